This is an optimization exercise on Yosys and OpenROAD, whose aim is small area and a short achievable clock period, not a production implementation.
The RTL was checked by simulation tests, not by an equivalence proof against the original design.
The runs stand in the order in which they began. Some may have run side by side, so a run need not build on the results above it, and the first need not be the original design.
Some runs may be left out. An edit can pass the tests and still lose a function that they never use.
Power figures rest on the tool's default switching activity, not on a simulated workload.

File: flow/run.sh
#!/bin/bash
# synth_recipe.tcl (not shown) runs the flow's synth.tcl, then flattens the netlist and writes it again
# the make line also repeats each setting of config.mk as NAME=value (left out here)
make -C /OpenROAD-flow-scripts/flow DESIGN_CONFIG=/design/flow/config.mk WORK_HOME=/design/flow/orfs CLKGATE_MAP_FILE= SYNTH_SCRIPT=/design/flow/synth_recipe.tcl finish
File: flow/config.mk
export PLATFORM = sky130hd
export DESIGN_NAME = offload_hub
export DESIGN_NICKNAME = offload_hub
export VERILOG_FILES = /design/flow/design.v
export SDC_FILE = /design/flow/constraint.sdc
export NUM_CORES = 4
export LEC_CHECK = 0
export CAP_MARGIN = 20
export CORE_MARGIN = 2
export CORE_UTILIZATION = 40
export SLEW_MARGIN = 20
File: flow/constraint.sdc
create_clock -name core_clock -period 7.0 [get_ports {clk_i}]
set_input_delay 1.4000 -clock core_clock [delete_from_list [all_inputs] [get_ports {clk_i}]]
set_output_delay 1.4000 -clock core_clock [all_outputs]
set_load 0.01 [all_outputs]
File: flow/design.v
package offload_pkg;
  localparam int unsigned NumExt      = 4;
  localparam int unsigned NumRsp      = 5;
  localparam int unsigned IdWidth     = 5;
  localparam int unsigned DataWidth   = 32;
  localparam int unsigned TargetWidth = 3;
  localparam int unsigned RspIdxWidth = $clog2(NumRsp);
  localparam int unsigned NumSsrs      = 3;
  localparam int unsigned NumCfgRegs   = 8;
  localparam int unsigned SsrIdxWidth  = 5;
  localparam int unsigned RegIdxWidth  = 7;
  localparam int unsigned CfgAddrWidth = SsrIdxWidth + RegIdxWidth;
  localparam int unsigned SsrSelWidth  = $clog2(NumSsrs);
  localparam int unsigned RegSelWidth  = $clog2(NumCfgRegs);
  localparam logic [6:0] SsrCfgOpcode = 7'h2b;
  typedef enum logic [TargetWidth-1:0] {
    TgtFpu    = 3'd0,
    TgtMulDiv = 3'd1,
    TgtDma    = 3'd2,
    TgtIpu    = 3'd3,
    TgtSsr    = 3'd4
  } target_e;
  typedef enum logic [2:0] {
    OpScfgri = 3'd1,
    OpScfgwi = 3'd2,
    OpScfgr  = 3'd5,
    OpScfgw  = 3'd6
  } ssr_op_e;
  typedef enum logic [1:0] {
    KindRead    = 2'd0,
    KindWrite   = 2'd1,
    KindIllegal = 2'd2
  } cfg_kind_e;
endpackage
`timescale 1ns/10ps
module offload_decode (
  input  logic                                    acc_qvalid_i,
  input  offload_pkg::target_e                    acc_qtarget_i,
  input  logic [offload_pkg::DataWidth-1:0]       acc_qop_i,
  input  logic [offload_pkg::DataWidth-1:0]       acc_qargb_i,
  output logic                                    acc_qready_o,
  output logic [offload_pkg::NumExt-1:0]          ext_qvalid_o,
  input  logic [offload_pkg::NumExt-1:0]          ext_qready_i,
  output logic                                    cfg_valid_o,
  input  logic                                    cfg_ready_i,
  output offload_pkg::cfg_kind_e                  cfg_kind_o,
  output logic [offload_pkg::SsrIdxWidth-1:0]     cfg_ssr_o,
  output logic [offload_pkg::RegIdxWidth-1:0]     cfg_reg_o
);
  offload_pkg::ssr_op_e                   ssr_op;
  logic                                   is_cfg_opcode;
  logic [offload_pkg::CfgAddrWidth-1:0]   cfg_addr;
  always_comb begin
    ext_qvalid_o = '0;
    cfg_valid_o  = 1'b0;
    acc_qready_o = 1'b0;
    case (acc_qtarget_i)
      offload_pkg::TgtFpu,
      offload_pkg::TgtMulDiv,
      offload_pkg::TgtDma,
      offload_pkg::TgtIpu: begin
        ext_qvalid_o[acc_qtarget_i[1:0]] = acc_qvalid_i;
        acc_qready_o = ext_qready_i[acc_qtarget_i[1:0]];
      end
      default: begin
        cfg_valid_o  = acc_qvalid_i;
        acc_qready_o = cfg_ready_i;
      end
    endcase
  end
  assign ssr_op        = offload_pkg::ssr_op_e'(acc_qop_i[14:12]);
  assign is_cfg_opcode = (acc_qtarget_i == offload_pkg::TgtSsr) &&
                         (acc_qop_i[6:0] == offload_pkg::SsrCfgOpcode);
  always_comb begin
    cfg_kind_o = offload_pkg::KindIllegal;
    cfg_addr   = acc_qop_i[31:20];
    if (is_cfg_opcode) begin
      case (ssr_op)
        offload_pkg::OpScfgri: cfg_kind_o = offload_pkg::KindRead;
        offload_pkg::OpScfgwi: cfg_kind_o = offload_pkg::KindWrite;
        offload_pkg::OpScfgr: begin
          cfg_kind_o = offload_pkg::KindRead;
          cfg_addr   = acc_qargb_i[offload_pkg::CfgAddrWidth-1:0];
        end
        offload_pkg::OpScfgw: begin
          cfg_kind_o = offload_pkg::KindWrite;
          cfg_addr   = acc_qargb_i[offload_pkg::CfgAddrWidth-1:0];
        end
        default: cfg_kind_o = offload_pkg::KindIllegal;
      endcase
    end
  end
  assign cfg_ssr_o = cfg_addr[offload_pkg::SsrIdxWidth-1:0];
  assign cfg_reg_o = cfg_addr[offload_pkg::CfgAddrWidth-1:offload_pkg::SsrIdxWidth];
endmodule
`timescale 1ns/10ps
module ssr_cfg_unit (
  input  logic                                  clk_i,
  input  logic                                  rst_ni,
  input  logic                                  cfg_valid_i,
  output logic                                  cfg_ready_o,
  input  offload_pkg::cfg_kind_e                cfg_kind_i,
  input  logic [offload_pkg::SsrIdxWidth-1:0]   cfg_ssr_i,
  input  logic [offload_pkg::RegIdxWidth-1:0]   cfg_reg_i,
  input  logic [offload_pkg::IdWidth-1:0]       cfg_id_i,
  input  logic [offload_pkg::DataWidth-1:0]     cfg_wdata_i,
  output logic                                  rsp_valid_o,
  input  logic                                  rsp_ready_i,
  output logic [offload_pkg::IdWidth-1:0]       rsp_id_o,
  output logic [offload_pkg::DataWidth-1:0]     rsp_data_o,
  output logic                                  rsp_error_o
);
  logic [offload_pkg::DataWidth-1:0] cfg_q [offload_pkg::NumSsrs][offload_pkg::NumCfgRegs];
  logic [offload_pkg::SsrSelWidth-1:0] ssr_sel;
  logic [offload_pkg::RegSelWidth-1:0] reg_sel;
  logic                                in_range;
  logic                                accept;
  logic                                cfg_we;
  logic [offload_pkg::DataWidth-1:0]   old_data;
  logic                                rsp_valid_q;
  logic [offload_pkg::IdWidth-1:0]     rsp_id_q;
  logic [offload_pkg::DataWidth-1:0]   rsp_data_q;
  logic                                rsp_error_q;
  assign in_range =
      (cfg_ssr_i < offload_pkg::SsrIdxWidth'(offload_pkg::NumSsrs)) &&
      (cfg_reg_i < offload_pkg::RegIdxWidth'(offload_pkg::NumCfgRegs));
  assign ssr_sel  = cfg_ssr_i[offload_pkg::SsrSelWidth-1:0];
  assign reg_sel  = cfg_reg_i[offload_pkg::RegSelWidth-1:0];
  assign old_data = in_range ? cfg_q[ssr_sel][reg_sel] : '0;
  assign cfg_ready_o = ~rsp_valid_q | rsp_ready_i;
  assign accept      = cfg_valid_i & cfg_ready_o;
  assign cfg_we      = accept & in_range & (cfg_kind_i == offload_pkg::KindWrite);
  always_ff @(posedge clk_i or negedge rst_ni) begin
    if (!rst_ni) begin
      for (int s = 0; s < offload_pkg::NumSsrs; s++) begin
        for (int r = 0; r < offload_pkg::NumCfgRegs; r++) begin
          cfg_q[s][r] <= '0;
        end
      end
    end else if (cfg_we) begin
      cfg_q[ssr_sel][reg_sel] <= cfg_wdata_i;
    end
  end
  always_ff @(posedge clk_i or negedge rst_ni) begin
    if (!rst_ni) begin
      rsp_valid_q <= 1'b0;
    end else if (cfg_ready_o) begin
      rsp_valid_q <= cfg_valid_i;
    end
  end
  always_ff @(posedge clk_i) begin
    if (accept) begin
      case (cfg_kind_i)
        offload_pkg::KindWrite: begin
          rsp_id_q    <= '0;
          rsp_data_q  <= old_data;
          rsp_error_q <= 1'b0;
        end
        offload_pkg::KindRead: begin
          rsp_id_q    <= cfg_id_i;
          rsp_data_q  <= old_data;
          rsp_error_q <= 1'b0;
        end
        default: begin
          rsp_id_q    <= cfg_id_i;
          rsp_data_q  <= '0;
          rsp_error_q <= 1'b1;
        end
      endcase
    end
  end
  assign rsp_valid_o = rsp_valid_q;
  assign rsp_id_o    = rsp_id_q;
  assign rsp_data_o  = rsp_data_q;
  assign rsp_error_o = rsp_error_q;
endmodule
`timescale 1ns/10ps
module offload_arbiter (
  input  logic                                                       clk_i,
  input  logic                                                       rst_ni,
  input  logic [offload_pkg::NumRsp-1:0]                             inp_valid_i,
  output logic [offload_pkg::NumRsp-1:0]                             inp_ready_o,
  input  logic [offload_pkg::NumRsp-1:0][offload_pkg::IdWidth-1:0]   inp_id_i,
  input  logic [offload_pkg::NumRsp-1:0][offload_pkg::DataWidth-1:0] inp_data_i,
  input  logic [offload_pkg::NumRsp-1:0]                             inp_error_i,
  output logic                                                       oup_valid_o,
  input  logic                                                       oup_ready_i,
  output logic [offload_pkg::IdWidth-1:0]                            oup_id_o,
  output logic [offload_pkg::DataWidth-1:0]                          oup_data_o,
  output logic                                                       oup_error_o
);
  logic [offload_pkg::RspIdxWidth-1:0] rr_q;
  logic [offload_pkg::RspIdxWidth-1:0] gnt_q;
  logic                                lock_q;
  logic [offload_pkg::RspIdxWidth-1:0] gnt_idx;
  logic                                stall;
  always_comb begin
    int unsigned cand;
    logic        found;
    gnt_idx = rr_q;
    found   = 1'b0;
    for (int unsigned i = 0; i < offload_pkg::NumRsp; i++) begin
      cand = int'(rr_q) + i;
      if (cand >= offload_pkg::NumRsp) begin
        cand = cand - offload_pkg::NumRsp;
      end
      if (!found && inp_valid_i[cand]) begin
        gnt_idx = offload_pkg::RspIdxWidth'(cand);
        found   = 1'b1;
      end
    end
    if (lock_q) begin
      gnt_idx = gnt_q;
    end
  end
  assign oup_valid_o = inp_valid_i[gnt_idx];
  assign oup_id_o    = inp_id_i[gnt_idx];
  assign oup_data_o  = inp_data_i[gnt_idx];
  assign oup_error_o = inp_error_i[gnt_idx];
  assign stall       = oup_valid_o & ~oup_ready_i;
  always_comb begin
    inp_ready_o          = '0;
    inp_ready_o[gnt_idx] = oup_valid_o & oup_ready_i;
  end
  always_ff @(posedge clk_i or negedge rst_ni) begin
    if (!rst_ni) begin
      rr_q   <= '0;
      gnt_q  <= '0;
      lock_q <= 1'b0;
    end else begin
      lock_q <= stall;
      if (stall) begin
        gnt_q <= gnt_idx;
      end
      if (oup_valid_o && oup_ready_i) begin
        if (gnt_idx == offload_pkg::RspIdxWidth'(offload_pkg::NumRsp - 1)) begin
          rr_q <= '0;
        end else begin
          rr_q <= gnt_idx + 1'b1;
        end
      end
    end
  end
endmodule
`timescale 1ns/10ps
module offload_hub (
  input  logic                                                       clk_i,
  input  logic                                                       rst_ni,
  input  logic                                                       acc_qvalid_i,
  output logic                                                       acc_qready_o,
  input  logic [offload_pkg::TargetWidth-1:0]                        acc_qtarget_i,
  input  logic [offload_pkg::IdWidth-1:0]                            acc_qid_i,
  input  logic [offload_pkg::DataWidth-1:0]                          acc_qop_i,
  input  logic [offload_pkg::DataWidth-1:0]                          acc_qarga_i,
  input  logic [offload_pkg::DataWidth-1:0]                          acc_qargb_i,
  output logic                                                       acc_pvalid_o,
  input  logic                                                       acc_pready_i,
  output logic [offload_pkg::IdWidth-1:0]                            acc_pid_o,
  output logic [offload_pkg::DataWidth-1:0]                          acc_pdata_o,
  output logic                                                       acc_perror_o,
  output logic [offload_pkg::NumExt-1:0]                             ext_qvalid_o,
  input  logic [offload_pkg::NumExt-1:0]                             ext_qready_i,
  output logic [offload_pkg::IdWidth-1:0]                            ext_qid_o,
  output logic [offload_pkg::DataWidth-1:0]                          ext_qop_o,
  output logic [offload_pkg::DataWidth-1:0]                          ext_qarga_o,
  output logic [offload_pkg::DataWidth-1:0]                          ext_qargb_o,
  input  logic [offload_pkg::NumExt-1:0]                             ext_pvalid_i,
  output logic [offload_pkg::NumExt-1:0]                             ext_pready_o,
  input  logic [offload_pkg::NumExt-1:0][offload_pkg::IdWidth-1:0]   ext_pid_i,
  input  logic [offload_pkg::NumExt-1:0][offload_pkg::DataWidth-1:0] ext_pdata_i,
  input  logic [offload_pkg::NumExt-1:0]                             ext_perror_i
);
  logic                                cfg_valid;
  logic                                cfg_ready;
  offload_pkg::cfg_kind_e              cfg_kind;
  logic [offload_pkg::SsrIdxWidth-1:0] cfg_ssr;
  logic [offload_pkg::RegIdxWidth-1:0] cfg_reg;
  logic                                ssr_pvalid;
  logic                                ssr_pready;
  logic [offload_pkg::IdWidth-1:0]     ssr_pid;
  logic [offload_pkg::DataWidth-1:0]   ssr_pdata;
  logic                                ssr_perror;
  logic [offload_pkg::NumRsp-1:0]      rsp_ready;
  assign ext_qid_o   = acc_qid_i;
  assign ext_qop_o   = acc_qop_i;
  assign ext_qarga_o = acc_qarga_i;
  assign ext_qargb_o = acc_qargb_i;
  offload_decode i_offload_decode (
    .acc_qvalid_i  (acc_qvalid_i),
    .acc_qtarget_i (offload_pkg::target_e'(acc_qtarget_i)),
    .acc_qop_i     (acc_qop_i),
    .acc_qargb_i   (acc_qargb_i),
    .acc_qready_o  (acc_qready_o),
    .ext_qvalid_o  (ext_qvalid_o),
    .ext_qready_i  (ext_qready_i),
    .cfg_valid_o   (cfg_valid),
    .cfg_ready_i   (cfg_ready),
    .cfg_kind_o    (cfg_kind),
    .cfg_ssr_o     (cfg_ssr),
    .cfg_reg_o     (cfg_reg)
  );
  ssr_cfg_unit i_ssr_cfg_unit (
    .clk_i       (clk_i),
    .rst_ni      (rst_ni),
    .cfg_valid_i (cfg_valid),
    .cfg_ready_o (cfg_ready),
    .cfg_kind_i  (cfg_kind),
    .cfg_ssr_i   (cfg_ssr),
    .cfg_reg_i   (cfg_reg),
    .cfg_id_i    (acc_qid_i),
    .cfg_wdata_i (acc_qarga_i),
    .rsp_valid_o (ssr_pvalid),
    .rsp_ready_i (ssr_pready),
    .rsp_id_o    (ssr_pid),
    .rsp_data_o  (ssr_pdata),
    .rsp_error_o (ssr_perror)
  );
  offload_arbiter i_offload_arbiter (
    .clk_i       (clk_i),
    .rst_ni      (rst_ni),
    .inp_valid_i ({ssr_pvalid, ext_pvalid_i}),
    .inp_ready_o (rsp_ready),
    .inp_id_i    ({ssr_pid, ext_pid_i}),
    .inp_data_i  ({ssr_pdata, ext_pdata_i}),
    .inp_error_i ({ssr_perror, ext_perror_i}),
    .oup_valid_o (acc_pvalid_o),
    .oup_ready_i (acc_pready_i),
    .oup_id_o    (acc_pid_o),
    .oup_data_o  (acc_pdata_o),
    .oup_error_o (acc_perror_o)
  );
  assign ext_pready_o = rsp_ready[offload_pkg::NumExt-1:0];
  assign ssr_pready   = rsp_ready[offload_pkg::NumRsp-1];
endmodule
==> results.cfg, run 1 <==
[logic_synthesis]
synth_top_flop_cell = dfrtp_1
yosys_warnings = 4
ys_top_cells_by_count = dfrtp_1 (776), mux2_1 (570), a22oi_1 (229)
synth_area_leaders = dfrtp_1 (49%), mux2_1 (16%), mux2_2 (4.9%), a22oi_1 (4.3%), edfxtp_1 (2.9%)
synth_cells = 3061
synth-edff-count = 38
synth.most_common_cell = dfrtp_1
async_reset_ff_frac = 0.953
synthesis.area_sq_um = 39600
synth_area_leader_cell = dfrtp_1
ys_seq_area_frac = 0.519
yosysUniqueCellTypes = 84
synth_top_area_frac = 0.491
synth_seq_cells = 814
avgSynthCellArea_sq_um = 12.9

[setup_path]
cp.depth = 16
cp_max_fo = 23
reg2regPathDepth = 21
path_delay_family = buffers and inverters
r2r_start = i_offload_arbiter.rr_q[1]
crit_chain = clkdlybuf4s50_1 -> mux4_2 -> and3_1 -> o21a_1 -> o21ba_2 -> o21ai_2 -> o41ai_1 -> buf_4 -> a31oi_4 -> buf_6 -> nor2b_1 -> a211oi_1 -> a21oi_2 -> buf_4 -> a22o_1 -> clkdlybuf4s50_1
critPathKind = input port to output pin
crit_buf_inv = 5
cp.required_ns = 5.60
worstPathArrival_ns = 5.40
endpoint_kind = output pin
crit_start = ext_pvalid_i[0]
slowest_stage = clkdlybuf4s50_1
max_stage_delay_ns = 0.54
cp-start-kind = input port

[timing]
clock_skew_ns = 0.0196
setup-violations-final = 0
tightest_slew_ns = 1.13
relSlewSlack = 0.245
finalHoldViolations = 0
finalCriticalPeriod_ns = 6.80
final_max_slew_viol_count = 0
fmax_mhz = 147
finalCritPeriodShare = 0.972

[floorplan]
die_h_um = 319
design.die.area_sq_um = 101000
io_pins = 417
fp-row-count = 115
initial_core_util = 0.403
die_x_um = 319
core_area_sq_um = 98300

[pwr]
p_per_area_nw_per_um2 = 439
ir_drop_mv = 0.725
p_leak_uw = 0.0232

[finish]
instances_no_fill = 4695
layout-drive-gt1-share = 0.186
n_fill_cell = 8635
stdcell_area_sq_um = 48000
area_growth_pct = 21.3
nets = 3630

[route]
drtAntennaViolNets = 0
detail_route.wl_per_cell_um = 28.4
drc = 0
num_vias = 27975
dr.first_iter.drc_count = 2465
drt-total-wl_mm = 133
first_pass_iters = 6
via_per_inst = 5.96

[global_route]
grt_pass1_wl_mm = 196
overflow = 0
grt_pass1_vias = 28227
globalRouteTotalUtil = 0.259
grt_max_degree = 168
antenna_found_initial = 4

[placed_design]
port_buffers = 356
dp_cells = 4531
postPlaceCellArea_sq_um = 44900
dpl.hpwl_mm = 82.5
gp_congestion = 0.889

[clock_network]
cts_max_path_buffers = 3
root_buffer = clkbuf_16
clk_latency_ns = 0.64
cts_hold_buf = 0
cts_buffers = 87
cts.sinks = 814
cts.clk_slew.worst_paths_ns = 0.06
cts_tree = built
htreeDepth = 3

[status]
status = no timing/DRC/antenna violations

[run]
max-cap-violations = 0

[hold_path]
hp-class = flip-flop to flip-flop
min_from = i_ssr_cfg_unit.cfg_q[23][15]
whs_path_depth = 1
==> report_power, final <==
group	internal [uW]	switching, uW
Sequential	4840	53.8
Combinational	5590	5860
Clock	2750	1970
Total	13200	7880
==> cell families after synthesis <==
group                    count (synthesis)  synth area share
AND/OR/NAND/NOR                        341            0.0490
adder cells (fa/ha/maj)                 24           0.00778
AO/OA/AOI/OAI                          659             0.125
XOR/XNOR                                 8           0.00177
buffers and inverters                  389            0.0595
multiplexers                           826             0.237
flip-flops                             814             0.519
==> stage by stage <==
stage                     hold WS [ns]  power [uW]  setup TNS [ns]  setup slack [ns]  utilization
after detailed placement         0.481       16200          -0.227            -0.194        0.457
after global routing             0.500       22200        -0.00161          -0.00161        0.488
after floorplan                  0.464       11400               0             0.274            -
after CTS                        0.494       21000               0            0.0298        0.487
final                            0.490       21100               0             0.195        0.488
after global placement           0.473       16100          -0.162            -0.150        0.457
==> cell usage in the layout, fill, tap and decap left out, drive strengths merged, types with 5 or more instances in the layout <==
| cell | count |
|---|---|
| a2111oi | 5 |
| a211oi | 44 |
| a21oi | 86 |
| a221oi | 62 |
| a22o | 101 |
| a22oi | 229 |
| a31oi | 33 |
| and2 | 7 |
| buf | 198 |
| bufinv | 6 |
| clkbuf | 127 |
| clkdlybuf4s50 | 351 |
| clkinv | 20 |
| dfrtp | 776 |
| edfxtp | 38 |
| ha | 23 |
| inv | 26 |
| mux2 | 772 |
| mux2i | 50 |
| nand2 | 50 |
| nand2b | 15 |
| nand3 | 23 |
| nand3b | 5 |
| nand4 | 58 |
| nor2 | 78 |
| nor2b | 50 |
| nor3 | 21 |
| nor3b | 5 |
| nor4 | 7 |
| o21ai | 47 |
| o22ai | 5 |
| o32ai | 6 |
| or3 | 6 |
| xnor2 | 7 |
==> repair_timing <==
action,in CTS,in global routing
setup endpoints to repair,32,20
pin swaps,0,2
gates resized for setup,9,16
setup buffers,3,2
==> per-layer routing <==
| metal | track usage | vias to the layer above | wire, um |
|---|---|---|---|
| met4 | 0.0667 | 0 | 2980 |
| li1 | - | 11953 | - |
| met1 | 0.369 | 14742 | 60100 |
| met2 | 0.410 | 1070 | 61100 |
| met3 | 0.0428 | 210 | 8990 |
| met5 | 0 | - | 0 |
==> sequential cells by signal, indices dropped and copies added, names as in the netlist <==
name                        cells
i_ssr_cfg_unit.rsp_id_q         5
i_offload_arbiter.gnt_q         3
i_offload_arbiter.lock_q        1
i_ssr_cfg_unit.rsp_data_q      32
i_offload_arbiter.rr_q          3
i_ssr_cfg_unit.rsp_error_q      1
i_ssr_cfg_unit.rsp_valid_q      1
i_ssr_cfg_unit.cfg_q          768
==> area by class of cell <==
cell class,instances,area [sq um],area share
multi-input combinational,1858,17000,0.354
tap,1287,1610,0.0335
clock buffer,127,2540,0.0529
sequential,814,20600,0.428
antenna,1,2.50,0.0000521
timing repair buffer,553,5820,0.121
inverter,24,93.8,0.00196
clock inverter,31,367,0.00764
==> final timing paths <==
kind / to / slack, ns
max: acc_pdata_o[0] / 0.20
min: i_ssr_cfg_unit.cfg_q[23][15] / 0.49
max reg2reg: i_ssr_cfg_unit.cfg_q[10][7] / 1.38
min reg2reg: i_ssr_cfg_unit.cfg_q[23][15] / 0.49
max in group asynchronous: i_offload_arbiter.rr_q[1] / 4.57
min in group asynchronous: i_ssr_cfg_unit.cfg_q[15][30] / 0.83
==> inputs of run 2 (changes only) <==
==> flow/design.v (replaced) <==
package offload_pkg;
  localparam int unsigned NumExt      = 4;
  localparam int unsigned NumRsp      = 5;
  localparam int unsigned IdWidth     = 5;
  localparam int unsigned DataWidth   = 32;
  localparam int unsigned TargetWidth = 3;
  localparam int unsigned RspIdxWidth = $clog2(NumRsp);
  localparam int unsigned NumSsrs      = 3;
  localparam int unsigned NumCfgRegs   = 8;
  localparam int unsigned SsrIdxWidth  = 5;
  localparam int unsigned RegIdxWidth  = 7;
  localparam int unsigned CfgAddrWidth = SsrIdxWidth + RegIdxWidth;
  localparam int unsigned SsrSelWidth  = $clog2(NumSsrs);
  localparam int unsigned RegSelWidth  = $clog2(NumCfgRegs);
  localparam logic [6:0] SsrCfgOpcode = 7'h2b;
  typedef enum logic [TargetWidth-1:0] {
    TgtFpu    = 3'd0,
    TgtMulDiv = 3'd1,
    TgtDma    = 3'd2,
    TgtIpu    = 3'd3,
    TgtSsr    = 3'd4
  } target_e;
  typedef enum logic [2:0] {
    OpScfgri = 3'd1,
    OpScfgwi = 3'd2,
    OpScfgr  = 3'd5,
    OpScfgw  = 3'd6
  } ssr_op_e;
  typedef enum logic [1:0] {
    KindRead    = 2'd0,
    KindWrite   = 2'd1,
    KindIllegal = 2'd2
  } cfg_kind_e;
endpackage
`timescale 1ns/10ps
module offload_hub (
  input  logic                                                       clk_i,
  input  logic                                                       rst_ni,
  input  logic                                                       acc_qvalid_i,
  output logic                                                       acc_qready_o,
  input  logic [offload_pkg::TargetWidth-1:0]                        acc_qtarget_i,
  input  logic [offload_pkg::IdWidth-1:0]                            acc_qid_i,
  input  logic [offload_pkg::DataWidth-1:0]                          acc_qop_i,
  input  logic [offload_pkg::DataWidth-1:0]                          acc_qarga_i,
  input  logic [offload_pkg::DataWidth-1:0]                          acc_qargb_i,
  output logic                                                       acc_pvalid_o,
  input  logic                                                       acc_pready_i,
  output logic [offload_pkg::IdWidth-1:0]                            acc_pid_o,
  output logic [offload_pkg::DataWidth-1:0]                          acc_pdata_o,
  output logic                                                       acc_perror_o,
  output logic [offload_pkg::NumExt-1:0]                             ext_qvalid_o,
  input  logic [offload_pkg::NumExt-1:0]                             ext_qready_i,
  output logic [offload_pkg::IdWidth-1:0]                            ext_qid_o,
  output logic [offload_pkg::DataWidth-1:0]                          ext_qop_o,
  output logic [offload_pkg::DataWidth-1:0]                          ext_qarga_o,
  output logic [offload_pkg::DataWidth-1:0]                          ext_qargb_o,
  input  logic [offload_pkg::NumExt-1:0]                             ext_pvalid_i,
  output logic [offload_pkg::NumExt-1:0]                             ext_pready_o,
  input  logic [offload_pkg::NumExt-1:0][offload_pkg::IdWidth-1:0]   ext_pid_i,
  input  logic [offload_pkg::NumExt-1:0][offload_pkg::DataWidth-1:0] ext_pdata_i,
  input  logic [offload_pkg::NumExt-1:0]                             ext_perror_i
);
  localparam int unsigned NumRsp = offload_pkg::NumRsp;
  localparam int unsigned NumW   = offload_pkg::NumSsrs * offload_pkg::NumCfgRegs;
  localparam int unsigned DW     = offload_pkg::DataWidth;
  localparam int unsigned IW     = offload_pkg::IdWidth;
  assign ext_qid_o   = acc_qid_i;
  assign ext_qop_o   = acc_qop_i;
  assign ext_qarga_o = acc_qarga_i;
  assign ext_qargb_o = acc_qargb_i;
  logic [NumRsp-1:0] rr_q;       
  logic [NumRsp-1:0] gnt_q;      
  logic              lock_q;
  logic              rsp_valid_q;
  logic [IW-1:0]     rsp_id_q;
  logic [DW-1:0]     rsp_data_q;
  logic              rsp_error_q;
  logic [DW-1:0]     cfg_q [NumW];
  logic [NumRsp-1:0] v;
  logic [NumRsp-1:0] en;         
  logic [NumRsp-1:0] blk [NumRsp];  
  logic [NumRsp-1:0] sel;
  assign v = {rsp_valid_q, ext_pvalid_i};
  always_comb begin
    for (int i = 0; i < NumRsp; i++) begin
      en[i] = ~lock_q | gnt_q[i];
      for (int j = 0; j < NumRsp; j++) begin
        blk[i][j] = 1'b0;
        for (int p = 0; p < NumRsp; p++) begin
          if (((j - p + NumRsp) % NumRsp) < ((i - p + NumRsp) % NumRsp)) begin
            blk[i][j] = blk[i][j] | rr_q[p];
          end
        end
        blk[i][j] = blk[i][j] & ~lock_q;
      end
      sel[i] = v[i] & en[i] & ~|(v & blk[i]);
    end
  end
  assign acc_pvalid_o = |sel;
  always_comb begin
    acc_pid_o    = '0;
    acc_pdata_o  = '0;
    acc_perror_o = 1'b0;
    for (int i = 0; i < offload_pkg::NumExt; i++) begin
      acc_pid_o    = acc_pid_o    | (ext_pid_i[i]   & {IW{sel[i]}});
      acc_pdata_o  = acc_pdata_o  | (ext_pdata_i[i] & {DW{sel[i]}});
      acc_perror_o = acc_perror_o | (ext_perror_i[i] & sel[i]);
    end
    acc_pid_o    = acc_pid_o    | (rsp_id_q   & {IW{sel[4]}});
    acc_pdata_o  = acc_pdata_o  | (rsp_data_q & {DW{sel[4]}});
    acc_perror_o = acc_perror_o | (rsp_error_q & sel[4]);
  end
  assign ext_pready_o = sel[3:0] & {4{acc_pready_i}};
  always_ff @(posedge clk_i or negedge rst_ni) begin
    if (!rst_ni) begin
      rr_q   <= NumRsp'(1);
      lock_q <= 1'b0;
    end else begin
      lock_q <= acc_pvalid_o & ~acc_pready_i;
      if (acc_pvalid_o && acc_pready_i) begin
        rr_q <= {sel[NumRsp-2:0], sel[NumRsp-1]};
      end
    end
  end
  always_ff @(posedge clk_i) begin
    if (acc_pvalid_o && !acc_pready_i) begin
      gnt_q <= sel;
    end
  end
  logic        cfg_ready;
  logic        cfg_valid;
  logic        accept;
  logic [2:0]  f3;
  logic        legal;
  logic        is_write;
  logic [11:0] addr;
  logic [NumW-1:0] hit;
  assign cfg_ready = ~rsp_valid_q | (en[4] & ~|(v & blk[4]) & acc_pready_i);
  assign cfg_valid = acc_qvalid_i & acc_qtarget_i[2];
  assign accept    = cfg_valid & cfg_ready;
  always_comb begin
    ext_qvalid_o = '0;
    if (!acc_qtarget_i[2]) begin
      ext_qvalid_o[acc_qtarget_i[1:0]] = acc_qvalid_i;
      acc_qready_o = ext_qready_i[acc_qtarget_i[1:0]];
    end else begin
      acc_qready_o = cfg_ready;
    end
  end
  assign f3       = acc_qop_i[14:12];
  assign legal    = (acc_qtarget_i == 3'd4) && (acc_qop_i[6:0] == offload_pkg::SsrCfgOpcode) &&
                    (f3[1] ^ f3[0]) && !(f3[2] & f3[1] & f3[0]);
  assign is_write = f3[1];
  assign addr     = f3[2] ? acc_qargb_i[11:0] : acc_qop_i[31:20];
  always_comb begin
    for (int s = 0; s < offload_pkg::NumSsrs; s++) begin
      for (int r = 0; r < offload_pkg::NumCfgRegs; r++) begin
        hit[s*offload_pkg::NumCfgRegs + r] = legal && (addr[4:0] == 5'(s)) && (addr[11:5] == 7'(r));
      end
    end
  end
  logic [DW-1:0] old_data;
  always_comb begin
    old_data = '0;
    for (int k = 0; k < NumW; k++) begin
      old_data = old_data | (cfg_q[k] & {DW{hit[k]}});
    end
  end
  logic [DW-1:0] wdata;
  assign wdata = acc_qarga_i & {DW{rst_ni}};
  for (genvar k = 0; k < NumW; k++) begin : g_word
    logic we;
    assign we = (accept & is_write & hit[k]) | ~rst_ni;
    always_ff @(posedge clk_i) begin
      if (we) cfg_q[k] <= wdata;
    end
  end
  always_ff @(posedge clk_i or negedge rst_ni) begin
    if (!rst_ni) begin
      rsp_valid_q <= 1'b0;
    end else if (cfg_ready) begin
      rsp_valid_q <= cfg_valid;
    end
  end
  always_ff @(posedge clk_i) begin
    if (accept) begin
      rsp_id_q    <= (legal & is_write) ? '0 : acc_qid_i;
      rsp_data_q  <= old_data;
      rsp_error_q <= ~legal;
    end
  end
endmodule
==> run 2 against run 1 <==
- still clean
- sequential cell count is 4 higher
- via count is 19% lower
- worst setup slack better by 0.90 ns
- total power is 41% lower
- core utilization is 1.2 points higher
- maximum frequency is 15% higher
- highest routed layer is now met5
==> results.cfg, run 2 <==
[route]
drc = 0
drt-total-wl_mm = 130
detail_route.wl_per_cell_um = 36.9
num_vias = 22580
dr.first_iter.drc_count = 3733
drtAntennaViolNets = 0
via_per_inst = 6.39
first_pass_iters = 9

[logic_synthesis]
yosys_warnings = 3
synth_area_leaders = edfxtp_1 (74%), a22oi_1 (3.7%), a222oi_1 (2.7%), buf_4 (2.7%), nand2_1 (1.8%)
synth_seq_cells = 818
yosysUniqueCellTypes = 80
synth_top_flop_cell = edfxtp_1
ys_seq_area_frac = 0.742
synth_top_area_frac = 0.737
async_reset_ff_frac = 0.00856
synth-edff-count = 811
synth_cells = 2042
synth.most_common_cell = edfxtp_1
synth_area_leader_cell = edfxtp_1
ys_top_cells_by_count = edfxtp_1 (811), a22oi_1 (162), nand2_1 (155)
synthesis.area_sq_um = 33100
avgSynthCellArea_sq_um = 16.2

[timing]
relSlewSlack = 0.209
final_max_slew_viol_count = 0
setup-violations-final = 0
finalCritPeriodShare = 0.844
fmax_mhz = 169
finalHoldViolations = 0
clock_skew_ns = 0.0299
finalCriticalPeriod_ns = 5.91
worst_slack_ns = 1.09
totalNegativeSetupSlack_ns = 0
rsz0062_at_grt = no
tightest_slew_ns = 1.19

[placed_design]
port_buffers = 356
pre_cts_ws_ns = 1.10
dpl.hpwl_mm = 87.7
gp_congestion = 0.945

[setup_path]
cp.required_ns = 5.60
cp-start-kind = input port
worstPathArrival_ns = 4.51
endpoint_kind = output pin
critPathKind = input port to output pin
cp_max_fo = 41

[floorplan]
fp-row-count = 105
design.die.area_sq_um = 85000
die_x_um = 291
die_h_um = 291
io_pins = 417
core_area_sq_um = 82000
initial_core_util = 0.403

[clock_network]
cts_tree = built
cts.clk_slew.worst_paths_ns = 0.06
cts.sinks = 818
cts_hold_buf = 0
htreeDepth = 3
postCtsResizedCells = 0
cts_buffers = 85
postCtsSetupBuffers = 0
root_buffer = clkbuf_16
cts_max_path_buffers = 3
clk_latency_ns = 0.66

[global_route]
grt_pass1_wl_mm = 178
grt_pass1_vias = 21848
overflow = 0
antenna_found_initial = 10
grt_max_degree = 42
globalRouteTotalUtil = 0.301

[finish]
nets = 2662
layout_commonest_cell = edfxtp_1
area_growth_pct = 24.1
n_fill_cell = 6811
layout_common_cells = edfxtp_1 (811), clkdlybuf4s50_1 (355), a22oi_1 (162), nand2_1 (155), buf_4 (110)
regMostFlops = cfg_q
layout-drive-gt1-share = 0.141
largest_reg_flops = 768
largest_registers = cfg_q x768, rsp_data_q x32

[run]
max-cap-violations = 0

[pwr]
p_per_area_nw_per_um2 = 303
p_leak_uw = 0.0135
ir_drop_mv = 0.179

[status]
status = no timing/DRC/antenna violations

[hold_path]
hp-class = flip-flop to flip-flop
==> run 2: power breakdown <==
group | leakage (uW) | total [uW] | internal [uW] | switching, uW
combinational | 0.00423 | 1900 | 788 | 1110
sequential | 0.00792 | 6020 | 5860 | 155
clock | 0.00133 | 4520 | 2610 | 1920
==> run 2: area by class of cell <==
class                   count  area, sq um  area share
flip-flops and latches    818        24500       0.598
multi-input cells         999         7610       0.185
repair buffers            483         4720       0.115
clock buffers             101         2210      0.0539
well taps                1070         1340      0.0326
clock inverters            53          578      0.0141
inverters                   6         22.5    0.000549
diodes                      2         5.00    0.000122
==> run 2: final timing paths <==
kind / start / to / slack [ns] / cells past startpoint
worst max-delay path: ext_pvalid_i[3] / acc_pdata_o[7] / 1.09 / 8
worst min-delay path: cfg_q[6][10] / rsp_data_q[10] / 0.57 / 2
worst max register to register: rr_q[1] / cfg_q[21][29] / 2.70 / 7
worst min register to register: cfg_q[6][10] / rsp_data_q[10] / 0.57 / 2
max in group asynchronous: rst_ni / rsp_valid_q / 5.69 / 1
min in group asynchronous: rst_ni / rr_q[1] / 0.80 / 1
==> run 2: logic make-up after synthesis <==
group | count (synthesis) | share of synthesized area
buffers and inverters | 225 | 0.0411
muxes | 41 | 0.0139
and+or+nand+nor | 391 | 0.0650
DFF | 818 | 0.742
xor gates and xnor gates | 1 | 0.000265
adders and majority gates | 1 | 0.000378
AOI/OAI and AO/OA | 565 | 0.137
==> run 2: stage by stage <==
stage / instances / instance area (sq um) / util / hold WS, ns / power (uW)
finish: 3532 / 41000 / 0.500 / 0.568 / 12400
global route: 3531 / 41000 / 0.500 / 0.600 / 12800
CTS: 3529 / 41000 / 0.500 / 0.566 / 12500
detailed placement: 3375 / 38200 / 0.466 / 0.550 / 8010
global placement: 3373 / 38200 / 0.466 / 0.542 / 7990
floorplan: 2042 / 33100 / - / 0.508 / 6950
==> run 2: routing by layer <==
metal	vias to the layer above	global-route usage	routed length (um)
li1	9146	-	-
met4	12	0.146	6610
met5	-	0.00284	96
met1	11315	0.390	47300
met2	1793	0.471	59700
met3	314	0.0818	16600
==> run 2: critical path, cell delays in order <==
cell	delay (ns)
clkdlybuf4s50_1	0.57
o21a_1	0.25
o32a_1	0.14
o21ai_0	0.15
o2111a_2	0.82
a222oi_1	0.35
nand2_1	0.22
clkdlybuf4s50_1	0.56
==> inputs of run 3 (changes only) <==
--- a/flow/config.mk
+++ b/flow/config.mk
@@ -8,4 +8,5 @@
 export CAP_MARGIN = 20
 export CORE_MARGIN = 2
 export CORE_UTILIZATION = 40
+export SETUP_SLACK_MARGIN = 3.2
 export SLEW_MARGIN = 20
==> run 3 against run 2 <==
- global-route usage rose by 3.7 points
- combinational power rose by 63%
- synthesized cell count did not move
- critical path depth rose by 1
- sequential cell count did not move
- worst setup slack improved by 1.0 ns
- first-iteration DRC count rose by 15%
==> results.cfg, run 3 <==
[hold_path]
hp-class = flip-flop to flip-flop

[logic_synthesis]
async_reset_ff_frac = 0.00856
synth_area_leader_cell = edfxtp_1
synth_seq_cells = 818
ys_top_cells_by_count = edfxtp_1 (811), a22oi_1 (162), nand2_1 (155)
synth_cells = 2042
synth.most_common_cell = edfxtp_1
synth-edff-count = 811
ys_seq_area_frac = 0.742
synth_top_flop_cell = edfxtp_1
avgSynthCellArea_sq_um = 16.2
yosys_warnings = 3
synth_top_area_frac = 0.737
synth_area_leaders = edfxtp_1 (74%), a22oi_1 (3.7%), a222oi_1 (2.7%), buf_4 (2.7%), nand2_1 (1.8%)
synthesis.area_sq_um = 33100
yosysUniqueCellTypes = 80

[finish]
area_growth_pct = 32.4
largest_reg_flops = 768
instances_no_fill = 3733
layout-drive-gt1-share = 0.265
fin_util = 0.534
largest_registers = cfg_q x768, rsp_data_q x32
seq_area_sq_um = 24500
regMostFlops = cfg_q
nets = 2854
layout_common_cells = edfxtp_1 (811), clkdlybuf4s50_1 (219), buf_4 (202), a22oi_1 (156), nand2_1 (132)
n_fill_cell = 6491
layout_commonest_cell = edfxtp_1
multi_input_area_sq_um = 8550

[route]
drt-total-wl_mm = 148
detail_route.wl_per_cell_um = 39.6
dr.first_iter.drc_count = 4305
via_per_inst = 6.67
drtAntennaViolNets = 0
drc = 0
num_vias = 24891
first_pass_iters = 9

[status]
status = no timing/DRC/antenna violations

[floorplan]
core_area_sq_um = 82000
io_pins = 417
die_x_um = 291
design.die.area_sq_um = 85000
die_h_um = 291
fp-row-count = 105
initial_core_util = 0.403

[global_route]
overflow = 0
antenna_found_initial = 11
globalRouteTotalUtil = 0.338
grt_pass1_wl_mm = 198
grt_max_degree = 70
grt_pass1_vias = 23559

[timing]
holdWs_ns = 0.552
setup-violations-final = 0
fmax_mhz = 205
totalNegativeSetupSlack_ns = 0
finalCriticalPeriod_ns = 4.89
finalHoldViolations = 0
finalCritPeriodShare = 0.698
final_max_slew_viol_count = 0
tightest_slew_ns = 1.22
clock_skew_ns = 0.0281
relSlewSlack = 0.189
rsz0062_at_grt = yes

[clock_network]
cts_max_path_buffers = 3
cts.sinks = 818
clk_latency_ns = 0.66
root_buffer = clkbuf_16
htreeDepth = 3
cts_tree = built
cts.clk_slew.worst_paths_ns = 0.06
cts_hold_buf = 0
cts_buffers = 82

[placed_design]
gp_congestion = 1.01
port_buffers = 356
dp_cells = 3366
dpl.hpwl_mm = 86.9

[pwr]
power_uw = 13600
ir_drop_mv = 0.187
p_leak_uw = 0.0151
p_per_area_nw_per_um2 = 311

[setup_path]
endpoint_kind = output pin
worstPathArrival_ns = 3.49
critPathKind = input port to output pin
cp-start-kind = input port
cp_max_fo = 6
cp.required_ns = 5.60

[run]
max-cap-violations = 0
## run 3: cell types whose count changed in the layout (fill, tap and decap cells not counted), moves of 17 or more
cell,before,now
buf_12,15,39
buf_2,0,35
buf_4,110,202
buf_6,1,69
clkdlybuf4s50_1,355,219
dlygate4sd2_1,0,68
nand2_1,155,132
nand2_2,0,17
## run 3: where the power goes
group | switching, uW | total (uW) | internal (uW) | leakage [uW]
Combinational | 1720 | 3090 | 1370 | 0.00585
Sequential | 196 | 6060 | 5860 | 0.00791
Clock | 1930 | 4460 | 2530 | 0.00131
## run 3: layer usage
layer,global-route usage,vias to the layer above,part of all wire
met5,0.00340,-,0.00051
met4,0.214,8,0.079
met3,0.106,537,0.13
met2,0.516,2295,0.44
met1,0.419,12480,0.35
li1,-,9571,-
## run 3: critical path, cell delays in order
cell      delay [ns]
buf_12          0.09
o21a_1          0.12
o32a_1          0.23
o21ai_4         0.08
o2111a_2        0.19
buf_12          0.15
a222oi_1        0.93
nand2_1         0.11
buf_2           0.18
## run 3: per-stage QoR
| stage | cell area [sq um] | setup WS, ns |
|---|---|---|
| 5_1_grt | 43700 | 2.19 |
| 4_1_cts | 43000 | 2.44 |
| 3_3_place_gp | 38400 | 1.15 |
| 3_5_place_dp | 38400 | 1.14 |
| 6_report | 43800 | 2.11 |
| 2_1_floorplan | 33900 | 2.76 |
## run 3: final cells by class
type / count / area share
tap: 1070 / 0.0306
multi-input combinational: 1013 / 0.196
sequential: 818 / 0.561
inverter: 6 / 0.000686
clock buffer: 94 / 0.0484
timing repair buffer: 664 / 0.150
clock inverter: 57 / 0.0136
antenna: 11 / 0.000629
## run 3: worst paths after layout
| path | from | to | slack, ns | depth (start not counted) |
|---|---|---|---|---|
| max | ext_pvalid_i[3] | acc_pdata_o[0] | 2.11 | 9 |
| max in group asynchronous | rst_ni | lock_q | 5.45 | 1 |
| min reg2reg | cfg_q[9][29] | rsp_data_q[29] | 0.55 | 2 |
| min in group asynchronous | rst_ni | rr_q[3] | 0.88 | 1 |
| min | cfg_q[9][29] | rsp_data_q[29] | 0.55 | 2 |
| max reg2reg | rr_q[1] | cfg_q[6][16] | 3.76 | 11 |
## run 3: kinds of logic (layout without fill, tap and decap cells)
family,after synthesis,after routing,share of synthesized area
compound gates,565,573,0.137
mux,41,42,0.0139
flops,818,818,0.742
xor+xnor,1,1,0.000265
simple gates,391,396,0.0650
fa+ha+maj,1,1,0.000378
buf+inv,225,821,0.0411
other cells,0,11,0
## run 3: timing repair
item / CTS / global route
endpoints found under the setup margin: 957 / 212
cloned: 21 / 2
pin swaps: 71 / 65
setup buffers: 148 / 33
gates resized for setup: 482 / 102
==> inputs of run 4 (changes only) <==
--- a/flow/design.v
+++ b/flow/design.v
@@ -32,6 +32,37 @@
     KindIllegal = 2'd2
   } cfg_kind_e;
 endpackage
+`timescale 1ns/10ps
+module offload_arb_mask (
+  input  logic [offload_pkg::NumRsp-1:0]                             rr_i,     
+  output logic [offload_pkg::NumRsp-1:0][offload_pkg::NumRsp-1:0]    blk_o     
+);
+  localparam int unsigned N = offload_pkg::NumRsp;
+  always_comb begin
+    for (int i = 0; i < N; i++) begin
+      for (int j = 0; j < N; j++) begin
+        blk_o[i][j] = 1'b0;
+        for (int p = 0; p < N; p++) begin
+          if (((j - p + N) % N) < ((i - p + N) % N)) begin
+            blk_o[i][j] = blk_o[i][j] | rr_i[p];
+          end
+        end
+      end
+    end
+  end
+endmodule
+module offload_arb_sel (
+  input  logic [offload_pkg::NumRsp-1:0]                             valid_i,
+  input  logic [offload_pkg::NumRsp-1:0]                             en_i,
+  input  logic [offload_pkg::NumRsp-1:0][offload_pkg::NumRsp-1:0]    blk_i,
+  output logic [offload_pkg::NumRsp-1:0]                             sel_o
+);
+  always_comb begin
+    for (int i = 0; i < offload_pkg::NumRsp; i++) begin
+      sel_o[i] = valid_i[i] & en_i[i] & ~|(valid_i & blk_i[i]);
+    end
+  end
+endmodule
 `timescale 1ns/10ps
 module offload_hub (
   input  logic                                                       clk_i,
@@ -69,62 +100,79 @@
   assign ext_qarga_o = acc_qarga_i;
   assign ext_qargb_o = acc_qargb_i;
   logic [NumRsp-1:0] rr_q;       
-  logic [NumRsp-1:0] gnt_q;      
-  logic              lock_q;
+  logic [NumRsp-1:0] en_q;       
+  logic [NumRsp-1:0][NumRsp-1:0] blk_q;  
   logic              rsp_valid_q;
   logic [IW-1:0]     rsp_id_q;
   logic [DW-1:0]     rsp_data_q;
   logic              rsp_error_q;
   logic [DW-1:0]     cfg_q [NumW];
-  logic [NumRsp-1:0] v;
-  logic [NumRsp-1:0] en;         
-  logic [NumRsp-1:0] blk [NumRsp];  
-  logic [NumRsp-1:0] sel;
-  assign v = {rsp_valid_q, ext_pvalid_i};
-  always_comb begin
-    for (int i = 0; i < NumRsp; i++) begin
-      en[i] = ~lock_q | gnt_q[i];
-      for (int j = 0; j < NumRsp; j++) begin
-        blk[i][j] = 1'b0;
-        for (int p = 0; p < NumRsp; p++) begin
-          if (((j - p + NumRsp) % NumRsp) < ((i - p + NumRsp) % NumRsp)) begin
-            blk[i][j] = blk[i][j] | rr_q[p];
-          end
-        end
-        blk[i][j] = blk[i][j] & ~lock_q;
-      end
-      sel[i] = v[i] & en[i] & ~|(v & blk[i]);
-    end
-  end
-  assign acc_pvalid_o = |sel;
-  always_comb begin
-    acc_pid_o    = '0;
-    acc_pdata_o  = '0;
-    acc_perror_o = 1'b0;
+  logic [NumRsp-1:0]              v;
+  logic [NumRsp-1:0]              en;
+  logic [NumRsp-1:0][NumRsp-1:0]  blk;
+  logic [NumRsp-1:0]              sel;
+  assign v   = {rsp_valid_q, ext_pvalid_i};
+  assign en  = en_q;
+  assign blk = blk_q;
+  localparam int unsigned PW    = DW + IW + 1;      
+  localparam int unsigned NGrp  = 4;                
+  localparam int unsigned GrpW  = (PW + NGrp - 1) / NGrp;
+  logic [NGrp:0][NumRsp-1:0]      sel_c;            
+  logic [NumRsp-1:0][PW-1:0]      pay;
+  logic [PW-1:0]                  pay_o;
+  for (genvar c = 0; c <= NGrp; c++) begin : g_sel
+    offload_arb_sel i_arb_sel (
+      .valid_i (v),
+      .en_i    (en),
+      .blk_i   (blk),
+      .sel_o   (sel_c[c])
+    );
+  end
+  assign sel = sel_c[NGrp];
+  assign acc_pvalid_o = |(v & en);
+  always_comb begin
     for (int i = 0; i < offload_pkg::NumExt; i++) begin
-      acc_pid_o    = acc_pid_o    | (ext_pid_i[i]   & {IW{sel[i]}});
-      acc_pdata_o  = acc_pdata_o  | (ext_pdata_i[i] & {DW{sel[i]}});
-      acc_perror_o = acc_perror_o | (ext_perror_i[i] & sel[i]);
-    end
-    acc_pid_o    = acc_pid_o    | (rsp_id_q   & {IW{sel[4]}});
-    acc_pdata_o  = acc_pdata_o  | (rsp_data_q & {DW{sel[4]}});
-    acc_perror_o = acc_perror_o | (rsp_error_q & sel[4]);
-  end
+      pay[i] = {ext_perror_i[i], ext_pid_i[i], ext_pdata_i[i]};
+    end
+    pay[4] = {rsp_error_q, rsp_id_q, rsp_data_q};
+    for (int b = 0; b < PW; b++) begin
+      pay_o[b] = 1'b0;
+      for (int i = 0; i < NumRsp; i++) begin
+        pay_o[b] = pay_o[b] | (pay[i][b] & sel_c[b / GrpW][i]);
+      end
+    end
+  end
+  assign {acc_perror_o, acc_pid_o, acc_pdata_o} = pay_o;
   assign ext_pready_o = sel[3:0] & {4{acc_pready_i}};
+  logic                           stall;
+  logic                           xfer;
+  logic [NumRsp-1:0]              rr_d;
+  logic [NumRsp-1:0][NumRsp-1:0]  blk_rr;
+  assign stall = acc_pvalid_o & ~acc_pready_i;
+  assign xfer  = acc_pvalid_o & acc_pready_i;
+  assign rr_d  = xfer ? {sel[NumRsp-2:0], sel[NumRsp-1]} : rr_q;
+  offload_arb_mask i_arb_mask (
+    .rr_i  (rr_d),
+    .blk_o (blk_rr)
+  );
   always_ff @(posedge clk_i or negedge rst_ni) begin
     if (!rst_ni) begin
-      rr_q   <= NumRsp'(1);
-      lock_q <= 1'b0;
+      rr_q  <= NumRsp'(1);
+      en_q  <= '1;
+      for (int i = 0; i < NumRsp; i++) begin
+        for (int j = 0; j < NumRsp; j++) begin
+          blk_q[i][j] <= (j < i);
+        end
+      end
     end else begin
-      lock_q <= acc_pvalid_o & ~acc_pready_i;
-      if (acc_pvalid_o && acc_pready_i) begin
-        rr_q <= {sel[NumRsp-2:0], sel[NumRsp-1]};
-      end
-    end
-  end
-  always_ff @(posedge clk_i) begin
-    if (acc_pvalid_o && !acc_pready_i) begin
-      gnt_q <= sel;
+      rr_q <= rr_d;
+      if (stall) begin
+        en_q  <= sel;
+        blk_q <= '0;
+      end else begin
+        en_q  <= '1;
+        blk_q <= blk_rr;
+      end
     end
   end
   logic        cfg_ready;
@@ -135,7 +183,7 @@
   logic        is_write;
   logic [11:0] addr;
   logic [NumW-1:0] hit;
-  assign cfg_ready = ~rsp_valid_q | (en[4] & ~|(v & blk[4]) & acc_pready_i);
+  assign cfg_ready = ~rsp_valid_q | (sel[4] & acc_pready_i);
   assign cfg_valid = acc_qvalid_i & acc_qtarget_i[2];
   assign accept    = cfg_valid & cfg_ready;
   always_comb begin
@@ -149,7 +197,7 @@
   end
   assign f3       = acc_qop_i[14:12];
   assign legal    = (acc_qtarget_i == 3'd4) && (acc_qop_i[6:0] == offload_pkg::SsrCfgOpcode) &&
-                    (f3[1] ^ f3[0]) && !(f3[2] & f3[1] & f3[0]);
+                    (f3[1] ^ f3[0]);
   assign is_write = f3[1];
   assign addr     = f3[2] ? acc_qargb_i[11:0] : acc_qop_i[31:20];
   always_comb begin
==> flow/flow/run.sh (new file) <==
#!/bin/bash
# Standard layout, with the port buffers inserted as plain buffers
# (resizable later) instead of the default delay cells.
set -euo pipefail
bash standard.sh synth > synth.log 2>&1
export BUFFER_PORTS_ARGS="-buffer_cell sky130_fd_sc_hd__buf_2"
bash standard.sh finish > layout.log 2>&1
==> flow/standard.sh (new file) <==
#!/bin/bash
# synth_recipe.tcl (not shown) runs the flow's synth.tcl, then flattens the netlist and writes it again
# the make line also repeats each setting of config.mk as NAME=value (left out here)
make -C /OpenROAD-flow-scripts/flow DESIGN_CONFIG=/design/flow/config.mk WORK_HOME=/design/flow/orfs CLKGATE_MAP_FILE= SYNTH_SCRIPT=/design/flow/synth_recipe.tcl "${@:-finish}"
--- a/flow/config.mk
+++ b/flow/config.mk
@@ -7,6 +7,10 @@
 export LEC_CHECK = 0
 export CAP_MARGIN = 20
 export CORE_MARGIN = 2
-export CORE_UTILIZATION = 40
+export CORE_UTILIZATION = 65
+export CTS_BUF_LIST = sky130_fd_sc_hd__clkbuf_8
+export PLACE_DENSITY = 0.75
 export SETUP_SLACK_MARGIN = 3.2
 export SLEW_MARGIN = 20
+export SYNTH_HIERARCHICAL = 1
+export SYNTH_MINIMUM_KEEP_SIZE = 0
removed: flow/run.sh
==> run 4 against run 3 <==
- core utilization grew 25 points
- largest cell class unchanged
- sequential share of layout area up 4.2 points
- critical endpoint is now acc_pdata_o[27]
- sequential power up 4.3%
- non-clock buffer count is 103 lower
- critical path depth is 1 lower
==> results.cfg, run 4 <==
[status]
status = no timing/DRC/antenna violations

[setup_path]
cp-start-kind = input port
worstPathArrival_ns = 2.89
critPathKind = input port to output pin
crit_start = ext_pvalid_i[0]
endpoint_kind = output pin
cp.required_ns = 5.60
cp_max_fo = 5
r2r_start = rsp_valid_q

[finish]
area_growth_pct = 19.1
largest_reg_flops = 768
fin_util = 0.779
layout-drive-gt1-share = 0.331
n_fill_cell = 2896
nets = 2907
largest_registers = cfg_q x768, rsp_data_q x32, blk_q x25
layout_commonest_cell = edfxtp_1
layout_common_cells = edfxtp_1 (806), buf_2 (348), a22oi_1 (164), nand2_1 (151), clkbuf_8 (140)
regMostFlops = cfg_q

[logic_synthesis]
ys_seq_area_frac = 0.718
synth_seq_cells = 842
synth.most_common_cell = edfxtp_1
yosys_warnings = 10
synth-edff-count = 806
synth_xor_xnor_area_share = 0.000250
avgSynthCellArea_sq_um = 16.1
synth_cells = 2178
synth_area_leader_cell = edfxtp_1
ys_top_cells_by_count = edfxtp_1 (806), a22oi_1 (169), nand2_1 (156)
async_reset_ff_frac = 0.0428
synth_compound_area_frac = 0.148
synthAdderAreaFrac = 0.000358
yosysUniqueCellTypes = 80
synth_area_leaders = edfxtp_1 (69%), a22oi_1 (3.6%), a22o_1 (3.3%), buf_4 (2.9%), a222oi_1 (2.6%)
synth_comb_area_leader = compound AO/OA/AOI/OAI gates
synth_top_flop_cell = edfxtp_1
synth_top_area_frac = 0.692
synth.area.mux_share = 0.00876
synthesis.area_sq_um = 35000
synth-simple-area-share = 0.0807

[clock_network]
htreeDepth = 4
cts_tree = built
cts_max_path_buffers = 3
cts.sinks = 842
root_buffer = clkbuf_8
cts_buffers = 133
clk_latency_ns = 0.79
cts.clk_slew.worst_paths_ns = 0.06

[route]
first_pass_iters = 13
drt-total-wl_mm = 122
detail_route.wl_per_cell_um = 35.5
num_vias = 25668
drtAntennaViolNets = 0
dr.first_iter.drc_count = 5448
via_per_inst = 7.47
drc = 0

[timing]
finalHoldViolations = 0
finalCritPeriodShare = 0.612
rsz0062_at_grt = yes
totalNegativeSetupSlack_ns = 0
fmax_mhz = 233
final_max_slew_viol_count = 0
clock_skew_ns = 0.0357
worst_slack_ns = 2.71
finalCriticalPeriod_ns = 4.29
setup-violations-final = 0
tightest_slew_ns = 1.23
relSlewSlack = 0.171

[run]
max-cap-violations = 0

[floorplan]
die_h_um = 236
core_area_sq_um = 53500
design.die.area_sq_um = 55700
die_x_um = 236
initial_core_util = 0.654
io_pins = 417
fp-row-count = 85

[placed_design]
port_buffers = 356
dpl.hpwl_mm = 75.4
pre_cts_ws_ns = 1.61
gp_congestion = 0.995

[pwr]
p_per_area_nw_per_um2 = 290
p_leak_uw = 0.0151
ir_drop_mv = 0.201

[global_route]
overflow = 0
grt_pass1_vias = 24348
grt_pass1_wl_mm = 169
globalRouteTotalUtil = 0.431
antenna_found_initial = 8
grt_max_degree = 42

[hold_path]
hp-class = flip-flop to flip-flop
min_from = cfg_q[15][27]
==> run 4: kinds of logic after synthesis <==
kind of cell	Yosys count
AOI/OAI and AO/OA	610
xor gates and xnor gates	1
adders and majority gates	1
buffers and inverters	246
DFF	842
muxes	25
other	1
and+or+nand+nor	452
==> run 4: metrics by stage <==
step                      hold WS [ns]  area, sq um  total power [uW]  instances
after floorplan                  0.524        35300              7230       2182
after global placement           0.554        37400              7790       3084
after detailed placement         0.552        37500              7870       3087
after CTS                        0.562        41200             11800       3404
after global routing             0.578        41700             12400       3436
final                            0.564        41700             12100       3437
==> run 4: per-module statistics from Yosys, one instance, submodules excluded <==
module | cells | flip-flops and latches | area, sq um
offload_arb_mask | 26 | 0 | 183
offload_arb_sel | 20 | 0 | 170
offload_hub | 2052 | 842 | 34000
==> run 4: cell type report <==
type / count / area [sq um] / share of cell area
diodes: 4 / 10.0 / 0.000240
clock buffers: 140 / 1930 / 0.0462
clock inverters: 94 / 405 / 0.00973
inverters: 6 / 22.5 / 0.000540
multi-input cells: 1094 / 9280 / 0.223
flip-flops and latches: 842 / 25100 / 0.603
well taps: 696 / 871 / 0.0209
repair buffers: 561 / 4040 / 0.0969
==> run 4: final timing paths <==
| path | to | slack (ns) | depth (start not counted) |
|---|---|---|---|
| hold / removal | rsp_data_q[27] | 0.56 | 2 |
| setup / recovery | acc_pdata_o[27] | 2.71 | 8 |
| min in group asynchronous | blk_q[24] | 0.69 | 1 |
| max in group asynchronous | blk_q[16] | 5.33 | 2 |
| setup reg to reg | cfg_q[11][30] | 3.58 | 11 |
| hold reg to reg | rsp_data_q[27] | 0.56 | 2 |
==> run 4: report_power, final <==
part           internal (uW)  switching (uW)  total, uW  leakage, uW
registers               6050             261       6320      0.00819
clock network           1880            1890       3770      0.00134
logic                    823            1160       1980      0.00557
total                   8750            3320      12100       0.0151
==> run 4: what timing repair did <==
item	CTS	global route
cloned	7	0
pin swaps	80	45
hold buffers	0	0
setup endpoints to repair	834	255
resized for setup	108	30
setup buffers	76	28
==> run 4: worst max-delay path, cell delays in order <==
cell and delay, ns:
buf_16 0.12, buf_6 0.11, a22o_1 0.23, nor4_4 0.34
buf_6 0.17, a222oi_1 0.07, nand2_1 0.25, buf_2 0.19
==> run 4: per-layer routing <==
metal	vias to the layer above	wire, um	share of wire	global-route usage
met4	6	8600	0.071	0.249
met3	564	20000	0.16	0.156
met1	12386	39500	0.32	0.556
met2	2714	53700	0.44	0.638
met5	-	45	0.00037	0
li1	9998	-	-	-
==> inputs of run 5 (changes only) <==
--- a/flow/design.v
+++ b/flow/design.v
@@ -52,14 +52,17 @@
   end
 endmodule
 module offload_arb_sel (
-  input  logic [offload_pkg::NumRsp-1:0]                             valid_i,
+  input  logic [offload_pkg::NumExt-1:0]                             valid_i,
   input  logic [offload_pkg::NumRsp-1:0]                             en_i,
-  input  logic [offload_pkg::NumRsp-1:0][offload_pkg::NumRsp-1:0]    blk_i,
+  input  logic [offload_pkg::NumRsp-1:0][offload_pkg::NumExt-1:0]    blk_i,
   output logic [offload_pkg::NumRsp-1:0]                             sel_o
 );
   always_comb begin
     for (int i = 0; i < offload_pkg::NumRsp; i++) begin
-      sel_o[i] = valid_i[i] & en_i[i] & ~|(valid_i & blk_i[i]);
+      sel_o[i] = en_i[i] & ~|(valid_i & blk_i[i]);
+      if (i < offload_pkg::NumExt) begin
+        sel_o[i] = sel_o[i] & valid_i[i];
+      end
     end
   end
 endmodule
@@ -100,20 +103,23 @@
   assign ext_qarga_o = acc_qarga_i;
   assign ext_qargb_o = acc_qargb_i;
   logic [NumRsp-1:0] rr_q;       
-  logic [NumRsp-1:0] en_q;       
+  logic [NumRsp-1:0] ek_q;       
   logic [NumRsp-1:0][NumRsp-1:0] blk_q;  
   logic              rsp_valid_q;
+  logic              rsp_valid_d;
   logic [IW-1:0]     rsp_id_q;
   logic [DW-1:0]     rsp_data_q;
   logic              rsp_error_q;
   logic [DW-1:0]     cfg_q [NumW];
-  logic [NumRsp-1:0]              v;
   logic [NumRsp-1:0]              en;
-  logic [NumRsp-1:0][NumRsp-1:0]  blk;
+  logic [NumRsp-1:0][NumRsp-2:0]  blk;
   logic [NumRsp-1:0]              sel;
-  assign v   = {rsp_valid_q, ext_pvalid_i};
-  assign en  = en_q;
-  assign blk = blk_q;
+  assign en  = ek_q;
+  always_comb begin
+    for (int i = 0; i < NumRsp; i++) begin
+      blk[i] = blk_q[i][NumRsp-2:0];
+    end
+  end
   localparam int unsigned PW    = DW + IW + 1;      
   localparam int unsigned NGrp  = 4;                
   localparam int unsigned GrpW  = (PW + NGrp - 1) / NGrp;
@@ -122,14 +128,14 @@
   logic [PW-1:0]                  pay_o;
   for (genvar c = 0; c <= NGrp; c++) begin : g_sel
     offload_arb_sel i_arb_sel (
-      .valid_i (v),
+      .valid_i (ext_pvalid_i),
       .en_i    (en),
       .blk_i   (blk),
       .sel_o   (sel_c[c])
     );
   end
   assign sel = sel_c[NGrp];
-  assign acc_pvalid_o = |(v & en);
+  assign acc_pvalid_o = |sel;
   always_comb begin
     for (int i = 0; i < offload_pkg::NumExt; i++) begin
       pay[i] = {ext_perror_i[i], ext_pid_i[i], ext_pdata_i[i]};
@@ -158,7 +164,7 @@
   always_ff @(posedge clk_i or negedge rst_ni) begin
     if (!rst_ni) begin
       rr_q  <= NumRsp'(1);
-      en_q  <= '1;
+      ek_q  <= {1'b0, {(NumRsp-1){1'b1}}};
       for (int i = 0; i < NumRsp; i++) begin
         for (int j = 0; j < NumRsp; j++) begin
           blk_q[i][j] <= (j < i);
@@ -167,10 +173,13 @@
     end else begin
       rr_q <= rr_d;
       if (stall) begin
-        en_q  <= sel;
+        ek_q  <= {sel[NumRsp-1] & rsp_valid_d, sel[NumRsp-2:0]};
         blk_q <= '0;
       end else begin
-        en_q  <= '1;
+        for (int i = 0; i < NumRsp - 1; i++) begin
+          ek_q[i] <= ~(rsp_valid_d & blk_rr[i][NumRsp-1]);
+        end
+        ek_q[NumRsp-1] <= rsp_valid_d;
         blk_q <= blk_rr;
       end
     end
@@ -183,7 +192,8 @@
   logic        is_write;
   logic [11:0] addr;
   logic [NumW-1:0] hit;
-  assign cfg_ready = ~rsp_valid_q | (sel[4] & acc_pready_i);
+  assign cfg_ready   = ~rsp_valid_q | (sel[4] & acc_pready_i);
+  assign rsp_valid_d = cfg_ready ? cfg_valid : rsp_valid_q;
   assign cfg_valid = acc_qvalid_i & acc_qtarget_i[2];
   assign accept    = cfg_valid & cfg_ready;
   always_comb begin
@@ -226,8 +236,8 @@
   always_ff @(posedge clk_i or negedge rst_ni) begin
     if (!rst_ni) begin
       rsp_valid_q <= 1'b0;
-    end else if (cfg_ready) begin
-      rsp_valid_q <= cfg_valid;
+    end else begin
+      rsp_valid_q <= rsp_valid_d;
     end
   end
   always_ff @(posedge clk_i) begin
==> run 5 against run 4 <==
- first-iteration DRC count is 6.1% lower
- highest routed layer unchanged
- still clean
- area after synthesis fell by 1.3%
- register-to-register slack barely moved
==> results.cfg, run 5 <==
[status]
status = no timing/DRC/antenna violations

[global_route]
antenna_found_initial = 10
overflow = 0
grtUsageMet2 = 0.669
grt_use_met3 = 0.276
grt_pass1_vias = 24086
grt_max_degree = 52
groute.layer.met1.usage = 0.584
globalRouteTotalUtil = 0.487
top_usage_layer = met2
grt_pass1_wl_mm = 180

[run]
max-cap-violations = 0

[clock_network]
root_buffer = clkbuf_8
cts.clk_slew.worst_paths_ns = 0.06
htreeDepth = 4
cts.sinks = 837
clk_latency_ns = 0.82
cts_max_path_buffers = 3
cts_buffers = 130
cts_hold_buf = 0
cts_tree = built

[finish]
area_growth_pct = 18.1
layout_common_cells = edfxtp_1 (806), buf_2 (336), a22oi_1 (183), buf_4 (154), clkbuf_8 (134)
largest_reg_flops = 768
regMostFlops = cfg_q
stdcell_area_sq_um = 40800
fin_util = 0.776
nets = 2841
layout-drive-gt1-share = 0.343
layout_commonest_cell = edfxtp_1
instances_no_fill = 3363
n_fill_cell = 3027
largest_registers = cfg_q x768, rsp_data_q x32, blk_q x20

[placed_design]
port_buffers = 356
postPlaceCellArea_sq_um = 36800
gp_congestion = 0.980
dpl.hpwl_mm = 82.0
dp_cells = 3021

[timing]
totalNegativeSetupSlack_ns = 0
relSlewSlack = 0.182
fmax_mhz = 227
finalCritPeriodShare = 0.629
rsz0062_at_grt = yes
tightest_slew_ns = 1.23
clock_skew_ns = 0.0337
finalHoldViolations = 0
holdWs_ns = 0.535
final_max_slew_viol_count = 0
setup-violations-final = 0
finalCriticalPeriod_ns = 4.40

[logic_synthesis]
avgSynthCellArea_sq_um = 16.3
yosys_warnings = 10
synthesis.area_sq_um = 34600
synth_cells = 2118

[route]
detail_route.wl_per_cell_um = 39.7
via_per_inst = 7.60
drt-total-wl_mm = 134
drc = 0
first_pass_iters = 10
dr.first_iter.drc_count = 5117
num_vias = 25559
drtAntennaViolNets = 0

[floorplan]
fp-row-count = 84
initial_core_util = 0.658
design.die.area_sq_um = 55000
core_area_sq_um = 52600
die_h_um = 235
io_pins = 417
die_x_um = 235

[setup_path]
critPathKind = input port to output pin
worstPathArrival_ns = 3.00
cp_max_fo = 6
endpoint_kind = output pin
cp.required_ns = 5.60
cp-start-kind = input port

[pwr]
p_per_area_nw_per_um2 = 293
ir_drop_mv = 0.206
p_leak_uw = 0.0147

[hold_path]
hp-class = flip-flop to flip-flop
run 5: what timing repair did:
action                                  4_1_cts  5_1_grt
endpoints found under the setup margin      805      168
resized for setup                           138       42
setup buffers                                60       29
pin swaps                                    79       58
cloned                                       16        1
run 5: critical path, cell delays in order:
cell	delay (ns)
buf_12	0.09
a222oi_1	0.09
and4b_2	0.33
a222oi_1	0.75
nand2_1	0.15
buf_2	0.18
run 5: metrics by stage:
| step | worst slack, ns | power, uW |
|---|---|---|
| 2_1_floorplan | 3.01 | 7200 |
| 3_3_place_gp | 1.38 | 7800 |
| 3_5_place_dp | 1.40 | 7850 |
| 4_1_cts | 2.84 | 11700 |
| 5_1_grt | 2.64 | 12200 |
| 6_report | 2.60 | 11900 |
run 5: report_power, final:
group	total [uW]	internal, uW	leakage, uW	switching, uW
clock	3740	1850	0.00131	1890
sequential	6320	6050	0.00811	268
combinational	1880	715	0.00529	1170
total	11900	8620	0.0147	3320
run 5: area by class of cell:
cell class / instances / area (sq um) / share of cell area
sequential: 837 / 25000 / 0.613
multi-input combinational: 1062 / 8990 / 0.220
timing repair buffer: 537 / 3590 / 0.0881
clock buffer: 134 / 1840 / 0.0452
tap: 688 / 861 / 0.0211
clock inverter: 91 / 459 / 0.0113
inverter: 4 / 25.0 / 0.000613
antenna: 10 / 25.0 / 0.000613
run 5: per-layer routing:
metal  up-vias  share of wire
met5         -        0.00090
met4        10          0.078
met3       671           0.19
met2      2872           0.41
met1     12205           0.31
li1       9801              -
run 5: final timing paths:
path                       cells after the start  slack [ns]       startpoint             end
max in group asynchronous                      2        5.08           rst_ni         ek_q[4]
min in group asynchronous                      2        1.49           rst_ni         rr_q[3]
setup / recovery                               6        2.60  ext_pvalid_i[2]  acc_pdata_o[4]
setup reg to reg                              10        3.59        blk_q[20]    cfg_q[8][11]
hold reg to reg                                2        0.54    cfg_q[12][26]  rsp_data_q[26]
hold / removal                                 2        0.54    cfg_q[12][26]  rsp_data_q[26]
==> inputs of run 6 (changes only) <==
--- a/flow/design.v
+++ b/flow/design.v
@@ -66,6 +66,15 @@
     end
   end
 endmodule
+module offload_ao22 (
+  input  logic a0_i,
+  input  logic b0_i,
+  input  logic a1_i,
+  input  logic b1_i,
+  output logic y_o
+);
+  assign y_o = (a0_i & b0_i) | (a1_i & b1_i);
+endmodule
 `timescale 1ns/10ps
 module offload_hub (
   input  logic                                                       clk_i,
@@ -141,12 +150,20 @@
       pay[i] = {ext_perror_i[i], ext_pid_i[i], ext_pdata_i[i]};
     end
     pay[4] = {rsp_error_q, rsp_id_q, rsp_data_q};
-    for (int b = 0; b < PW; b++) begin
-      pay_o[b] = 1'b0;
-      for (int i = 0; i < NumRsp; i++) begin
-        pay_o[b] = pay_o[b] | (pay[i][b] & sel_c[b / GrpW][i]);
-      end
-    end
+  end
+  for (genvar b = 0; b < PW; b++) begin : g_pay
+    logic y01, y23;
+    offload_ao22 i_ao01 (
+      .a0_i (sel_c[b / GrpW][0]), .b0_i (pay[0][b]),
+      .a1_i (sel_c[b / GrpW][1]), .b1_i (pay[1][b]),
+      .y_o  (y01)
+    );
+    offload_ao22 i_ao23 (
+      .a0_i (sel_c[b / GrpW][2]), .b0_i (pay[2][b]),
+      .a1_i (sel_c[b / GrpW][3]), .b1_i (pay[3][b]),
+      .y_o  (y23)
+    );
+    assign pay_o[b] = y01 | y23 | (sel_c[b / GrpW][4] & pay[4][b]);
   end
   assign {acc_perror_o, acc_pid_o, acc_pdata_o} = pay_o;
   assign ext_pready_o = sel[3:0] & {4{acc_pready_i}};
==> flow/flow/run.sh (replaced) <==
#!/bin/bash
# Standard layout, with the port buffers inserted as plain buffers
# (resizable later) instead of the default delay cells.
set -euo pipefail
bash standard.sh synth > synth.log 2>&1
export BUFFER_PORTS_ARGS="-buffer_cell sky130_fd_sc_hd__buf_1"
bash standard.sh finish > layout.log 2>&1
--- a/flow/config.mk
+++ b/flow/config.mk
@@ -8,9 +8,11 @@
 export CAP_MARGIN = 20
 export CORE_MARGIN = 2
 export CORE_UTILIZATION = 65
-export CTS_BUF_LIST = sky130_fd_sc_hd__clkbuf_8
+export CTS_BUF_LIST = sky130_fd_sc_hd__clkbuf_16
+export CTS_CLUSTER_DIAMETER = 60
+export CTS_CLUSTER_SIZE = 24
 export PLACE_DENSITY = 0.75
-export SETUP_SLACK_MARGIN = 3.2
+export SETUP_SLACK_MARGIN = 3.0
 export SLEW_MARGIN = 20
 export SYNTH_HIERARCHICAL = 1
 export SYNTH_MINIMUM_KEEP_SIZE = 0
==> run 6 against run 5 <==
- still clean
- via count fell by 4.6%
- register-to-register slack improved by 0.12 ns
- worst hold slack gained 0.082 ns
- global-route usage shrank 6.7 points
- sequential share of layout area increased by 2.9 points
==> results.cfg, run 6 <==
[setup_path]
cp_max_fo = 5
slowest_stage = a222oi_1
cp-start-kind = input port
max_stage_delay_ns = 0.46
worstPathArrival_ns = 3.03
cp.required_ns = 5.60
endpoint_kind = output pin
critPathKind = input port to output pin
crit_chain = buf_12 -> buf_6 -> a222oi_1 -> and4b_4 -> a22o_1 -> a211o_1 -> buf_2

[route]
via_per_inst = 7.62
drc = 0
drtAntennaViolNets = 0
drt-total-wl_mm = 116
dr.first_iter.drc_count = 4915
first_pass_iters = 8
num_vias = 24378
detail_route.wl_per_cell_um = 36.3

[finish]
layout_common_cells = edfxtp_1 (806), buf_1 (307), a22oi_1 (144), a22o_1 (129), buf_4 (103)
area_growth_pct = 13.4
largest_reg_flops = 768
nets = 2756
instances_no_fill = 3199
largest_registers = cfg_q x768, rsp_data_q x32, blk_q x20
layout-drive-gt1-share = 0.170
regMostFlops = cfg_q
layout_commonest_cell = edfxtp_1
fin_util = 0.743

[logic_synthesis]
yosys_warnings = 10
synthesis.area_sq_um = 34400
avgSynthCellArea_sq_um = 15.8
synth_cells = 2168

[clock_network]
clk_latency_ns = 0.65
cts_tree = built
cts.clk_slew.worst_paths_ns = 0.09
cts_buffers = 48
cts.sinks = 837
htreeDepth = 2
cts_max_path_buffers = 3
cts_hold_buf = 0
root_buffer = clkbuf_16

[timing]
tightest_slew_ns = 1.06
fmax_mhz = 226
clock_skew_ns = 0.0266
relSlewSlack = 0.292
finalCriticalPeriod_ns = 4.43
finalHoldViolations = 0
totalNegativeSetupSlack_ns = 0
finalCritPeriodShare = 0.632
rsz0062_at_grt = yes
setup-violations-final = 0
holdWs_ns = 0.617
final_max_slew_viol_count = 0

[global_route]
grt_pass1_wl_mm = 159
grt_pass1_vias = 22717
globalRouteTotalUtil = 0.420
overflow = 0
antenna_found_initial = 3
grt_max_degree = 57

[floorplan]
design.die.area_sq_um = 54700
initial_core_util = 0.655
fp-row-count = 84
core_area_sq_um = 52400
io_pins = 417
die_x_um = 234
die_h_um = 234

[pwr]
power_uw = 11200
p_per_area_nw_per_um2 = 287
p_leak_uw = 0.0132
ir_drop_mv = 0.260

[placed_design]
gp_congestion = 0.919
dpl.hpwl_mm = 69.2
dp_cells = 3068
port_buffers = 356

[status]
status = no timing/DRC/antenna violations

[run]
max-cap-violations = 0

[hold_path]
hp-class = flip-flop to flip-flop
## run 6: cell count changes in the layout (fill, tap and decap cells not counted), sizes merged, moves of 38 or more
cell	delta
a222oi	-38
a22o	+61
clkbuf	-85
buf	-45
nand3	+48
a22oi	-67
## run 6: worst paths after layout
path / from / to / slack, ns / depth (start not counted)
setup / recovery: ext_pvalid_i[0] / acc_pdata_o[4] / 2.57 / 7
hold / removal: cfg_q[10][14] / rsp_data_q[14] / 0.62 / 2
setup reg to reg: blk_q[20] / cfg_q[10][11] / 3.71 / 9
hold reg to reg: cfg_q[10][14] / rsp_data_q[14] / 0.62 / 2
max in group asynchronous: rst_ni / ek_q[0] / 5.53 / 2
min in group asynchronous: rst_ni / blk_q[18] / 0.68 / 1
## run 6: final cells by class
cell class              count  area (sq um)
diodes                      1          2.50
clock buffers              49          1230
clock inverters            24           328
fillers                  3175         13500
inverters                   6          22.5
multi-input cells        1102          8790
flip-flops and latches    837         25000
well taps                 688           861
repair buffers            492          2730
## run 6: layer usage
| layer | vias up | global-route usage | share of wire |
|---|---|---|---|
| li1 | 9586 | - | - |
| met1 | 11794 | 0.550 | 0.32 |
| met2 | 2476 | 0.616 | 0.44 |
| met4 | 8 | 0.244 | 0.073 |
| met5 | - | 0.0116 | 0.0011 |
| met3 | 514 | 0.143 | 0.16 |
## run 6: power breakdown
| part | switching, uW | internal (uW) | leakage [uW] |
|---|---|---|---|
| combinational | 1070 | 700 | 0.00434 |
| clock | 1690 | 1440 | 0.000745 |
| sequential | 234 | 6040 | 0.00811 |
| total | 3000 | 8180 | 0.0132 |
## run 6: worst max-delay path: cells and delay by family
family / cells / cell delay, ns
AO/OA/AOI/OAI: 3 / 0.80
AND/OR/NAND/NOR: 1 / 0.44
buffers and inverters: 3 / 0.37
## run 6: timing repair
action / CTS / global route
hold endpoints to repair: 0 / 0
pin swaps: 61 / 50
setup endpoints to repair: 668 / 229
setup buffers: 26 / 17
gates resized for setup: 134 / 50
gates cloned: 14 / 0
## run 6: through the flow
step / instance area, sq um / setup WS [ns]
after floorplan: 34600 / 2.70
after global placement: 36300 / 1.48
after detailed placement: 36300 / 1.50
after CTS: 38600 / 2.66
after global routing: 39000 / 2.52
final: 39000 / 2.57
==> inputs of run 7 (changes only) <==
--- a/flow/design.v
+++ b/flow/design.v
@@ -65,15 +65,6 @@
       end
     end
   end
-endmodule
-module offload_ao22 (
-  input  logic a0_i,
-  input  logic b0_i,
-  input  logic a1_i,
-  input  logic b1_i,
-  output logic y_o
-);
-  assign y_o = (a0_i & b0_i) | (a1_i & b1_i);
 endmodule
 `timescale 1ns/10ps
 module offload_hub (
@@ -150,20 +141,12 @@
       pay[i] = {ext_perror_i[i], ext_pid_i[i], ext_pdata_i[i]};
     end
     pay[4] = {rsp_error_q, rsp_id_q, rsp_data_q};
-  end
-  for (genvar b = 0; b < PW; b++) begin : g_pay
-    logic y01, y23;
-    offload_ao22 i_ao01 (
-      .a0_i (sel_c[b / GrpW][0]), .b0_i (pay[0][b]),
-      .a1_i (sel_c[b / GrpW][1]), .b1_i (pay[1][b]),
-      .y_o  (y01)
-    );
-    offload_ao22 i_ao23 (
-      .a0_i (sel_c[b / GrpW][2]), .b0_i (pay[2][b]),
-      .a1_i (sel_c[b / GrpW][3]), .b1_i (pay[3][b]),
-      .y_o  (y23)
-    );
-    assign pay_o[b] = y01 | y23 | (sel_c[b / GrpW][4] & pay[4][b]);
+    for (int b = 0; b < PW; b++) begin
+      pay_o[b] = 1'b0;
+      for (int i = 0; i < NumRsp; i++) begin
+        pay_o[b] = pay_o[b] | (pay[i][b] & sel_c[b / GrpW][i]);
+      end
+    end
   end
   assign {acc_perror_o, acc_pid_o, acc_pdata_o} = pay_o;
   assign ext_pready_o = sel[3:0] & {4{acc_pready_i}};
==> run 7 against run 6 <==
- still clean on timing, DRC and antenna
- cell count hardly changed
- cell area rose by 1.3%
- area after synthesis grew 0.59%
- sequential cell count is the same
- clock skew rose by 0.010 ns
- die area rose by 0.58%
- clock power fell by 3%
- non-clock buffer count grew 34
- register-to-register slack worse by 0.06 ns
- first-iteration DRC count is 9.8% higher
- total power is 0.74% higher
- sequential share of layout area down 0.81 points
- largest power group unchanged
==> results.cfg, run 7 <==
[status]
status = no timing/DRC/antenna violations

[floorplan]
initial_core_util = 0.658
io_pins = 417
die_h_um = 235
design.die.area_sq_um = 55000
fp-row-count = 84
core_area_sq_um = 52600
die_x_um = 235

[clock_network]
cts_max_path_buffers = 3
root_buffer = clkbuf_16
cts_buffers = 47
cts_tree = built
cts_hold_buf = 0
clk_latency_ns = 0.65
htreeDepth = 2
cts.sinks = 837
cts.clk_slew.worst_paths_ns = 0.09

[route]
drc = 0
via_per_inst = 7.82
dr.first_iter.drc_count = 5399
drtAntennaViolNets = 0
first_pass_iters = 12
drt-total-wl_mm = 131
num_vias = 25025
detail_route.wl_per_cell_um = 41.1

[pwr]
p_per_area_nw_per_um2 = 285
power_uw = 11300
ir_drop_mv = 0.289
p_leak_uw = 0.0133

[finish]
stdcell_area_sq_um = 39500
regMostFlops = cfg_q
nets = 2746
layout-drive-gt1-share = 0.196
instances_no_fill = 3200
layout_common_cells = edfxtp_1 (806), buf_1 (302), a22oi_1 (187), buf_4 (138), nand2_1 (117)
area_growth_pct = 14.2
largest_reg_flops = 768
largest_registers = cfg_q x768, rsp_data_q x32, blk_q x20
layout_commonest_cell = edfxtp_1

[placed_design]
postPlaceCellArea_sq_um = 36200
pre_cts_ws_ns = 1.32
dpl.hpwl_mm = 80.8
gp_congestion = 0.996
port_buffers = 356
dp_cells = 3018

[timing]
clock_skew_ns = 0.0366
finalCritPeriodShare = 0.619
finalHoldViolations = 0
finalCriticalPeriod_ns = 4.33
final_max_slew_viol_count = 0
setup-violations-final = 0
fmax_mhz = 231
relSlewSlack = 0.210
totalNegativeSetupSlack_ns = 0
rsz0062_at_grt = yes
tightest_slew_ns = 1.17
worst_slack_ns = 2.67

[setup_path]
cp.required_ns = 5.60
critPathKind = input port to output pin
reg2regPathDepth = 9
r2r_setup_slack_ns = 3.65
cp-start-kind = input port
endpoint_kind = output pin
r2r_start = blk_q[20]
worstReg2RegEnd = cfg_q[9][12]
slowest_stage = a222oi_1
cp_max_fo = 8
cpMostUsedCell = a222oi_1
crit_chain = buf_16 -> a222oi_1 -> buf_4 -> and4b_4 -> a222oi_1 -> nand2_1 -> buf_2
max_stage_delay_ns = 0.41
worstPathArrival_ns = 2.93

[global_route]
overflow = 0
grt_pass1_wl_mm = 177
globalRouteTotalUtil = 0.479
grt_pass1_vias = 22798
grt_max_degree = 53
antenna_found_initial = 12

[logic_synthesis]
avgSynthCellArea_sq_um = 16.3
synth_cells = 2118
synthesis.area_sq_um = 34600
yosys_warnings = 10

[hold_path]
min_from = cfg_q[22][29]
hold_path_end = rsp_data_q[29]
hp-class = flip-flop to flip-flop
whs_path_depth = 1

[run]
max-cap-violations = 0
run 7: area by class of cell:
type | count | area, sq um
flip-flops and latches | 837 | 25000
fillers | 3105 | 13100
multi-input cells | 1061 | 8920
repair buffers | 526 | 3140
clock buffers | 47 | 1180
well taps | 688 | 861
clock inverters | 27 | 318
diodes | 10 | 25.0
inverters | 4 | 20.0
run 7: how the worst max path moves through the flow:
| stage | from | end | slack (ns) |
|---|---|---|---|
| 6_report | ext_pvalid_i[0] | acc_pdata_o[3] | 2.67 |
| 3_5_place_dp | acc_qop_i[14] | cfg_q[7][31] | 1.32 |
| 3_3_place_gp | acc_qop_i[14] | cfg_q[7][13] | 1.32 |
| 2_1_floorplan | ext_pvalid_i[0] | cfg_q[18][0] | 2.99 |
| 5_1_grt | ext_pvalid_i[0] | acc_pdata_o[8] | 2.64 |
| 4_1_cts | ext_pvalid_i[0] | acc_pdata_o[24] | 2.78 |
run 7: routing by layer:
layer	part of all wire	track usage
met4	0.084	0.306
met2	0.41	0.650
met3	0.19	0.259
met5	0.0011	0.00893
met1	0.31	0.597
run 7: per-stage QoR:
stage	hold slack (ns)	utilization
floorplan	0.483	-
global placement	0.523	0.689
detailed placement	0.524	0.689
CTS	0.552	0.742
global route	0.574	0.751
finish	0.557	0.751
run 7: what timing repair did:
action | CTS | global route
setup endpoints to repair | 838 | 234
cloned | 11 | 1
hold endpoints to repair | 0 | 0
resized for setup | 179 | 52
pin swaps | 73 | 35
setup buffers | 66 | 20
run 7: worst max-delay path, delay by kind of cell:
family | cells | cell delay, ns
AND/OR/NAND/NOR | 2 | 0.49
buffers and inverters | 3 | 0.46
AO/OA/AOI/OAI | 2 | 0.59
run 7: report_power, final:
group	switching, uW	leakage [uW]	internal [uW]	total (uW)
clock network	1660	0.000735	1380	3050
logic	1160	0.00443	730	1890
registers	284	0.00811	6040	6320
total	3100	0.0133	8160	11300
==> inputs of run 8 (changes only) <==
--- a/flow/design.v
+++ b/flow/design.v
@@ -57,14 +57,44 @@
   input  logic [offload_pkg::NumRsp-1:0][offload_pkg::NumExt-1:0]    blk_i,
   output logic [offload_pkg::NumRsp-1:0]                             sel_o
 );
+  logic [offload_pkg::NumRsp-1:0][offload_pkg::NumExt-1:0] free;   
+  for (genvar i = 0; i < offload_pkg::NumRsp; i++) begin : g_row
+    for (genvar j = 0; j < offload_pkg::NumExt; j++) begin : g_col
+      if (i == j) begin : g_self
+        assign free[i][j] = 1'b1;
+      end else begin : g_other
+        offload_nand2 i_nand (
+          .a_i (valid_i[j]),
+          .b_i (blk_i[i][j]),
+          .y_o (free[i][j])
+        );
+      end
+    end
+  end
   always_comb begin
     for (int i = 0; i < offload_pkg::NumRsp; i++) begin
-      sel_o[i] = en_i[i] & ~|(valid_i & blk_i[i]);
+      sel_o[i] = en_i[i] & (&free[i]);
       if (i < offload_pkg::NumExt) begin
         sel_o[i] = sel_o[i] & valid_i[i];
       end
     end
   end
+endmodule
+module offload_nand2 (
+  input  logic a_i,
+  input  logic b_i,
+  output logic y_o
+);
+  assign y_o = ~(a_i & b_i);
+endmodule
+module offload_ao22 (
+  input  logic a0_i,
+  input  logic b0_i,
+  input  logic a1_i,
+  input  logic b1_i,
+  output logic y_o
+);
+  assign y_o = (a0_i & b0_i) | (a1_i & b1_i);
 endmodule
 `timescale 1ns/10ps
 module offload_hub (
@@ -141,12 +171,20 @@
       pay[i] = {ext_perror_i[i], ext_pid_i[i], ext_pdata_i[i]};
     end
     pay[4] = {rsp_error_q, rsp_id_q, rsp_data_q};
-    for (int b = 0; b < PW; b++) begin
-      pay_o[b] = 1'b0;
-      for (int i = 0; i < NumRsp; i++) begin
-        pay_o[b] = pay_o[b] | (pay[i][b] & sel_c[b / GrpW][i]);
-      end
-    end
+  end
+  for (genvar b = 0; b < PW; b++) begin : g_pay
+    logic y01, y23;
+    offload_ao22 i_ao01 (
+      .a0_i (sel_c[b / GrpW][0]), .b0_i (pay[0][b]),
+      .a1_i (sel_c[b / GrpW][1]), .b1_i (pay[1][b]),
+      .y_o  (y01)
+    );
+    offload_ao22 i_ao23 (
+      .a0_i (sel_c[b / GrpW][2]), .b0_i (pay[2][b]),
+      .a1_i (sel_c[b / GrpW][3]), .b1_i (pay[3][b]),
+      .y_o  (y23)
+    );
+    assign pay_o[b] = y01 | y23 | (sel_c[b / GrpW][4] & pay[4][b]);
   end
   assign {acc_perror_o, acc_pid_o, acc_pdata_o} = pay_o;
   assign ext_pready_o = sel[3:0] & {4{acc_pready_i}};
==> run 8 against run 7 <==
- via count decreased by 1.4%
- cell area decreased by 0.11%
- routed wire length decreased by 11%
- sequential power decreased by 0.8%
- still clean on timing, DRC and antenna
- critical path type unchanged
- sequential cell count decreased by 4
- worst hold slack improved by 0.039 ns
- synthesized cell count increased by 6.5%
- total power increased by 1.1%
- non-clock buffer count decreased by 18
- global-route usage decreased by 5.9 points
==> results.cfg, run 8 <==
[timing]
tightest_slew_ns = 1.16
fmax_mhz = 238
relSlewSlack = 0.224
final_max_slew_viol_count = 0
setup-violations-final = 0
finalCritPeriodShare = 0.601
totalNegativeSetupSlack_ns = 0
finalCriticalPeriod_ns = 4.21
finalHoldViolations = 0
clock_skew_ns = 0.0224
rsz0062_at_grt = yes

[setup_path]
cp-start-kind = input port
crit_chain = buf_8 -> buf_8 -> buf_6 -> buf_6 -> nand2_4 -> nand3_4 -> nor2_4 -> clkbuf_16 -> a22o_1 -> a211o_1 -> clkbuf_2
critPathKind = input port to output pin
crit_start = ext_pvalid_i[3]
slowest_stage = a211o_1
cp.required_ns = 5.60
worstPathArrival_ns = 2.81
reg2regPathDepth = 9
r2r_setup_slack_ns = 3.73
worstReg2RegEnd = cfg_q[23][17]
r2r_start = blk_q[20]
cp_max_fo = 5
endpoint_kind = output pin
max_stage_delay_ns = 0.24
cp-endpoint = acc_pdata_o[20]

[finish]
area_growth_pct = 14.9
n_fill_cell = 3050
layout_common_cells = edfxtp_1 (806), buf_1 (314), nand2_1 (173), a22oi_1 (145), a22o_1 (130)
layout-drive-gt1-share = 0.179
largest_reg_flops = 768
multi_input_area_sq_um = 9140
largest_registers = cfg_q x768, rsp_data_q x32, blk_q x16
seq_area_sq_um = 24900
stdcell_area_sq_um = 39400
regMostFlops = cfg_q
nets = 2856
layout_commonest_cell = edfxtp_1

[clock_network]
cts_max_path_buffers = 3
root_buffer = clkbuf_16
cts_hold_buf = 0
cts_buffers = 48
cts.clk_slew.worst_paths_ns = 0.09
clk_latency_ns = 0.63
cts.sinks = 833
cts_tree = built
htreeDepth = 2

[floorplan]
io_pins = 417
initial_core_util = 0.655
die_x_um = 234
fp-row-count = 84
design.die.area_sq_um = 54600
die_h_um = 234
core_area_sq_um = 52300

[pwr]
p_leak_uw = 0.0134
ir_drop_mv = 0.292
p_sw_uw = 3200
swShare = 0.281
seq_power_share = 0.550
p_comb_frac = 0.177
p_per_area_nw_per_um2 = 289
p_int_uw = 8190
clkPwrFrac = 0.273

[logic_synthesis]
synthesis.area_sq_um = 34300
yosys_warnings = 10
synth_cells = 2255
avgSynthCellArea_sq_um = 15.2

[placed_design]
port_buffers = 356
postPlaceCellArea_sq_um = 36300
gp_congestion = 0.956
dpl.hpwl_mm = 71.3

[route]
top_layer = met5
num_vias = 24679
detail_route.wl_per_cell_um = 35.3
drtAntennaViolNets = 0
via_per_inst = 7.46
drc = 0
met3_length_mm = 19.2
first_pass_iters = 8
dr.first_iter.drc_count = 4671
wl_met2_mm = 51.7
drt-total-wl_mm = 117
wl_met1_mm = 37.8

[global_route]
overflow = 0
grt_pass1_vias = 22490
globalRouteTotalUtil = 0.420
grt_max_degree = 48
grt_pass1_wl_mm = 159
antenna_found_initial = 6

[status]
status = no timing/DRC/antenna violations

[hold_path]
hp-class = flip-flop to flip-flop
whs_path_depth = 2
min_from = rsp_valid_q

[run]
max-cap-violations = 0
-- run 8: cell count changes in the layout (fill, tap and decap cells not counted), sizes merged, moves of 12 or more --
cell and delta:
a22o +61, and4b -24, nor2 +27, a222oi -63, o21ai -16, nand2 +88, nand3 +73, a22oi -67
a211o +36, and3 +12, buf -20, nor4 -12, a21oi +17
-- run 8: per-stage QoR --
stage	hold WS (ns)	cells	setup slack [ns]	power, uW	utilization
4_1_cts	0.597	3285	2.72	11100	0.742
6_report	0.595	3309	2.79	11400	0.753
3_5_place_dp	0.513	3160	1.57	7890	0.694
5_1_grt	0.636	3306	2.76	11700	0.753
2_1_floorplan	0.483	2255	2.70	7270	-
3_3_place_gp	0.505	3160	1.56	7820	0.694
-- run 8: area by class of cell --
class | count | area share
sequential | 833 | 0.632
clock buffer | 51 | 0.0324
tap | 688 | 0.0218
inverter | 6 | 0.000571
multi-input combinational | 1190 | 0.232
antenna | 3 | 0.000190
timing repair buffer | 508 | 0.0733
clock inverter | 30 | 0.00806
-- run 8: worst min-delay path by stage --
stage                     endpoint  slack [ns]
floorplan              rsp_valid_q        0.48
global placement       rsp_valid_q        0.51
detailed placement     rsp_valid_q        0.51
CTS                    rsp_valid_q        0.60
global route        rsp_data_q[15]        0.64
finish                 rsp_valid_q        0.60
-- run 8: layer usage --
metal  vias up  track usage
li1       9758            -
met1     11913        0.555
met2      2523        0.619
met3       479        0.134
met4         6        0.246
met5         -            0
-- run 8: power by group through the flow --
| stage | Clock, uW | Sequential (uW) | Combinational (uW) |
|---|---|---|---|
| after detailed placement | 0 | 6340 | 1560 |
| after global routing | 3260 | 6300 | 2100 |
| final | 3100 | 6270 | 2020 |
| after floorplan | 0 | 6240 | 1030 |
| after global placement | 0 | 6310 | 1510 |
| after CTS | 3080 | 6230 | 1790 |
-- run 8: critical path, delay by kind of cell --
kind | cells | cell delay (ns)
AO/OA/AOI/OAI | 2 | 0.47
AND/OR/NAND/NOR | 3 | 0.20
buffers and inverters | 6 | 0.73
-- run 8: what timing repair did --
item	in CTS	in global routing
endpoints found under the hold margin	0	0
setup buffers	36	20
gates resized for setup	141	112
gates cloned	8	1
setup endpoints to repair	791	401
pin swaps	35	81
==> inputs of run 9 (changes only) <==
--- a/flow/design.v
+++ b/flow/design.v
@@ -51,29 +51,34 @@
     end
   end
 endmodule
-module offload_arb_sel (
+module offload_arb_free (
   input  logic [offload_pkg::NumExt-1:0]                             valid_i,
-  input  logic [offload_pkg::NumRsp-1:0]                             en_i,
   input  logic [offload_pkg::NumRsp-1:0][offload_pkg::NumExt-1:0]    blk_i,
-  output logic [offload_pkg::NumRsp-1:0]                             sel_o
-);
-  logic [offload_pkg::NumRsp-1:0][offload_pkg::NumExt-1:0] free;   
+  output logic [offload_pkg::NumRsp-1:0][offload_pkg::NumExt-1:0]    free_o
+);
   for (genvar i = 0; i < offload_pkg::NumRsp; i++) begin : g_row
     for (genvar j = 0; j < offload_pkg::NumExt; j++) begin : g_col
       if (i == j) begin : g_self
-        assign free[i][j] = 1'b1;
+        assign free_o[i][j] = 1'b1;
       end else begin : g_other
         offload_nand2 i_nand (
           .a_i (valid_i[j]),
           .b_i (blk_i[i][j]),
-          .y_o (free[i][j])
+          .y_o (free_o[i][j])
         );
       end
     end
   end
+endmodule
+module offload_arb_sel (
+  input  logic [offload_pkg::NumExt-1:0]                             valid_i,
+  input  logic [offload_pkg::NumRsp-1:0]                             en_i,
+  input  logic [offload_pkg::NumRsp-1:0][offload_pkg::NumExt-1:0]    free_i,
+  output logic [offload_pkg::NumRsp-1:0]                             sel_o
+);
   always_comb begin
     for (int i = 0; i < offload_pkg::NumRsp; i++) begin
-      sel_o[i] = en_i[i] & (&free[i]);
+      sel_o[i] = en_i[i] & (&free_i[i]);
       if (i < offload_pkg::NumExt) begin
         sel_o[i] = sel_o[i] & valid_i[i];
       end
@@ -156,11 +161,17 @@
   logic [NGrp:0][NumRsp-1:0]      sel_c;            
   logic [NumRsp-1:0][PW-1:0]      pay;
   logic [PW-1:0]                  pay_o;
+  logic [NumRsp-1:0][NumRsp-2:0]  free;
+  offload_arb_free i_arb_free (
+    .valid_i (ext_pvalid_i),
+    .blk_i   (blk),
+    .free_o  (free)
+  );
   for (genvar c = 0; c <= NGrp; c++) begin : g_sel
     offload_arb_sel i_arb_sel (
       .valid_i (ext_pvalid_i),
       .en_i    (en),
-      .blk_i   (blk),
+      .free_i  (free),
       .sel_o   (sel_c[c])
     );
   end
==> run 9 against run 8 <==
- critical path depth decreased by 4
- sequential share of layout area grew 0.76 points
- first-iteration DRC count decreased by 6.1%
- routed wire length down 1.3%
- non-clock buffer count down 28
- die area shrank 0.52%
- highest routed layer unchanged
==> results.cfg, run 9 <==
[clock_network]
htreeDepth = 2
root_buffer = clkbuf_16
cts.sinks = 833
cts_tree = built
cts_buffers = 46
cts_max_path_buffers = 3
clk_latency_ns = 0.63
cts.clk_slew.worst_paths_ns = 0.09

[run]
max-cap-violations = 0

[timing]
relSlewSlack = 0.198
holdWs_ns = 0.599
clock_skew_ns = 0.0322
rsz0062_at_grt = yes
worst_slack_ns = 2.91
tightest_slew_ns = 1.20
finalHoldViolations = 0
totalNegativeSetupSlack_ns = 0
final_max_slew_viol_count = 0
fmax_mhz = 245
finalCritPeriodShare = 0.584
finalCriticalPeriod_ns = 4.09
setup-violations-final = 0

[floorplan]
io_pins = 417
initial_core_util = 0.661
design.die.area_sq_um = 54300
core_area_sq_um = 51600
die_x_um = 233
fp-row-count = 83
die_h_um = 233

[finish]
largest_registers = cfg_q x768, rsp_data_q x32, blk_q x16
nets = 2765
layout-drive-gt1-share = 0.163
n_fill_cell = 3038
largest_reg_flops = 768
layout_commonest_cell = edfxtp_1
regMostFlops = cfg_q
layout_common_cells = edfxtp_1 (806), buf_1 (329), a22oi_1 (145), a22o_1 (127), nand2_1 (105)
fin_util = 0.754
instances_no_fill = 3206
area_growth_pct = 14.1

[global_route]
grt_pass1_vias = 22320
overflow = 0
globalRouteTotalUtil = 0.416
grt_pass1_wl_mm = 156
grt_max_degree = 57
antenna_found_initial = 4

[pwr]
ir_drop_mv = 0.273
p_leak_uw = 0.0131
p_per_area_nw_per_um2 = 282

[hold_path]
min_from = cfg_q[16][3]
whs_path_depth = 2
hold_path_end = rsp_data_q[3]
hp-class = flip-flop to flip-flop

[logic_synthesis]
synth_cells = 2196
synthesis.area_sq_um = 34100
avgSynthCellArea_sq_um = 15.5
yosys_warnings = 10

[route]
detail_route.wl_per_cell_um = 36.0
num_vias = 24050
drtAntennaViolNets = 0
drc = 0
via_per_inst = 7.50
drt-total-wl_mm = 115
first_pass_iters = 6
dr.first_iter.drc_count = 4387

[setup_path]
endpoint_kind = output pin
cp-start-kind = input port
cp_max_fo = 8
worstReg2RegEnd = cfg_q[21][23]
critPathKind = input port to output pin
r2r_start = blk_q[23]
cp.required_ns = 5.60
r2r_setup_slack_ns = 3.64
reg2regPathDepth = 10
worstPathArrival_ns = 2.69

[placed_design]
port_buffers = 356
gp_congestion = 0.929
pre_cts_ws_ns = 1.40
dpl.hpwl_mm = 70.3
dp_cells = 3077

[status]
status = no timing/DRC/antenna violations
-- run 9: area by class of cell --
type | count | area (sq um) | area share
clock inverters | 27 | 340 | 0.00874
multi-input cells | 1129 | 8910 | 0.229
inverters | 6 | 22.5 | 0.000578
repair buffers | 480 | 2730 | 0.0700
flip-flops and latches | 833 | 24900 | 0.639
well taps | 680 | 851 | 0.0218
diodes | 4 | 10.0 | 0.000257
clock buffers | 47 | 1180 | 0.0302
-- run 9: routing by layer --
metal	track usage	routed length, um	vias up
li1	-	-	9516
met1	0.535	37600	11794
met2	0.624	52100	2294
met3	0.121	17500	442
met4	0.270	8090	4
met5	0	27	-
-- run 9: how the worst max path moves through the flow --
stage,cells past startpoint,to,slack (ns),from
5_1_grt,7,acc_pid_o[0],2.90,ext_pvalid_i[3]
4_1_cts,9,cfg_q[16][17],2.92,acc_qop_i[14]
2_1_floorplan,7,cfg_q[9][0],2.70,acc_qop_i[14]
6_report,7,acc_pid_o[0],2.91,ext_pvalid_i[3]
3_3_place_gp,7,cfg_q[11][26],1.58,acc_qop_i[14]
3_5_place_dp,7,cfg_q[11][26],1.40,acc_qop_i[14]
-- run 9: critical path, cell delays in order --
cell and delay [ns]:
buf_12 0.12, nand2_4 0.09, nand4_1 0.13, nor2_4 0.32, a22o_1 0.23, a211o_1 0.22, buf_2 0.17
-- run 9: what timing repair did --
action	4_1_cts	5_1_grt
setup endpoints to repair	790	263
hold endpoints to repair	0	0
gates cloned	1	2
setup buffers	38	10
gates resized for setup	128	83
pin swaps	44	44
hold buffers	0	0
-- run 9: stage by stage --
stage	cell area [sq um]	total power (uW)
after floorplan	34400	7080
after global placement	35900	7580
after detailed placement	36000	7640
after CTS	38400	10800
after global routing	38900	11200
final	38900	11000
-- run 9: power by group --
group          total, uW  switching, uW  internal, uW
clock               3070           1630          1450
combinational       1680           1080           605
sequential          6210            205          6010
total              11000           2910          8060
==> inputs of run 10 (changes only) <==
--- a/flow/config.mk
+++ b/flow/config.mk
@@ -12,7 +12,7 @@
 export CTS_CLUSTER_DIAMETER = 60
 export CTS_CLUSTER_SIZE = 24
 export PLACE_DENSITY = 0.75
-export SETUP_SLACK_MARGIN = 3.0
+export SETUP_SLACK_MARGIN = 3.2
 export SLEW_MARGIN = 20
 export SYNTH_HIERARCHICAL = 1
 export SYNTH_MINIMUM_KEEP_SIZE = 0
==> run 10 against run 9 <==
- still clean on timing, DRC and antenna
- core utilization grew 0.96 points
- cell area is 1.3% higher
- cell count up 1.0%
- non-clock buffer count up 28
- critical path depth grew 1
- total power up 1.1%
- register-to-register slack improved by 0.24 ns
- sequential share of layout area shrank 0.80 points
- sequential cell count unchanged
- combinational power up 4%
- via count grew 1.3%
==> results.cfg, run 10 <==
[status]
status = no timing/DRC/antenna violations

[setup_path]
reg2regPathDepth = 9
critPathKind = input port to output pin
slowest_stage = a22o_4
max_stage_delay_ns = 0.26
cp_max_fo = 7
worstReg2RegEnd = cfg_q[18][0]
cp.required_ns = 5.60
worstPathArrival_ns = 2.64
cpMostUsedCell = buf_12
r2r_setup_slack_ns = 3.88
cp-start-kind = input port
crit_chain = buf_12 -> nand2_4 -> nand4_1 -> nor2_4 -> buf_12 -> a22o_4 -> a211o_1 -> buf_2
endpoint_kind = output pin
r2r_start = blk_q[22]

[clock_network]
cts_buffers = 47
cts_max_path_buffers = 3
cts.clk_slew.worst_paths_ns = 0.09
cts.sinks = 833
htreeDepth = 2
clk_latency_ns = 0.64
cts_hold_buf = 0
root_buffer = clkbuf_16
cts_tree = built

[pwr]
power_uw = 11100
p_per_area_nw_per_um2 = 281
ir_drop_mv = 0.259
p_leak_uw = 0.0134

[timing]
finalHoldViolations = 0
finalCriticalPeriod_ns = 4.04
setup-violations-final = 0
relSlewSlack = 0.202
final_max_slew_viol_count = 0
holdWs_ns = 0.582
fmax_mhz = 248
finalCritPeriodShare = 0.577
rsz0062_at_grt = yes
totalNegativeSetupSlack_ns = 0
clock_skew_ns = 0.0208
tightest_slew_ns = 1.20

[route]
drt-total-wl_mm = 116
drc = 0
dr.first_iter.drc_count = 4699
drtAntennaViolNets = 0
detail_route.wl_per_cell_um = 36.0
first_pass_iters = 6
via_per_inst = 7.52
num_vias = 24364

[logic_synthesis]
yosys_warnings = 10
synthesis.area_sq_um = 34100
avgSynthCellArea_sq_um = 15.5
synth_cells = 2196

[hold_path]
hold_path_end = rsp_data_q[28]
min_from = cfg_q[3][28]
hp-class = flip-flop to flip-flop
whs_path_depth = 2

[placed_design]
port_buffers = 356
gp_congestion = 0.906
dpl.hpwl_mm = 69.5

[floorplan]
fp-row-count = 83
core_area_sq_um = 51600
io_pins = 417
die_h_um = 233
initial_core_util = 0.661
design.die.area_sq_um = 54300
die_x_um = 233

[global_route]
grt_pass1_vias = 22694
antenna_found_initial = 5
grt_max_degree = 50
globalRouteTotalUtil = 0.423
overflow = 0
grt_pass1_wl_mm = 159

[finish]
layout_common_cells = edfxtp_1 (806), buf_1 (307), a22oi_1 (145), a22o_1 (127), buf_4 (107)
nets = 2797
largest_reg_flops = 768
area_growth_pct = 15.6
n_fill_cell = 2934
layout_commonest_cell = edfxtp_1
regMostFlops = cfg_q
largest_registers = cfg_q x768, rsp_data_q x32, blk_q x16
layout-drive-gt1-share = 0.185

[run]
max-cap-violations = 0
## run 10: metrics by stage
step / setup WS [ns] / util / std cells / instance area, sq um
CTS: 2.98 / 0.755 / 3218 / 39000
finish: 2.96 / 0.764 / 3239 / 39400
global placement: 1.66 / 0.698 / 3069 / 36000
global route: 2.94 / 0.764 / 3237 / 39400
floorplan: 2.70 / - / 2199 / 34500
detailed placement: 1.61 / 0.698 / 3069 / 36000
## run 10: what timing repair did
| item | 4_1_cts | 5_1_grt |
|---|---|---|
| endpoints found under the setup margin | 846 | 280 |
| cloned | 5 | 1 |
| resized for setup | 184 | 55 |
| setup buffers | 66 | 18 |
| pin swaps | 105 | 43 |
## run 10: worst max path at each step
stage / depth (start not counted) / start / slack (ns) / end
3_3_place_gp: 7 / acc_qop_i[14] / 1.66 / cfg_q[23][13]
4_1_cts: 9 / ext_pvalid_i[3] / 2.98 / acc_pdata_o[11]
6_report: 8 / ext_pvalid_i[3] / 2.96 / acc_pdata_o[11]
5_1_grt: 8 / ext_pvalid_i[3] / 2.94 / acc_pdata_o[0]
2_1_floorplan: 8 / acc_qop_i[14] / 2.70 / cfg_q[9][0]
3_5_place_dp: 7 / acc_qop_i[14] / 1.61 / cfg_q[23][18]
## run 10: layout make-up
type                            count  area (sq um)  share of cell area
Antenna cell                        2          5.00            0.000127
Tap cell                          680           851              0.0216
Timing Repair Buffer              508          3050              0.0773
Clock inverter                     29           357             0.00904
Clock buffer                       49          1230              0.0311
Inverter                            6          22.5            0.000571
Sequential cell                   833         24900               0.631
Multi-Input combinational cell   1132          9030               0.229
## run 10: worst max-delay path: cells and delay by family
family	cells	cell delay [ns]
simple gates	3	0.30
buf+inv	3	0.40
compound gates	2	0.52
## run 10: metal layers
layer	part of all wire	global-route usage	vias up
met4	0.080	0.278	8
met1	0.31	0.552	11780
li1	-	-	9596
met3	0.16	0.127	559
met5	0.00046	0	-
met2	0.44	0.623	2421
## run 10: report_power, final
part | internal (uW) | switching [uW] | total, uW
Combinational | 664 | 1080 | 1740
Sequential | 6010 | 206 | 6220
Clock | 1500 | 1640 | 3140
Total | 8170 | 2920 | 11100
==> inputs of run 11 (changes only) <==
--- a/flow/design.v
+++ b/flow/design.v
@@ -92,14 +92,14 @@
 );
   assign y_o = ~(a_i & b_i);
 endmodule
-module offload_ao22 (
+module offload_aoi22 (
   input  logic a0_i,
   input  logic b0_i,
   input  logic a1_i,
   input  logic b1_i,
-  output logic y_o
-);
-  assign y_o = (a0_i & b0_i) | (a1_i & b1_i);
+  output logic y_no
+);
+  assign y_no = ~((a0_i & b0_i) | (a1_i & b1_i));
 endmodule
 `timescale 1ns/10ps
 module offload_hub (
@@ -184,18 +184,18 @@
     pay[4] = {rsp_error_q, rsp_id_q, rsp_data_q};
   end
   for (genvar b = 0; b < PW; b++) begin : g_pay
-    logic y01, y23;
-    offload_ao22 i_ao01 (
+    logic y01_n, y23_n;
+    offload_aoi22 i_ao01 (
       .a0_i (sel_c[b / GrpW][0]), .b0_i (pay[0][b]),
       .a1_i (sel_c[b / GrpW][1]), .b1_i (pay[1][b]),
-      .y_o  (y01)
+      .y_no (y01_n)
     );
-    offload_ao22 i_ao23 (
+    offload_aoi22 i_ao23 (
       .a0_i (sel_c[b / GrpW][2]), .b0_i (pay[2][b]),
       .a1_i (sel_c[b / GrpW][3]), .b1_i (pay[3][b]),
-      .y_o  (y23)
+      .y_no (y23_n)
     );
-    assign pay_o[b] = y01 | y23 | (sel_c[b / GrpW][4] & pay[4][b]);
+    assign pay_o[b] = ~(y01_n & y23_n & ~(sel_c[b / GrpW][4] & pay[4][b]));
   end
   assign {acc_perror_o, acc_pid_o, acc_pdata_o} = pay_o;
   assign ext_pready_o = sel[3:0] & {4{acc_pready_i}};
--- a/flow/config.mk
+++ b/flow/config.mk
@@ -12,7 +12,7 @@
 export CTS_CLUSTER_DIAMETER = 60
 export CTS_CLUSTER_SIZE = 24
 export PLACE_DENSITY = 0.75
-export SETUP_SLACK_MARGIN = 3.2
+export SETUP_SLACK_MARGIN = 3.0
 export SLEW_MARGIN = 20
 export SYNTH_HIERARCHICAL = 1
 export SYNTH_MINIMUM_KEEP_SIZE = 0
==> run 11 against run 10 <==
- largest cell class unchanged
- maximum frequency down 2.1%
- via count fell by 2.5%
- worst hold slack got worse by 0.0066 ns
- non-clock buffer count decreased by 14
- sequential cell count is the same
- first-iteration DRC count fell by 5.5%
- area after synthesis grew 0.99%
- critical endpoint is now rsp_data_q[11]
- core utilization down 1.9 points
- critical path depth increased by 2
- sequential share of layout area increased by 0.62 points
==> results.cfg, run 11 <==
[placed_design]
postPlaceCellArea_sq_um = 36300
pre_cts_ws_ns = 1.47
dpl.hpwl_mm = 69.2
dp_cells = 3122
port_buffers = 356
gp_congestion = 0.916

[route]
detail_route.wl_per_cell_um = 34.2
first_pass_iters = 7
drt-total-wl_mm = 112
num_vias = 23753
dr.first_iter.drc_count = 4441
drtAntennaViolNets = 0
via_per_inst = 7.26
drc = 0

[finish]
area_growth_pct = 13.3
regMostFlops = cfg_q
layout_common_cells = edfxtp_1 (806), buf_1 (343), nand2_1 (152), a22oi_1 (145), buf_4 (112)
instances_no_fill = 3271
largest_registers = cfg_q x768, rsp_data_q x32, blk_q x16
n_fill_cell = 3155
stdcell_area_sq_um = 39100
layout-drive-gt1-share = 0.184
largest_reg_flops = 768
layout_commonest_cell = edfxtp_1
nets = 2820

[clock_network]
cts_max_path_buffers = 3
cts.sinks = 833
cts_buffers = 48
cts.clk_slew.worst_paths_ns = 0.10
root_buffer = clkbuf_16
clk_latency_ns = 0.64
cts_tree = built
htreeDepth = 2

[floorplan]
die_x_um = 234
initial_core_util = 0.657
fp-row-count = 84
die_h_um = 234
core_area_sq_um = 52400
io_pins = 417
design.die.area_sq_um = 54900

[run]
max-cap-violations = 0

[global_route]
grt_pass1_wl_mm = 154
groute.layer.met1.usage = 0.535
grtUsageMet2 = 0.599
globalRouteTotalUtil = 0.405
grt_pass1_vias = 22096
grt_max_degree = 55
overflow = 0
grt_use_met3 = 0.133
top_usage_layer = met2
antenna_found_initial = 3

[setup_path]
worstReg2RegEnd = cfg_q[15][9]
cp_max_fo = 48
cp-start-kind = input port
slowest_stage = a2111oi_0
cpMostUsedCell = buf_4
worstPathArrival_ns = 4.49
reg2regPathDepth = 10
crit_chain = clkbuf_8 -> mux2i_4 -> buf_4 -> buf_4 -> a211oi_4 -> buf_6 -> and3_1 -> a2111oi_0 -> o211ai_1 -> or4_1
max_stage_delay_ns = 0.66
path_delay_family = buffers and inverters
cp.required_ns = 7.37
r2r_setup_slack_ns = 3.87
critPathKind = input port to flip-flop
crit_buf_inv = 4
r2r_start = blk_q[20]
endpoint_kind = flip-flop

[logic_synthesis]
synth_cells = 2234
synthesis.area_sq_um = 34500
avgSynthCellArea_sq_um = 15.4
yosys_warnings = 10

[pwr]
ir_drop_mv = 0.277
p_leak_uw = 0.0127
p_per_area_nw_per_um2 = 279

[timing]
setup-violations-final = 0
tightest_slew_ns = 1.14
rsz0062_at_grt = no
totalNegativeSetupSlack_ns = 0
finalCriticalPeriod_ns = 4.13
final_max_slew_viol_count = 0
worst_slack_ns = 2.87
finalCritPeriodShare = 0.589
fmax_mhz = 242
clock_skew_ns = 0.0290
relSlewSlack = 0.239
finalHoldViolations = 0

[hold_path]
min_from = cfg_q[1][25]
whs_path_depth = 2
hp-class = flip-flop to flip-flop
hold_path_end = rsp_data_q[25]

[status]
status = no timing/DRC/antenna violations
[run 11: worst max path at each step]
stage	cells past startpoint	to	from	slack [ns]
2_1_floorplan	8	cfg_q[9][0]	acc_qop_i[14]	2.70
3_3_place_gp	8	cfg_q[6][4]	acc_qop_i[13]	1.55
3_5_place_dp	7	cfg_q[14][17]	acc_qop_i[14]	1.47
4_1_cts	8	acc_pdata_o[22]	ext_pvalid_i[0]	3.00
5_1_grt	9	rsp_data_q[11]	acc_qop_i[14]	2.80
6_report	10	rsp_data_q[11]	acc_qop_i[14]	2.87
[run 11: metal layers]
layer	share of wire	up-vias
li1	-	9635
met1	0.33	11411
met2	0.44	2270
met3	0.16	431
met4	0.066	6
met5	0.00035	-
[run 11: where the power goes]
| part | switching, uW | internal, uW | leakage (uW) |
|---|---|---|---|
| logic | 1030 | 549 | 0.00391 |
| clock network | 1650 | 1470 | 0.000770 |
| registers | 183 | 6010 | 0.00806 |
[run 11: what timing repair did]
item / in CTS / in global routing
pin swaps: 26 / 12
setup buffers: 32 / 32
gates resized for setup: 69 / 42
setup endpoints to repair: 790 / 191
hold buffers: 0 / 0
gates cloned: 2 / 1
[run 11: worst min-delay path: cells and delay by family (launching register included)]
kind | cells | cell delay, ns
and+or+nand+nor | 1 | 0.07
AOI/OAI and AO/OA | 1 | 0.06
DFF | 1 | 0.34
[run 11: area by class of cell]
| cell class | instances | area (sq um) | share of cell area |
|---|---|---|---|
| clock inverter | 31 | 359 | 0.00920 |
| inverter | 6 | 22.5 | 0.000577 |
| clock buffer | 49 | 1230 | 0.0314 |
| sequential | 833 | 24900 | 0.638 |
| timing repair buffer | 494 | 2670 | 0.0684 |
| tap | 688 | 861 | 0.0220 |
| antenna | 2 | 5.00 | 0.000128 |
| multi-input combinational | 1168 | 9010 | 0.231 |
[run 11: metrics by stage]
step	power, uW	util	hold WS (ns)
after floorplan	7090	-	0.483
after global placement	7580	0.692	0.534
after detailed placement	7620	0.693	0.543
after CTS	10800	0.736	0.564
after global routing	11200	0.745	0.587
final	10900	0.745	0.576
==> inputs of run 12 (changes only) <==
--- a/flow/config.mk
+++ b/flow/config.mk
@@ -12,7 +12,7 @@
 export CTS_CLUSTER_DIAMETER = 60
 export CTS_CLUSTER_SIZE = 24
 export PLACE_DENSITY = 0.75
-export SETUP_SLACK_MARGIN = 3.0
+export SETUP_SLACK_MARGIN = 3.2
 export SLEW_MARGIN = 20
 export SYNTH_HIERARCHICAL = 1
 export SYNTH_MINIMUM_KEEP_SIZE = 0
==> run 12 against run 11 <==
- non-clock buffer count grew 15
- sequential power hardly changed
- via count increased by 3.0%
- clock skew grew 0.0057 ns
- die area unchanged
- first-iteration DRC count is essentially flat
- critical path depth down 1
- clock-buffer cell count is the same
- critical path type is now input port to output pin
- largest cell class unchanged
- largest power group unchanged
- highest routed layer is now met4
==> results.cfg, run 12 <==
[status]
status = no timing/DRC/antenna violations

[floorplan]
core_area_sq_um = 52400
initial_core_util = 0.657
die_h_um = 234
design.die.area_sq_um = 54900
die_x_um = 234
fp-row-count = 84
io_pins = 417

[setup_path]
path_delay_family = buffers and inverters
cp_max_fo = 6
slowest_stage = nor2_4
critPathKind = input port to output pin
cp-start-kind = input port
crit_chain = buf_12 -> buf_8 -> nand2_4 -> nand4_1 -> nor2_4 -> clkbuf_16 -> a22oi_2 -> nand3_1 -> buf_2
max_stage_delay_ns = 0.22
endpoint_kind = output pin
worstPathArrival_ns = 2.63
cp.required_ns = 5.60
crit_buf_inv = 4

[finish]
multi_input_area_sq_um = 9260
layout_common_cells = edfxtp_1 (806), buf_1 (305), nand2_1 (148), a22oi_1 (145), buf_4 (109)
regMostFlops = cfg_q
seq_area_sq_um = 24900
largest_reg_flops = 768
n_fill_cell = 3068
instances_no_fill = 3281
layout-drive-gt1-share = 0.211
nets = 2833
largest_registers = cfg_q x768, rsp_data_q x32, blk_q x16
layout_commonest_cell = edfxtp_1
area_growth_pct = 15.2

[global_route]
grt_max_degree = 57
antenna_found_initial = 1
globalRouteTotalUtil = 0.425
grt_pass1_vias = 23254
overflow = 0
grt_pass1_wl_mm = 162

[clock_network]
htreeDepth = 2
cts_tree = built
root_buffer = clkbuf_16
cts.sinks = 833
cts_max_path_buffers = 3
cts_buffers = 48
cts.clk_slew.worst_paths_ns = 0.09
clk_latency_ns = 0.64

[timing]
fmax_mhz = 248
setup-violations-final = 0
clock_skew_ns = 0.0347
tightest_slew_ns = 1.18
finalCritPeriodShare = 0.576
totalNegativeSetupSlack_ns = 0
finalCriticalPeriod_ns = 4.03
relSlewSlack = 0.211
rsz0062_at_grt = yes
finalHoldViolations = 0
final_max_slew_viol_count = 0

[route]
via_per_inst = 7.46
first_pass_iters = 8
drt-total-wl_mm = 117
detail_route.wl_per_cell_um = 35.6
num_vias = 24469
drtAntennaViolNets = 0
drc = 0
wl_met2_mm = 51.6
wl_met1_mm = 38.1
dr.first_iter.drc_count = 4438
top_layer = met4
met3_length_mm = 19.2

[logic_synthesis]
synth_cells = 2234
synthesis.area_sq_um = 34500
avgSynthCellArea_sq_um = 15.4
yosys_warnings = 10

[placed_design]
gp_congestion = 0.923
dpl.hpwl_mm = 70.3
port_buffers = 356
dp_cells = 3118

[run]
max-cap-violations = 0

[pwr]
p_per_area_nw_per_um2 = 277
ir_drop_mv = 0.252
p_leak_uw = 0.0132

[hold_path]
hp-class = flip-flop to flip-flop
## run 12: repair_timing
action,in CTS,in global routing
hold buffers,0,0
cloned,2,2
gates resized for setup,141,70
pin swaps,64,36
setup buffers,60,19
endpoints found under the setup margin,837,439
## run 12: cell type report
type / instances / area share
Sequential cell: 833 / 0.627
Multi-Input combinational cell: 1166 / 0.233
Timing Repair Buffer: 509 / 0.0792
Clock buffer: 49 / 0.0309
Tap cell: 688 / 0.0217
Clock inverter: 29 / 0.00716
Inverter: 6 / 0.000567
Antenna cell: 1 / 0.0000630
## run 12: per-stage QoR
stage | utilization | area, sq um | hold slack, ns | total power [uW] | setup WS (ns)
5_1_grt | 0.757 | 39700 | 0.607 | 11300 | 2.96
2_1_floorplan | - | 34800 | 0.483 | 7100 | 2.70
3_3_place_gp | 0.694 | 36400 | 0.516 | 7600 | 1.81
4_1_cts | 0.748 | 39200 | 0.573 | 10900 | 3.05
3_5_place_dp | 0.694 | 36400 | 0.531 | 7660 | 1.65
6_report | 0.757 | 39700 | 0.585 | 11000 | 2.97
## run 12: worst min-delay path, delay by kind of cell (launching register included)
family / cells / cell delay, ns
compound gates: 1 / 0.07
flops: 1 / 0.33
simple gates: 1 / 0.09
## run 12: routing by layer
| metal | up-vias | global-route usage |
|---|---|---|
| met4 | 0 | 0.246 |
| li1 | 9656 | - |
| met2 | 2437 | 0.629 |
| met5 | - | 0 |
| met3 | 496 | 0.149 |
| met1 | 11880 | 0.549 |
## run 12: worst paths after layout
path	start	to	slack [ns]	cells past startpoint
setup / recovery	ext_pvalid_i[2]	acc_pdata_o[9]	2.97	9
hold / removal	cfg_q[14][15]	rsp_data_q[15]	0.58	2
setup reg to reg	blk_q[22]	cfg_q[20][2]	3.80	10
hold reg to reg	cfg_q[14][15]	rsp_data_q[15]	0.58	2
max in group asynchronous	rst_ni	rsp_valid_q	4.99	2
min in group asynchronous	rst_ni	rr_q[1]	0.82	1
## run 12: power by group
| part | leakage, uW | total, uW | internal, uW | switching [uW] |
|---|---|---|---|---|
| logic | 0.00438 | 1760 | 652 | 1100 |
| registers | 0.00806 | 6220 | 6010 | 207 |
| clock network | 0.000755 | 3040 | 1370 | 1670 |
==> inputs of run 13 (changes only) <==
--- a/flow/design.v
+++ b/flow/design.v
@@ -33,6 +33,21 @@
   } cfg_kind_e;
 endpackage
 `timescale 1ns/10ps
+module offload_cfg_dec (
+  input  logic [offload_pkg::CfgAddrWidth-1:0]                       addr_i,
+  output logic [offload_pkg::NumSsrs*offload_pkg::NumCfgRegs-1:0]    hit_o
+);
+  always_comb begin
+    for (int s = 0; s < offload_pkg::NumSsrs; s++) begin
+      for (int r = 0; r < offload_pkg::NumCfgRegs; r++) begin
+        hit_o[s*offload_pkg::NumCfgRegs + r] =
+            (addr_i[offload_pkg::SsrIdxWidth-1:0] == offload_pkg::SsrIdxWidth'(s)) &&
+            (addr_i[offload_pkg::CfgAddrWidth-1:offload_pkg::SsrIdxWidth] == offload_pkg::RegIdxWidth'(r));
+      end
+    end
+  end
+endmodule
+`timescale 1ns/10ps
 module offload_arb_mask (
   input  logic [offload_pkg::NumRsp-1:0]                             rr_i,     
   output logic [offload_pkg::NumRsp-1:0][offload_pkg::NumRsp-1:0]    blk_o     
@@ -239,7 +254,6 @@
   logic [2:0]  f3;
   logic        legal;
   logic        is_write;
-  logic [11:0] addr;
   logic [NumW-1:0] hit;
   assign cfg_ready   = ~rsp_valid_q | (sel[4] & acc_pready_i);
   assign rsp_valid_d = cfg_ready ? cfg_valid : rsp_valid_q;
@@ -258,14 +272,17 @@
   assign legal    = (acc_qtarget_i == 3'd4) && (acc_qop_i[6:0] == offload_pkg::SsrCfgOpcode) &&
                     (f3[1] ^ f3[0]);
   assign is_write = f3[1];
-  assign addr     = f3[2] ? acc_qargb_i[11:0] : acc_qop_i[31:20];
-  always_comb begin
-    for (int s = 0; s < offload_pkg::NumSsrs; s++) begin
-      for (int r = 0; r < offload_pkg::NumCfgRegs; r++) begin
-        hit[s*offload_pkg::NumCfgRegs + r] = legal && (addr[4:0] == 5'(s)) && (addr[11:5] == 7'(r));
-      end
-    end
-  end
+  logic [NumW-1:0] hit_imm;
+  logic [NumW-1:0] hit_reg;
+  offload_cfg_dec i_dec_imm (
+    .addr_i (acc_qop_i[31:20]),
+    .hit_o  (hit_imm)
+  );
+  offload_cfg_dec i_dec_reg (
+    .addr_i (acc_qargb_i[11:0]),
+    .hit_o  (hit_reg)
+  );
+  assign hit = {NumW{legal}} & (f3[2] ? hit_reg : hit_imm);
   logic [DW-1:0] old_data;
   always_comb begin
     old_data = '0;
--- a/flow/config.mk
+++ b/flow/config.mk
@@ -12,7 +12,7 @@
 export CTS_CLUSTER_DIAMETER = 60
 export CTS_CLUSTER_SIZE = 24
 export PLACE_DENSITY = 0.75
-export SETUP_SLACK_MARGIN = 3.2
+export SETUP_SLACK_MARGIN = 3.1
 export SLEW_MARGIN = 20
 export SYNTH_HIERARCHICAL = 1
 export SYNTH_MINIMUM_KEEP_SIZE = 0
==> run 13 against run 12 <==
- still clean
- core utilization shrank 0.96 points
- maximum frequency grew 0.58%
- worst hold slack worse by 0.012 ns
- non-clock buffer count decreased by 42
- sequential share of layout area rose by 1.8 points
- clock-buffer cell count rose by 1
- via count fell by 6.4%
- synthesized cell count fell by 3.9%
- critical endpoint is now rsp_data_q[27]
- highest routed layer is now met5
==> results.cfg, run 13 <==
[status]
status = no timing/DRC/antenna violations

[clock_network]
clk_latency_ns = 0.63
cts.clk_slew.worst_paths_ns = 0.09
root_buffer = clkbuf_16
cts_max_path_buffers = 3
cts.sinks = 833
htreeDepth = 2
cts_tree = built
cts_buffers = 46

[logic_synthesis]
avgSynthCellArea_sq_um = 15.9
synthesis.area_sq_um = 34100
synth_cells = 2146
yosys_warnings = 11

[route]
num_vias = 22904
drtAntennaViolNets = 0
dr.first_iter.drc_count = 4089
via_per_inst = 7.25
drt-total-wl_mm = 111
drc = 0
detail_route.wl_per_cell_um = 35.0
first_pass_iters = 9

[global_route]
grt_use_met3 = 0.0973
top_usage_layer = met2
antenna_found_initial = 7
overflow = 0
groute.layer.met1.usage = 0.528
grt_pass1_vias = 21419
grt_max_degree = 58
grt_pass1_wl_mm = 150
grtUsageMet2 = 0.629
globalRouteTotalUtil = 0.401

[timing]
fmax_mhz = 250
setup-violations-final = 0
final_max_slew_viol_count = 0
relSlewSlack = 0.180
clock_skew_ns = 0.0238
totalNegativeSetupSlack_ns = 0
rsz0062_at_grt = yes
tightest_slew_ns = 1.23
finalCriticalPeriod_ns = 4.01
finalHoldViolations = 0
finalCritPeriodShare = 0.572

[finish]
largest_reg_flops = 768
fin_util = 0.747
area_growth_pct = 13.1
instances_no_fill = 3160
largest_registers = cfg_q x768, rsp_data_q x32, blk_q x16
regMostFlops = cfg_q
n_fill_cell = 3092
layout_commonest_cell = edfxtp_1
nets = 2720
layout_common_cells = edfxtp_1 (806), buf_1 (321), a22oi_1 (191), nand2_1 (102), buf_4 (82)
layout-drive-gt1-share = 0.203

[setup_path]
cp_max_fo = 12
endpoint_kind = flip-flop
max_stage_delay_ns = 0.65
worstPathArrival_ns = 4.49
critPathKind = input port to flip-flop
cp.required_ns = 7.49
slowest_stage = nor4_1
cp-start-kind = input port
crit_chain = buf_1 -> or4_4 -> nor4_1 -> mux2_2 -> a22oi_1 -> a41oi_1 -> or4_1

[placed_design]
gp_congestion = 0.914
dpl.hpwl_mm = 70.2
port_buffers = 356
dp_cells = 3027

[hold_path]
hp-class = flip-flop to flip-flop

[pwr]
power_uw = 10700
p_per_area_nw_per_um2 = 277
ir_drop_mv = 0.251
p_leak_uw = 0.0124

[run]
max-cap-violations = 0

[floorplan]
die_x_um = 233
io_pins = 417
fp-row-count = 83
die_h_um = 233
initial_core_util = 0.661
design.die.area_sq_um = 54300
core_area_sq_um = 51600
[run 13: worst max-delay path: cells and delay by family]
family,cells,cell delay (ns)
and+or+nand+nor,3,1.49
AOI/OAI and AO/OA,2,0.89
buffers and inverters,1,0.09
muxes,1,0.63
[run 13: final timing paths]
| path | from | end | slack [ns] | cells past startpoint |
|---|---|---|---|---|
| setup / recovery | acc_qop_i[26] | rsp_data_q[27] | 2.99 | 7 |
| hold / removal | cfg_q[1][25] | rsp_data_q[25] | 0.57 | 2 |
| setup reg to reg | ek_q[4] | cfg_q[4][5] | 3.73 | 7 |
| hold reg to reg | cfg_q[1][25] | rsp_data_q[25] | 0.57 | 2 |
| max in group asynchronous | rst_ni | ek_q[3] | 5.14 | 3 |
| min in group asynchronous | rst_ni | rsp_valid_q | 1.53 | 3 |
[run 13: area by class of cell]
class | instances | area (sq um) | share of cell area
inverter | 6 | 31.3 | 0.000811
clock buffer | 50 | 1250 | 0.0324
tap | 680 | 851 | 0.0221
timing repair buffer | 467 | 2620 | 0.0680
multi-input combinational | 1097 | 8690 | 0.225
sequential | 833 | 24900 | 0.646
clock inverter | 22 | 214 | 0.00555
antenna | 5 | 12.5 | 0.000324
[run 13: report_power, final]
| part | internal (uW) | leakage, uW | total [uW] | switching [uW] |
|---|---|---|---|---|
| combinational | 556 | 0.00361 | 1530 | 979 |
| sequential | 6000 | 0.00808 | 6180 | 178 |
| clock | 1330 | 0.000716 | 2950 | 1620 |
| total | 7890 | 0.0124 | 10700 | 2780 |
[run 13: through the flow]
step	hold slack (ns)	worst slack (ns)	area, sq um
after detailed placement	0.540	1.72	35700
after CTS	0.570	2.89	37900
after global routing	0.602	2.97	38600
after floorplan	0.509	2.55	34300
final	0.573	2.99	38600
after global placement	0.526	1.80	35600
[run 13: routing by layer]
layer / vias up / wire length [um]
met5: - / 27
met4: 4 / 6270
met3: 325 / 17300
met2: 2131 / 51100
met1: 11171 / 35900
li1: 9273 / -
[run 13: what timing repair did]
item,in CTS,in global routing
pin swaps,29,36
gates cloned,3,4
setup buffers,28,20
hold buffers,0,0
endpoints found under the hold margin,0,0
setup endpoints to repair,703,260
gates resized for setup,102,104
==> inputs of run 14 (changes only) <==
--- a/flow/config.mk
+++ b/flow/config.mk
@@ -12,7 +12,7 @@
 export CTS_CLUSTER_DIAMETER = 60
 export CTS_CLUSTER_SIZE = 24
 export PLACE_DENSITY = 0.75
-export SETUP_SLACK_MARGIN = 3.1
+export SETUP_SLACK_MARGIN = 3.2
 export SLEW_MARGIN = 20
 export SYNTH_HIERARCHICAL = 1
 export SYNTH_MINIMUM_KEEP_SIZE = 0
==> run 14 against run 13 <==
- still clean on timing, DRC and antenna
- die area is the same
- sequential power is essentially flat
- worst setup slack gained 0.088 ns
- first-iteration DRC count grew 3.4%
- combinational power grew 9.8%
- total power grew 0.45%
- area after synthesis is the same
- critical path type is now input port to output pin
- critical endpoint is now acc_pdata_o[26]
==> results.cfg, run 14 <==
[pwr]
p_leak_uw = 0.0128
ir_drop_mv = 0.281
p_per_area_nw_per_um2 = 273

[logic_synthesis]
avgSynthCellArea_sq_um = 15.9
synthesis.area_sq_um = 34100
synth_cells = 2146
yosys_warnings = 11

[setup_path]
cp-start-kind = input port
r2r_setup_slack_ns = 3.74
max_stage_delay_ns = 0.23
worstPathArrival_ns = 2.52
cp.required_ns = 5.60
crit_chain = buf_6 -> nand2_4 -> nand3_2 -> nor2_4 -> nand2_1 -> nand3_1 -> buf_2
endpoint_kind = output pin
critPathKind = input port to output pin
cp_max_fo = 9
slowest_stage = nor2_4

[status]
status = no timing/DRC/antenna violations

[floorplan]
io_pins = 417
initial_core_util = 0.661
die_h_um = 233
fp-row-count = 83
design.die.area_sq_um = 54300
core_area_sq_um = 51600
die_x_um = 233

[global_route]
grt_pass1_vias = 22108
antenna_found_initial = 8
globalRouteTotalUtil = 0.428
grt_max_degree = 49
overflow = 0
grt_pass1_wl_mm = 159

[timing]
finalCriticalPeriod_ns = 3.92
clock_skew_ns = 0.0210
finalCritPeriodShare = 0.560
holdWs_ns = 0.586
fmax_mhz = 255
finalHoldViolations = 0
relSlewSlack = 0.213
totalNegativeSetupSlack_ns = 0
final_max_slew_viol_count = 0
tightest_slew_ns = 1.18
setup-violations-final = 0
rsz0062_at_grt = yes

[finish]
layout_commonest_cell = edfxtp_1
regMostFlops = cfg_q
nets = 2754
largest_reg_flops = 768
largest_registers = cfg_q x768, rsp_data_q x32, blk_q x16
layout-drive-gt1-share = 0.231
stdcell_area_sq_um = 39200
layout_common_cells = edfxtp_1 (806), buf_1 (304), a22oi_1 (191), nand2_1 (92), buf_4 (89)
n_fill_cell = 2951
area_growth_pct = 15.1
fin_util = 0.760

[clock_network]
cts_tree = built
cts_max_path_buffers = 3
cts_buffers = 45
root_buffer = clkbuf_16
cts.sinks = 833
clk_latency_ns = 0.62
cts.clk_slew.worst_paths_ns = 0.09
htreeDepth = 2

[route]
via_per_inst = 7.38
detail_route.wl_per_cell_um = 36.6
first_pass_iters = 8
drt-total-wl_mm = 117
drc = 0
drtAntennaViolNets = 0
dr.first_iter.drc_count = 4226
num_vias = 23550

[placed_design]
gp_congestion = 0.919
postPlaceCellArea_sq_um = 35700
dpl.hpwl_mm = 69.1
port_buffers = 356

[hold_path]
hp-class = flip-flop to flip-flop

[run]
max-cap-violations = 0
[run 14: worst paths after layout]
kind                                  from              end  cells past startpoint
min in group asynchronous           rst_ni          rr_q[1]                      2
setup / recovery           ext_pvalid_i[0]  acc_pdata_o[26]                      7
max in group asynchronous           rst_ni         blk_q[1]                      2
hold / removal                cfg_q[3][24]   rsp_data_q[24]                      2
hold reg to reg               cfg_q[3][24]   rsp_data_q[24]                      2
setup reg to reg                   ek_q[4]    cfg_q[20][16]                      8
[run 14: critical path: cells and delay by family]
family,cells,cell delay [ns]
and+or+nand+nor,5,0.85
buffers and inverters,2,0.27
[run 14: power breakdown]
group	total (uW)	internal, uW	switching, uW
Sequential	6210	6010	201
Clock	2830	1270	1560
Combinational	1680	629	1050
[run 14: final cells by class]
type                    count  area (sq um)  share of cell area
multi-input cells        1103          9040               0.230
well taps                 680           851              0.0217
clock buffers              45          1130              0.0287
flip-flops and latches    833         24900               0.635
repair buffers            496          3050              0.0778
inverters                   6          33.8            0.000861
clock inverters            18           218             0.00555
diodes                      8          20.0            0.000510
[run 14: stage by stage]
step,total power (uW),std cells,setup slack (ns)
after detailed placement,7510,3017,1.51
after global placement,7460,3017,1.63
after global routing,11000,3182,3.04
final,10700,3189,3.08
after CTS,10500,3164,3.09
after floorplan,7030,2149,3.00
[run 14: what timing repair did]
action                                 in CTS  in global routing
setup buffers                              71                 15
gates resized for setup                   203                 85
setup endpoints to repair                 807                162
pin swaps                                  69                 37
hold buffers                                0                  0
cloned                                     13                  2
endpoints found under the hold margin       0                  0
[run 14: layer usage]
layer  global-route usage  vias to the layer above  wire (um)
li1                     -                     9368          -
met1                0.540                    11396      36900
met2                0.645                     2316      52200
met3                0.141                      466      18800
met4                0.271                        4       8880
met5                    0                        -         58
==> inputs of run 15 (changes only) <==
--- a/flow/config.mk
+++ b/flow/config.mk
@@ -7,12 +7,12 @@
 export LEC_CHECK = 0
 export CAP_MARGIN = 20
 export CORE_MARGIN = 2
-export CORE_UTILIZATION = 65
+export CORE_UTILIZATION = 70
 export CTS_BUF_LIST = sky130_fd_sc_hd__clkbuf_16
 export CTS_CLUSTER_DIAMETER = 60
 export CTS_CLUSTER_SIZE = 24
-export PLACE_DENSITY = 0.75
-export SETUP_SLACK_MARGIN = 3.2
+export PLACE_DENSITY = 0.8
+export SETUP_SLACK_MARGIN = 3.1
 export SLEW_MARGIN = 20
 export SYNTH_HIERARCHICAL = 1
 export SYNTH_MINIMUM_KEEP_SIZE = 0
==> run 15 against run 14 <==
- total power decreased by 2.5%
- synthesized cell count did not move
- clock-buffer cell count unchanged
- cell area down 2.2%
- die area fell by 7.0%
- worst setup slack got worse by 0.25 ns
- critical path depth grew 3
- sequential cell count did not move
- largest cell class unchanged
- highest routed layer unchanged
==> results.cfg, run 15 <==
[status]
status = no timing/DRC/antenna violations

[timing]
clock_skew_ns = 0.0191
rsz0062_at_grt = yes
totalNegativeSetupSlack_ns = 0
finalCritPeriodShare = 0.596
finalCriticalPeriod_ns = 4.17
setup-violations-final = 0
relSlewSlack = 0.142
fmax_mhz = 240
final_max_slew_viol_count = 0
finalHoldViolations = 0
tightest_slew_ns = 1.29

[floorplan]
fp-row-count = 80
io_pins = 417
die_x_um = 225
die_h_um = 225
initial_core_util = 0.711
core_area_sq_um = 47900
design.die.area_sq_um = 50500

[clock_network]
cts.clk_slew.worst_paths_ns = 0.09
cts.sinks = 833
root_buffer = clkbuf_16
clk_latency_ns = 0.61
cts_tree = built
htreeDepth = 2
cts_max_path_buffers = 3
cts_buffers = 44

[setup_path]
critPathKind = input port to flip-flop
crit_start = acc_qargb_i[6]
endpoint_kind = flip-flop
cp_max_fo = 17
reg2regPathDepth = 8
r2r_start = ek_q[4]
r2r_setup_slack_ns = 3.65
cp.required_ns = 7.45
worstPathArrival_ns = 4.62
cp-endpoint = rsp_data_q[28]
cp-start-kind = input port
worstReg2RegEnd = cfg_q[21][18]

[pwr]
p_per_area_nw_per_um2 = 272
p_leak_uw = 0.0124
power_uw = 10400
ir_drop_mv = 0.294

[placed_design]
port_buffers = 356
dpl.hpwl_mm = 71.3
gp_congestion = 0.955
postPlaceCellArea_sq_um = 35600

[logic_synthesis]
avgSynthCellArea_sq_um = 15.9
synth_cells = 2146
synthesis.area_sq_um = 34100
yosys_warnings = 11

[finish]
nets = 2729
seq_area_sq_um = 24900
multi_input_area_sq_um = 8720
layout_commonest_cell = edfxtp_1
stdcell_area_sq_um = 38400
layout-drive-gt1-share = 0.201
largest_registers = cfg_q x768, rsp_data_q x32, blk_q x16
n_fill_cell = 2560
layout_common_cells = edfxtp_1 (806), buf_1 (333), a22oi_1 (191), nand2_1 (102), buf_4 (95)
largest_reg_flops = 768
area_growth_pct = 12.5
regMostFlops = cfg_q

[route]
num_vias = 23524
detail_route.wl_per_cell_um = 36.4
drt-total-wl_mm = 113
via_per_inst = 7.58
drtAntennaViolNets = 0
drc = 0
first_pass_iters = 10
dr.first_iter.drc_count = 4451

[global_route]
antenna_found_initial = 6
grt_pass1_wl_mm = 154
grt_max_degree = 48
globalRouteTotalUtil = 0.442
overflow = 0
grt_pass1_vias = 22182

[run]
max-cap-violations = 0

[hold_path]
hp-class = flip-flop to flip-flop
## run 15: changes by cell type in the layout (fill, tap and decap cells not counted), moves of 8 or more
cell / before / now
buf_1: 304 / 333
nand2_1: 92 / 102
buf_12: 29 / 21
buf_6: 30 / 8
buf_2: 29 / 7
inv_1: 4 / 17
## run 15: final cells by class
| class | instances | share of cell area |
|---|---|---|
| antenna | 3 | 0.000196 |
| timing repair buffer | 478 | 0.0681 |
| clock buffer | 45 | 0.0294 |
| inverter | 6 | 0.000587 |
| sequential | 833 | 0.649 |
| clock inverter | 25 | 0.00528 |
| multi-input combinational | 1097 | 0.227 |
| tap | 615 | 0.0201 |
## run 15: where the power goes
part | switching [uW] | leakage, uW | internal (uW) | total, uW
logic | 948 | 0.00369 | 523 | 1470
registers | 187 | 0.00808 | 6010 | 6190
clock network | 1550 | 0.000685 | 1240 | 2780
## run 15: layer usage
metal	routed length, um	global-route usage	up-vias
met1	34300	0.553	11243
met5	40	0	-
met3	19500	0.158	507
met4	8310	0.262	4
li1	-	-	9295
met2	50700	0.674	2475
## run 15: what timing repair did
| item | in CTS | in global routing |
|---|---|---|
| gates cloned | 2 | 2 |
| pin swaps | 26 | 21 |
| gates resized for setup | 106 | 78 |
| setup buffers | 32 | 25 |
| hold buffers | 0 | 0 |
| setup endpoints to repair | 759 | 249 |
## run 15: worst min path at each step
stage                       from            end  cells after the start
floorplan            cfg_q[0][0]  rsp_data_q[0]                      2
global placement     cfg_q[0][0]  rsp_data_q[0]                      2
detailed placement   cfg_q[8][5]  rsp_data_q[5]                      2
CTS                 cfg_q[22][2]  rsp_data_q[2]                      2
global route        cfg_q[22][2]  rsp_data_q[2]                      2
finish              cfg_q[10][2]  rsp_data_q[2]                      2
## run 15: worst max-delay path: stages
cell,delay [ns]
buf_1,0.09
or4_4,0.65
nor4_1,0.53
mux2_4,0.39
and2_1,0.16
buf_4,0.30
a22oi_1,0.16
a31oi_1,0.44
a21oi_1,0.23
nand4_1,0.23
## run 15: metrics by stage
step           utilization  std cells  hold WS, ns  setup slack (ns)
6_report             0.800       3102        0.587              2.83
5_1_grt              0.800       3099        0.615              2.85
4_1_cts              0.788       3071        0.584              3.01
3_5_place_dp         0.743       2967        0.555              1.87
3_3_place_gp         0.743       2966        0.551              1.80
2_1_floorplan            -       2149        0.509              2.55

-- what the ideal ports hide --
How much do the figures lean on ideal ports? The routed layouts below were timed once more, with nothing changed but the port constraints.
Step 1 (the two cells are an assumption about what drives the block):
set clk [get_ports {clk_i}]
set_driving_cell -lib_cell sky130_fd_sc_hd__clkbuf_16 $clk
set_driving_cell -lib_cell sky130_fd_sc_hd__buf_2 [delete_from_list [all_inputs] $clk]
Step 2 times the ports against the registers' clock, not the clock port: input delays grow and output delays shrink by t, the midpoint of the rising clock arrivals with the driver on.
a / b / c = no drivers / after step 1 / after step 2; a / b = the first two.
| run | t (ns) | slack for setup (ns) | worst setup path at the end |
|---|---|---|---|
| run 1 | 0.704 | 0.195 / 0.171 / 0.171 | input to output |
| run 2 | 0.720 | 1.094 / 1.058 / 1.058 | input to output |
| run 3 | 0.720 | 2.111 / 2.043 / 2.043 | input to output |
| run 4 | 0.833 | 2.714 / 2.547 / 2.119 | input to register |
| run 5 | 0.861 | 2.595 / 2.350 / 2.216 | input to register |
| run 6 | 0.696 | 2.574 / 2.519 / 2.263 | input to register |
| run 7 | 0.691 | 2.665 / 2.548 / 2.212 | input to register |
| run 8 | 0.688 | 2.792 / 2.734 / 2.165 | input to register |
| run 9 | 0.678 | 2.914 / 2.767 / 2.348 | input to register |
| run 10 | 0.700 | 2.961 / 2.871 / 2.395 | input to register |
| run 11 | 0.673 | 2.875 / 2.891 / 2.218 | input to register |
| run 12 | 0.678 | 2.969 / 2.918 / 2.566 | input to register |
| run 13 | 0.673 | 2.993 / 3.031 / 2.358 | input to register |
| run 14 | 0.662 | 3.081 / 3.020 / 2.444 | input to register |
| run 15 | 0.661 | 2.826 / 2.858 / 2.197 | input to register |
After both steps setup and hold are still met in every run listed. The setup slack of run 11, which loses most, moves by +0.016 ns with the drivers and by -0.657 ns with both steps.
